From an optimization exercise on the open Yosys and OpenROAD flow, aimed at small area, a short achievable clock period and few clock cycles; shortcuts taken in it are not production practice.
In this exercise RTL edits were held to simulation tests only and were not proved equivalent to the original.
The runs stand in the order in which they began. Some may have run side by side, so a run need not build on the results above it, and the first need not be the original design.
The series may have gaps, and a smaller design here may also do less where the tests do not look.

$ cat design.v
package udpw_pkg;
  typedef struct packed {
    logic        first_level;
    logic [14:0] first_duration;
    logic        second_level;
    logic [14:0] second_duration;
    logic        last_symbol;
  } udpw_in_t;
  typedef struct packed {
    logic [7:0] byte_value;
    logic       has_byte;
    logic       last_byte;
  } udpw_out_t;
  localparam logic REG_BIT_TIME  = 1'b0;
  localparam logic REG_MAX_BYTES = 1'b1;
  localparam int unsigned IDLE_US     = 3000;
  localparam int unsigned STOP_FACTOR = 19;
  localparam int unsigned FRAME_BITS  = 10;
  localparam int unsigned OUT_LIMIT   = 64;
  localparam int unsigned STOP_INDEX  = 8;
  typedef struct packed {
    logic load_first;
    logic load_second;
    logic append;
    logic scan_rd;
    logic scan_skip;
    logic edge_take;
    logic samp_rd;
    logic samp_hit;
    logic samp_adv;
    logic frame_ok;
    logic frame_drop;
    logic push_mid;
    logic push_final;
  } udpw_cmd_t;
  typedef struct packed {
    logic last_hold;
    logic scan_done;
    logic edge_found;
    logic s_in;
    logic at_end;
    logic k_stop;
    logic stop_high;
    logic pend_valid;
    logic out_free;
  } udpw_stat_t;
endpackage
module udpw_ctrl (
  input  logic                clk,
  input  logic                rst_n,
  input  logic                in_valid,
  output logic                in_stall,
  input  udpw_pkg::udpw_stat_t st,
  output udpw_pkg::udpw_cmd_t  cmd
);
  typedef enum logic [8:0] {
    S_IDLE     = 9'b000000001,
    S_SEG2     = 9'b000000010,
    S_APPEND   = 9'b000000100,
    S_SCAN_RD  = 9'b000001000,
    S_SCAN_CHK = 9'b000010000,
    S_SAMP_RD  = 9'b000100000,
    S_SAMP_CHK = 9'b001000000,
    S_EMIT     = 9'b010000000,
    S_FINISH   = 9'b100000000
  } state_t;
  state_t state_r, state_nxt;
  assign in_stall = (state_r != S_IDLE);
  always_comb begin
    state_nxt = state_r;
    cmd       = '0;
    unique case (state_r)
      S_IDLE: begin
        if (in_valid) begin
          cmd.load_first = 1'b1;
          state_nxt      = S_SEG2;
        end
      end
      S_SEG2: begin
        cmd.load_second = 1'b1;
        state_nxt       = st.last_hold ? S_APPEND : S_IDLE;
      end
      S_APPEND: begin
        cmd.append = 1'b1;
        state_nxt  = S_SCAN_RD;
      end
      S_SCAN_RD: begin
        if (st.scan_done) begin
          state_nxt = S_FINISH;
        end else begin
          cmd.scan_rd = 1'b1;
          state_nxt   = S_SCAN_CHK;
        end
      end
      S_SCAN_CHK: begin
        if (st.edge_found) begin
          cmd.edge_take = 1'b1;
          state_nxt     = S_SAMP_RD;
        end else begin
          cmd.scan_skip = 1'b1;
          state_nxt     = S_SCAN_RD;
        end
      end
      S_SAMP_RD: begin
        cmd.samp_rd = 1'b1;
        state_nxt   = S_SAMP_CHK;
      end
      S_SAMP_CHK: begin
        if (st.s_in) begin
          if (!st.k_stop) begin
            cmd.samp_hit = 1'b1;
            state_nxt    = S_SAMP_RD;
          end else if (st.stop_high) begin
            cmd.frame_ok = 1'b1;
            state_nxt    = st.pend_valid ? S_EMIT : S_SCAN_RD;
          end else begin
            cmd.frame_drop = 1'b1;
            state_nxt      = S_SCAN_RD;
          end
        end else if (st.at_end) begin
          cmd.frame_drop = 1'b1;
          state_nxt      = S_SCAN_RD;
        end else begin
          cmd.samp_adv = 1'b1;
          state_nxt    = S_SAMP_RD;
        end
      end
      S_EMIT: begin
        if (st.out_free) begin
          cmd.push_mid = 1'b1;
          state_nxt    = S_SCAN_RD;
        end
      end
      S_FINISH: begin
        if (st.out_free) begin
          cmd.push_final = 1'b1;
          state_nxt      = S_IDLE;
        end
      end
      default: state_nxt = S_IDLE;
    endcase
  end
  always_ff @(posedge clk) begin
    if (!rst_n) begin
      state_r <= S_IDLE;
    end else begin
      state_r <= state_nxt;
    end
  end
endmodule
module udpw_dpath #(
  parameter int SYMBOLS = 64
) (
  input  logic                clk,
  input  logic                rst_n,
  input  udpw_pkg::udpw_in_t  in_data,
  input  logic                cfg_we,
  input  logic                cfg_addr,
  input  logic [15:0]         cfg_wdata,
  input  logic                out_stall,
  output logic                out_valid,
  output udpw_pkg::udpw_out_t out_data,
  input  udpw_pkg::udpw_cmd_t  cmd,
  output udpw_pkg::udpw_stat_t st
);
  localparam int DEPTH = 2 * SYMBOLS;
  localparam int AW    = $clog2(DEPTH);
  localparam int CW    = $clog2(DEPTH + 1);
  localparam int KW    = $clog2(SYMBOLS + 1);
  localparam int TW    = $clog2(DEPTH * 32767 + udpw_pkg::IDLE_US + 1);
  localparam int SW    = ((TW > 20) ? TW : 20) + 1;
  localparam int MW    = TW + 1;
  logic [15:0] bit_r;
  logic [6:0]  max_bytes_r;
  always_ff @(posedge clk) begin
    if (!rst_n) begin
      bit_r       <= 16'd104;
      max_bytes_r <= 7'd64;
    end else if (cfg_we) begin
      unique case (cfg_addr)
        udpw_pkg::REG_BIT_TIME:  bit_r       <= cfg_wdata;
        udpw_pkg::REG_MAX_BYTES: max_bytes_r <= cfg_wdata[6:0];
        default: ;
      endcase
    end
  end
  logic [CW-1:0] total_r;
  logic [KW-1:0] taken_r;
  logic [TW-1:0] cursor_r;
  logic          take_r;
  logic          last_r;
  logic          sec_lvl_r;
  logic [14:0]   sec_dur_r;
  logic [TW-1:0] line_end_r;
  logic [CW-1:0] i_r;
  logic [CW-1:0] j_r;
  logic [6:0]    count_r;
  logic [SW-1:0] not_before_r;
  logic          prev_r;
  logic [TW-1:0] t_r;
  logic          jlvl_r;
  logic [3:0]    k_r;
  logic [7:0]    val_r;
  logic [SW-1:0] s_r;
  logic [7:0]    pend_r;
  logic          pend_valid_r;
  logic          out_valid_r;
  udpw_pkg::udpw_out_t     out_r;
  logic [MW-1:0] seg_mem [DEPTH];
  logic [MW-1:0] rd_data_r;
  logic          rd_en;
  logic [AW-1:0] rd_addr;
  logic          wr_en;
  logic [AW-1:0] wr_addr;
  logic [MW-1:0] wr_data;
  logic          take;
  logic          room;
  logic          add_ok;
  logic          add_lvl;
  logic [14:0]   add_dur;
  logic          add_en;
  logic          rd_lvl;
  logic [TW-1:0] rd_start;
  logic [6:0]    limit;
  logic [4:0]    factor;
  logic [20:0]   prod;
  logic [TW-1:0] seg_end;
  logic          out_free;
  assign take     = (taken_r < KW'(SYMBOLS));
  assign room     = (total_r < CW'(DEPTH));
  assign rd_lvl   = rd_data_r[MW-1];
  assign rd_start = rd_data_r[TW-1:0];
  assign limit    = (max_bytes_r > 7'(udpw_pkg::OUT_LIMIT)) ? 7'(udpw_pkg::OUT_LIMIT) : max_bytes_r;
  assign out_free = !out_valid_r || !out_stall;
  always_comb begin
    add_ok  = 1'b0;
    add_lvl = 1'b0;
    add_dur = '0;
    if (cmd.load_first) begin
      add_ok  = take;
      add_lvl = in_data.first_level;
      add_dur = in_data.first_duration;
    end else if (cmd.load_second) begin
      add_ok  = take_r;
      add_lvl = sec_lvl_r;
      add_dur = sec_dur_r;
    end
  end
  assign add_en  = add_ok && (add_dur != '0) && room;
  assign wr_en   = add_en || (cmd.append && room);
  assign wr_addr = total_r[AW-1:0];
  assign wr_data = {(cmd.append ? 1'b1 : add_lvl), cursor_r};
  assign rd_en   = cmd.scan_rd || cmd.samp_rd;
  assign rd_addr = cmd.scan_rd ? i_r[AW-1:0] : AW'(j_r + CW'(1));
  always_ff @(posedge clk) begin
    if (wr_en) begin
      seg_mem[wr_addr] <= wr_data;
    end
    if (rd_en) begin
      rd_data_r <= seg_mem[rd_addr];
    end
  end
  assign factor = (k_r == 4'(udpw_pkg::STOP_INDEX)) ? 5'(udpw_pkg::STOP_FACTOR) : {k_r[2:0], 1'b1} + 5'd2;
  assign prod   = 21'(factor) * 21'(bit_r);
  assign seg_end = st.at_end ? line_end_r : rd_start;
  assign st.last_hold  = last_r;
  assign st.scan_done  = (i_r >= total_r) || (count_r >= limit);
  assign st.edge_found = !rd_lvl && prev_r && (SW'(rd_start) >= not_before_r);
  assign st.at_end     = ((j_r + CW'(1)) == total_r);
  assign st.s_in       = (s_r < SW'(seg_end));
  assign st.k_stop     = (k_r == 4'(udpw_pkg::STOP_INDEX));
  assign st.stop_high  = jlvl_r;
  assign st.pend_valid = pend_valid_r;
  assign st.out_free   = out_free;
  always_ff @(posedge clk) begin
    if (!rst_n) begin
      total_r      <= '0;
      taken_r      <= '0;
      cursor_r     <= '0;
      pend_valid_r <= 1'b0;
      out_valid_r  <= 1'b0;
    end else begin
      if (add_en) begin
        total_r  <= total_r + CW'(1);
        cursor_r <= cursor_r + TW'(add_dur);
      end
      if (cmd.append && room) begin
        total_r <= total_r + CW'(1);
      end
      if (cmd.load_first && take) begin
        taken_r <= taken_r + KW'(1);
      end
      if (cmd.frame_ok) begin
        pend_valid_r <= 1'b1;
      end
      if (cmd.push_mid || cmd.push_final) begin
        out_valid_r <= 1'b1;
      end else if (!out_stall) begin
        out_valid_r <= 1'b0;
      end
      if (cmd.push_final) begin
        pend_valid_r <= 1'b0;
        total_r      <= '0;
        taken_r      <= '0;
        cursor_r     <= '0;
      end
    end
  end
  always_ff @(posedge clk) begin
    if (cmd.load_first) begin
      take_r    <= take;
      last_r    <= in_data.last_symbol;
      sec_lvl_r <= in_data.second_level;
      sec_dur_r <= in_data.second_duration;
    end
    if (cmd.append) begin
      line_end_r   <= room ? cursor_r + TW'(udpw_pkg::IDLE_US) : cursor_r;
      i_r          <= '0;
      count_r      <= '0;
      not_before_r <= '0;
      prev_r       <= 1'b1;
    end
    if (cmd.scan_skip) begin
      prev_r <= rd_lvl;
      i_r    <= i_r + CW'(1);
    end
    if (cmd.edge_take) begin
      prev_r <= rd_lvl;
      t_r    <= rd_start;
      j_r    <= i_r;
      jlvl_r <= rd_lvl;
      k_r    <= '0;
      val_r  <= '0;
    end
    if (cmd.samp_rd) begin
      s_r <= SW'(t_r) + SW'(prod[20:1]);
    end
    if (cmd.samp_hit) begin
      val_r[k_r[2:0]] <= jlvl_r;
      k_r             <= k_r + 4'd1;
    end
    if (cmd.samp_adv) begin
      j_r    <= j_r + CW'(1);
      jlvl_r <= rd_lvl;
    end
    if (cmd.frame_drop) begin
      i_r <= i_r + CW'(1);
    end
    if (cmd.frame_ok) begin
      i_r          <= i_r + CW'(1);
      count_r      <= count_r + 7'd1;
      not_before_r <= SW'(t_r) + SW'(bit_r) * SW'(udpw_pkg::FRAME_BITS);
      if (!pend_valid_r) begin
        pend_r <= val_r;
      end
    end
    if (cmd.push_mid) begin
      out_r  <= {pend_r, 1'b1, 1'b0};
      pend_r <= val_r;
    end
    if (cmd.push_final) begin
      if (pend_valid_r) begin
        out_r <= {pend_r, 1'b1, 1'b1};
      end else begin
        out_r <= {8'd0, 1'b0, 1'b1};
      end
    end
  end
  assign out_valid = out_valid_r;
  assign out_data  = out_r;
endmodule
module uart_decode_from_pulse_widths #(
  parameter int SYMBOLS = 64
) (
  input  logic                clk,
  input  logic                rst_n,
  input  logic                in_valid,
  output logic                in_stall,
  input  logic [32:0]         in_data,
  output logic                out_valid,
  input  logic                out_stall,
  output logic [9:0]          out_data,
  input  logic                cfg_we,
  input  logic                cfg_addr,
  input  logic [15:0]         cfg_wdata
);
  udpw_pkg::udpw_cmd_t  cmd;
  udpw_pkg::udpw_stat_t st;
  udpw_pkg::udpw_in_t   in_s;
  udpw_pkg::udpw_out_t  out_s;
  assign in_s     = udpw_pkg::udpw_in_t'(in_data);
  assign out_data = 10'(out_s);
  udpw_ctrl u_ctrl (
    .clk      (clk),
    .rst_n    (rst_n),
    .in_valid (in_valid),
    .in_stall (in_stall),
    .st       (st),
    .cmd      (cmd)
  );
  udpw_dpath #(
    .SYMBOLS (SYMBOLS)
  ) u_dpath (
    .clk       (clk),
    .rst_n     (rst_n),
    .in_data   (in_s),
    .cfg_we    (cfg_we),
    .cfg_addr  (cfg_addr),
    .cfg_wdata (cfg_wdata),
    .out_stall (out_stall),
    .out_valid (out_valid),
    .out_data  (out_s),
    .cmd       (cmd),
    .st        (st)
  );
endmodule
$ cat run.sh
#!/bin/bash
# synth_recipe.tcl (not shown) runs the flow's synth.tcl, then flattens the netlist and writes it again
# the make line also repeats each setting of config.mk as NAME=value (left out here)
make -C /OpenROAD-flow-scripts/flow DESIGN_CONFIG=/design/flow/config.mk WORK_HOME=/design/flow/orfs CLKGATE_MAP_FILE= SYNTH_SCRIPT=/design/flow/synth_recipe.tcl finish
$ cat config.mk
export PLATFORM = sky130hd
export DESIGN_NAME = uart_decode_from_pulse_widths
export DESIGN_NICKNAME = uart_decode_from_pulse_widths
export VERILOG_FILES = /design/flow/design.v
export SDC_FILE = /design/flow/constraint.sdc
export NUM_CORES = 4
export LEC_CHECK = 0
export CAP_MARGIN = 20
export CORE_MARGIN = 2
export CORE_UTILIZATION = 40
export SLEW_MARGIN = 20
$ cat constraint.sdc
create_clock -name core_clock -period 8.0 [get_ports {clk}]
set_input_delay 1.6000 -clock core_clock [delete_from_list [all_inputs] [get_ports {clk}]]
set_output_delay 1.6000 -clock core_clock [all_outputs]
set_load 0.01 [all_outputs]
==> results of run 1 <==
## Yosys cell counts (60+ instances only)
library cell     n
buf_2           66
dfxtp_1         80
nand2_1        754
buf_6           64
a22o_1          88
a22oi_1        146
a21oi_1        447
edfxtp_1      3255
ha_1           184
mux2i_1        323
nor4_1         107
mux4_2         459
nor2_1         278
a2111oi_0       60
o22ai_1        101
clkbuf_1       169
xnor2_1         85
nor3_1          65
o21ai_0         64
inv_1          150
## sequential cells by signal (all words and copies together), names as in the netlist, 8 cells and up
register / flops
u_dpath.out_r: 10
u_dpath.bit_r: 16
u_dpath.j_r: 8
u_ctrl.state_r: 9
u_dpath.not_before_r: 24
u_dpath.t_r: 23
u_dpath.s_r: 24
u_dpath.total_r: 8
u_dpath.seg_mem: 3072
u_dpath.pend_r: 8
u_dpath.cursor_r: 23
u_dpath.val_r: 8
u_dpath.rd_data_r: 24
u_dpath.line_end_r: 23
u_dpath.i_r: 8
u_dpath.sec_dur_r: 15
## timing repair
action | in CTS | in global routing
hold endpoints to repair | 0 | 0
setup buffers | 0 | 0
setup endpoints to repair | 0 | 1
resized for setup | 0 | 1
## worst max-delay path by stage
stage / end / cells after the start / slack, ps
finish: u_dpath.s_r[21]$_DFFE_PP_ / 28 / 890
global route: u_dpath.s_r[21]$_DFFE_PP_ / 28 / 220
CTS: u_dpath.s_r[21]$_DFFE_PP_ / 28 / 720
detailed placement: u_dpath.s_r[21]$_DFFE_PP_ / 28 / 780
global placement: u_dpath.s_r[21]$_DFFE_PP_ / 25 / 700
floorplan: u_dpath.s_r[21]$_DFFE_PP_ / 29 / 1210
## worst max-delay path, delay by kind of cell (launching register included)
kind,cells,cell delay [ps]
compound gates,13,2800
xor+xnor,2,320
fa+ha+maj,6,2330
buf+inv,3,370
flops,1,450
simple gates,4,590
## per-stage QoR
stage | std cells | util | hold slack, ps | setup slack [ps]
after detailed placement | 12232 | 0.425 | 422 | 778
after floorplan | 7664 | - | 402 | 1210
after CTS | 12860 | 0.457 | 438 | 724
final | 12904 | 0.458 | 439 | 887
after global placement | 12231 | 0.424 | 420 | 699
after global routing | 12893 | 0.458 | 447 | 224
## cell type report
class,instances,area [sq um],area share
repair buffers,451,4140,0.0269
clock inverters,200,1880,0.0122
well taps,4515,5650,0.0367
inverters,151,567,0.00368
diodes,40,100,0.000650
flip-flops and latches,3335,99400,0.645
clock buffers,428,9080,0.0589
multi-input cells,3784,33200,0.216
## placed cells by master (no fill, tap or decap), drive strengths merged, types with 146 or more instances in the layout
cell type and count:
edfxtp 3255, nand2 756, mux4 482, a21oi 449, clkbuf 428, buf 385, mux2i 324, nor2 280
ha 184, inv 167, clkinv 148, a22oi 146
## routing by layer
layer,share of wire,up-vias
met5,0.000073,-
met4,0.034,4
met3,0.075,552
met2,0.49,3188
met1,0.40,39029
li1,-,31446
## logic make-up (layout without fill, tap and decap cells)
kind of cell / count (synthesis) / in the layout / share of synthesized area
multiplexers: 813 / 813 / 0.106
other: 0 / 40 / 0
flip-flops: 3335 / 3335 / 0.734
buffers and inverters: 545 / 1230 / 0.0236
AND/OR/NAND/NOR: 1446 / 1446 / 0.0476
adder cells (fa/ha/maj): 230 / 230 / 0.0238
XOR/XNOR: 133 / 133 / 0.00877
AO/OA/AOI/OAI: 1162 / 1162 / 0.0562
==> run_results.csv, run 1 <==
group,metric,value,unit
layout,drive_above_1_share,0.183,
sta,rsz0062_at_grt,"false",
critical_path,r2r_cells,28,
yosys,ys_types,86,
drt,vias_per_cell,5.75,
drt,drt_iter0_drc,8676,
floorplanning,start_util,0.402,
yosys,synth-edff-count,3255,
floorplanning,die_h,586,microns
grt,grt_util_met3,0.0322,
placed_design,postPlaceCellArea,143000,sq um
yosys,yosysTopAreaCellShare,0.723,
drt,ant_nets,0,
grt,met1_usage,0.288,
yosys,mappedNetlistNets,7949,
critical_path,slowest_stage,"fa_1",
layout,fin_area,154000,sq um
critical_path,crit_arrival,7840,ps
critical_path,r2r_start,"u_dpath.k_r[1]$_SDFFCE_PN0P_",
sta,relSlewSlack,0.232,
clock_tree,clk_pin_slew_worst_paths,70,ps
yosys,synth_top_flop_cell,"edfxtp_1",
yosys,synthArstFlopShare,0,
clock_tree,cts_tree,"built",
sta,fin_crit,7110,ps
grt,grt_start_max_net_pins,98,
hold_path,worstHoldStart,"u_dpath.val_r[6]$_DFF_P_",
yosys,synth_cells,7664,
sta,slew_viol_final,0,
floorplanning,coreArea,337000,sq um
critical_path,critPathRequiredTime,8720,ps
layout,syn_to_final_growth,13.9,%
clock_tree,clk_latency,970,ps
placed_design,place_congestion,0.856,
drt,totalWireLength,371000,microns
clock_tree,clock_path_buffers,4,
drt,dr.pass1.iters,6,
hold_path,min_to,"u_dpath.pend_r[6]$_DFFE_PP_",
grt,gr-usage-met2,0.351,
layout,n_fill_cell,28388,
grt,grt.busiest_layer,"met2",
critical_path,crit_type,"reg -> reg",
floorplanning,die_area,343000,sq um
placed_design,portBuffers,66,
sta,fmax,141,MHz
clock_tree,cts_made_buffers,344,
floorplanning,die_x,586,microns
drt,num_vias,74219,
critical_path,critPathMaxFanout,25,
floorplanning,ioPinCount,67,
sta,setup_violations,0,
drt,route.detailed.drc,0,
yosys,ys_ff_latch,3335,
run,drv_cap,0,
clock_tree,clock_sinks,3335,
yosys,ys_warn_count,2,
drt,wire_per_inst,28.8,microns
critical_path,cpMostUsedCell,"o21ai_0",
hold_path,hold_path.class,"reg -> reg",
critical_path,end_kind,"register",
yosys,avgSynthCellArea,17.6,sq um
layout,nets,8352,
floorplanning,fp-row-count,213,
clock_tree,cts-root-buf,"clkbuf_16",
grt,grt_overflow,0,
critical_path,start_kind,"register",
critical_path,critPathLaunch,"u_dpath.k_r[1]$_SDFFCE_PN0P_",
clock_tree,cts_hold_buf,0,
placed_design,dp.final_hpwl,223000,microns
sta,final_hold_viol_count,0,
sta,finalCritPeriodShare,0.889,
grt,grt_usage,0.213,
yosys,synth_area,135000,sq um
run_status,status,"timing/DRC/antenna clean",
sta,tightest_slew,1140,ps
sta,totalNegativeSetupSlack,0,ps
yosys,synth_top_area_cell,"edfxtp_1",
clock_tree,cts-htree-levels,5,
critical_path,rrSetupSlack,890,ps
grt,first_global_vias,73476,
grt,antenna_found_initial,23,
sta,fin_worst_skew,96.0,ps
yosys,yosysSeqAreaShare,0.734,
grt,grt_pass1_wl,529000,microns
critical_path,r2r-end,"u_dpath.s_r[21]$_DFFE_PP_",
hold_path,hold_path_depth,0,
critical_path,cpPeakStageDelay,590,ps
yosys,ys_top_cells_by_area,"edfxtp_1, mux4_2, mux2i_1",
Testbench counts, summed over its fixed seeds: cycles 49,733.
Power of run 1 is not shown: the default activity estimate is doubtful for this run.
==> run 2: changes to the inputs <==
==> design.v (replaced) <==
package udpw_pkg;
  localparam int unsigned IDLE_US   = 3000;
  localparam int unsigned OUT_LIMIT = 64;
endpackage
module uart_decode_from_pulse_widths (
  input  logic                clk,
  input  logic                rst_n,
  input  logic                in_valid,
  output logic                in_stall,
  input  logic [32:0]         in_data,
  output logic                out_valid,
  input  logic                out_stall,
  output logic [9:0]          out_data,
  input  logic                cfg_we,
  input  logic                cfg_addr,
  input  logic [15:0]         cfg_wdata
);
  localparam int RW = 21;           
  localparam int QD = 8;            
  logic [15:0] bit_r;
  logic [6:0]  max_bytes_r;
  always_ff @(posedge clk) begin
    if (!rst_n) begin
      bit_r       <= 16'd104;
      max_bytes_r <= 7'd64;
    end else if (cfg_we) begin
      if (cfg_addr) max_bytes_r <= cfg_wdata[6:0];
      else          bit_r       <= cfg_wdata;
    end
  end
  logic [19:0] off [9];
  logic [19:0] off10;
  always_ff @(posedge clk) begin
    for (int k = 0; k < 9; k++) begin
      off[k] <= 20'((18'(bit_r) * 18'd3) >> 1) + 20'(20'(bit_r) * 20'(k));
    end
    off10 <= 20'(bit_r) * 20'd10;
  end
  logic [6:0] limit;
  assign limit = (max_bytes_r > 7'd64) ? 7'd64 : max_bytes_r;
  logic [31:0] mem [64];
  logic [6:0]  wr_cnt;
  logic        zero_seen;
  logic        last_taken;
  logic        take, store, take_last;
  logic        ovl, new_in, new_pre, to_pre, mem_we;
  logic [32:0] pre;
  logic        pre_v;
  logic [32:0] nb_sym;
  assign in_stall  = last_taken && pre_v;
  assign take      = in_valid && !in_stall;
  assign ovl       = last_taken;
  assign store     = take && !ovl && !wr_cnt[6];
  assign take_last = take && !ovl && in_data[0];
  assign new_in    = take && ovl && finish;
  assign new_pre   = finish && pre_v;
  assign to_pre    = take && ovl;
  assign nb_sym    = pre_v ? pre : in_data;
  logic pre_wb;
  always_ff @(posedge clk) begin
    for (int r = 0; r < 64; r++) begin
      if (store && wr_cnt[5:0] == 6'(r)) mem[r] <= in_data[32:1];
      else if (r == 0 && pre_wb) mem[r] <= pre[32:1];
    end
  end
  always_ff @(posedge clk) begin
    if (to_pre) pre <= in_data;
    pre_wb <= rst_n && (new_in || new_pre);
  end
  logic [6:0]  f_row;
  logic        f_half;
  logic        dr_v, dr_end, dr_last, dr_h;
  logic [5:0]  dr_row;
  logic        dr_l0, dr_l1, dr_z0, dr_z1;
  logic [14:0] dr_d0, dr_d1;
  logic [15:0] dr_s01;
  logic [8:0]  dr_ca0, dr_ca1, dr_cb;
  always_comb begin
    for (int k = 0; k < 9; k++) begin
      dr_ca0[k] = (off[k] < 20'(dr_d0));
      dr_ca1[k] = (off[k] < 20'(dr_s01));
      dr_cb[k]  = (off[k] < 20'(dr_d1));
    end
  end
  logic        consume, jump, finish, stall_d;
  logic        adv, avail;
  logic [31:0] src;
  logic        src_end, src_last;
  logic [15:0] src_s01, nb_s01;
  logic [5:0]  nx_row_j;
  logic        nx_half_j;
  assign adv   = !dr_v || consume;
  assign avail = (f_row < wr_cnt) || store || last_taken;
  always_comb begin
    if (f_row < wr_cnt) begin
      src      = mem[f_row[5:0]];
      src_end  = 1'b0;
      src_last = last_taken && (f_row == wr_cnt - 7'd1);
    end else if (store) begin
      src      = in_data[32:1];
      src_end  = 1'b0;
      src_last = in_data[0];
    end else begin
      src      = {1'b1, (wr_cnt[6] && !zero_seen) ? 15'd0 : 15'd3000, 1'b0, 15'd0};
      src_end  = 1'b1;
      src_last = 1'b0;
    end
    src_s01 = 16'(src[30:16]) + 16'(src[14:0]);
    nb_s01  = 16'(nb_sym[31:17]) + 16'(nb_sym[15:1]);
  end
  always_ff @(posedge clk) begin
    if (!rst_n) begin
      f_row  <= '0;
      f_half <= 1'b0;
      dr_v   <= 1'b0;
    end else if (finish) begin
      f_row  <= 7'(new_in || new_pre);
      f_half <= 1'b0;
      dr_v   <= new_in || new_pre;
    end else if (jump && consume) begin
      f_row  <= 7'(nx_row_j);
      f_half <= nx_half_j;
      dr_v   <= 1'b0;
    end else if (adv) begin
      dr_v <= avail;
      if (avail) begin
        f_row  <= f_row + 7'd1;
        f_half <= 1'b0;
      end
    end
  end
  always_ff @(posedge clk) begin
    if (adv || finish) begin
      dr_h    <= f_half && !finish;
      dr_row  <= finish ? 6'd0 : f_row[5:0];
      if (finish) begin
        dr_end  <= 1'b0;
        dr_last <= nb_sym[0];
        dr_l0   <= nb_sym[32];
        dr_d0   <= nb_sym[31:17];
        dr_l1   <= nb_sym[16];
        dr_d1   <= nb_sym[15:1];
        dr_s01  <= nb_s01;
      end else begin
        dr_end  <= src_end;
        dr_last <= src_last;
        dr_l0   <= src[31];
        dr_d0   <= src[30:16];
        dr_l1   <= src[15];
        dr_d1   <= src[14:0];
        dr_s01  <= src_s01;
      end
    end
  end
  logic          trk, prev, nbok;
  logic [RW-1:0] rel;
  logic [8:0]    asg, val;
  logic          nx_v, nx_half;
  logic [5:0]    nx_row;
  logic [6:0]    count;
  logic [7:0]    pend;
  logic          pend_v;
  logic          n_trk, n_prev, n_nbok;
  logic [RW-1:0] n_rel;
  logic [8:0]    n_asg, n_val;
  logic          n_nx_v, n_nx_half;
  logic [5:0]    n_nx_row;
  logic          acc;
  logic [7:0]    acc_b;
  logic          end_done;
  logic          lim_now, lim_next;
  logic [RW-1:0] e0c, e1c;
  logic [8:0]    c0c, c1c;
  logic          nb_r, nb_e0;
  assign dr_z0 = (dr_d0 == '0);
  assign dr_z1 = (dr_d1 == '0);
  assign e0c = rel + RW'(dr_d0);
  assign e1c = rel + RW'(dr_s01);
  assign nb_r  = nbok || (rel >= RW'(off10));
  assign nb_e0 = (e0c >= RW'(off10));
  assign lim_now  = (count >= limit);
  assign lim_next = (count + 7'd1 >= limit);
  always_comb begin
    for (int k = 0; k < 9; k++) begin
      c0c[k] = (RW'(off[k]) < e0c);
      c1c[k] = (RW'(off[k]) < e1c);
    end
  end
  always_comb begin
    logic       a0, a1;
    logic       trk0, nbok0, prev0, acc0, jump0, ma0;
    logic [8:0] asg0, val0, new0, new1, c1;
    logic       nxv0, nxh0;
    logic [5:0] nxr0;
    logic       nb1, cand0, cand1;
    logic       tb;
    new0  = '0;
    new1  = '0;
    a0    = dr_v && !dr_z0 && !dr_h && !lim_now;
    trk0  = trk;
    ma0   = 1'b0;
    nbok0 = nbok;
    prev0 = prev;
    asg0  = asg;
    val0  = val;
    nxv0  = nx_v;
    nxr0  = nx_row;
    nxh0  = nx_half;
    acc0  = 1'b0;
    jump0 = 1'b0;
    cand0 = 1'b0;
    if (a0) begin
      if (trk) begin
        new0 = ~asg & c0c;
        asg0 = asg | new0;
        val0 = (val & ~new0) | (new0 & {9{dr_l0}});
        if (!dr_l0 && prev && !nx_v) begin
          nxv0 = 1'b1;
          nxr0 = dr_row;
          nxh0 = 1'b0;
        end
        if (c0c[8]) begin
          trk0 = 1'b0;
          if (dr_l0) begin
            acc0  = 1'b1;
            nbok0 = 1'b0;
          end else if (nxv0) begin
            jump0 = 1'b1;
          end else begin
            nbok0 = 1'b1;
          end
        end
      end else begin
        cand0 = !dr_l0 && prev && nb_r;
        nbok0 = nb_r;
        if (cand0) begin
          asg0 = dr_ca0;
          val0 = '0;
          nxv0 = 1'b0;
          trk0 = !dr_ca0[8];
          ma0  = 1'b1;
        end
      end
      prev0 = dr_l0;
    end
    a1       = dr_v && !dr_z1 && !jump0 && !lim_now && !(acc0 && lim_next);
    c1       = ma0 ? dr_ca1 : c1c;
    n_trk    = trk0;
    n_nbok   = nbok0;
    n_prev   = prev0;
    n_asg    = asg0;
    n_val    = val0;
    n_nx_v   = nxv0;
    n_nx_row = nxr0;
    n_nx_half = nxh0;
    acc      = acc0;
    acc_b    = val0[7:0];
    jump     = jump0;
    n_rel    = ma0 ? RW'(dr_s01) : e1c;
    tb       = 1'b0;
    nb1      = nbok0 || nb_e0;
    cand1    = 1'b0;
    if (a1) begin
      if (trk0) begin
        new1  = ~asg0 & c1;
        n_asg = asg0 | new1;
        n_val = (val0 & ~new1) | (new1 & {9{dr_l1}});
        if (!dr_l1 && prev0 && !nxv0) begin
          n_nx_v    = 1'b1;
          n_nx_row  = dr_row;
          n_nx_half = 1'b1;
        end
        if (c1[8]) begin
          n_trk = 1'b0;
          if (dr_l1) begin
            acc    = 1'b1;
            acc_b  = n_val[7:0];
            n_nbok = 1'b0;
          end else if (n_nx_v) begin
            jump = 1'b1;
          end else begin
            n_nbok = 1'b1;
          end
        end
      end else begin
        cand1  = !dr_l1 && prev0 && nb1;
        n_nbok = nb1;
        if (cand1) begin
          n_asg  = dr_cb;
          n_val  = '0;
          n_nx_v = 1'b0;
          n_trk  = !dr_cb[8];
          tb     = 1'b1;
          n_rel  = RW'(dr_d1);
        end
      end
      n_prev = dr_l1;
    end
    if (!tb && n_rel[RW-1]) n_rel = RW'(1 << (RW - 1));
    end_done = 1'b0;
    if (dr_v && !jump) begin
      if (dr_end) begin
        if (n_trk && n_nx_v) jump = 1'b1;
        else end_done = 1'b1;
      end else if (dr_last && !n_trk) begin
        end_done = 1'b1;
      end
    end
    nx_row_j  = n_nx_row;
    nx_half_j = n_nx_half;
  end
  logic [9:0]  q_mem [QD];
  logic [2:0]  q_head, q_tail;
  logic [3:0]  q_cnt, q_hold;
  logic        pop;
  logic [1:0]  npush;
  logic [9:0]  w0, w1;
  logic [1:0]  p_n;
  logic [9:0]  p_w0, p_w1;
  logic        p_rel;
  assign stall_d = (q_cnt + 4'(p_n) > 4'(QD - 2));
  assign consume = dr_v && !stall_d;
  assign finish  = last_taken && !stall_d &&
                   (lim_now || (consume && ((acc && lim_next) || end_done)));
  always_comb begin
    npush = 2'd0;
    w0    = '0;
    w1    = '0;
    if (acc && consume) begin
      if (pend_v) begin
        w0    = {pend, 2'b10};
        w1    = {acc_b, 2'b11};
        npush = finish ? 2'd2 : 2'd1;
      end else begin
        w0    = {acc_b, 2'b11};
        npush = finish ? 2'd1 : 2'd0;
      end
    end else if (finish) begin
      w0    = pend_v ? {pend, 2'b11} : 10'b00000000_0_1;
      npush = 2'd1;
    end
  end
  always_ff @(posedge clk) begin
    if (!rst_n || finish) begin
      trk    <= 1'b0;
      prev   <= 1'b1;
      nbok   <= 1'b1;
      count  <= '0;
      pend_v <= 1'b0;
      nx_v   <= 1'b0;
    end else if (consume) begin
      if (jump) begin
        trk  <= 1'b0;
        prev <= 1'b1;
        nbok <= 1'b1;
      end else begin
        trk  <= n_trk;
        prev <= n_prev;
        nbok <= n_nbok;
      end
      nx_v  <= n_nx_v;
      count <= count + 7'(acc);
      if (acc) pend_v <= 1'b1;
    end
  end
  always_ff @(posedge clk) begin
    if (consume) begin
      rel     <= n_rel;
      asg     <= n_asg;
      val     <= n_val;
      nx_half <= n_nx_half;
      nx_row  <= n_nx_row;
      if (acc) pend <= acc_b;
    end
  end
  always_ff @(posedge clk) begin
    if (!rst_n) begin
      wr_cnt     <= '0;
      zero_seen  <= 1'b0;
      last_taken <= 1'b0;
      pre_v      <= 1'b0;
    end else if (finish) begin
      wr_cnt     <= 7'(new_in || new_pre);
      zero_seen  <= (new_in || new_pre) && (nb_sym[31:17] == '0 || nb_sym[15:1] == '0);
      last_taken <= (new_in || new_pre) && nb_sym[0];
      pre_v      <= 1'b0;
    end else begin
      if (to_pre) pre_v <= 1'b1;
      if (store) begin
        wr_cnt <= wr_cnt + 7'd1;
        if (in_data[31:17] == '0 || in_data[15:1] == '0) zero_seen <= 1'b1;
      end
      if (take_last) last_taken <= 1'b1;
    end
  end
  assign out_valid = (q_cnt > q_hold);
  assign out_data  = q_mem[q_head];
  assign pop       = out_valid && !out_stall;
  always_ff @(posedge clk) begin
    if (!rst_n) p_n <= '0;
    else        p_n <= npush;
    p_w0  <= w0;
    p_w1  <= w1;
    p_rel <= last_taken || take_last;
  end
  always_ff @(posedge clk) begin
    if (!rst_n) begin
      q_head <= '0;
      q_tail <= '0;
      q_cnt  <= '0;
      q_hold <= '0;
    end else begin
      q_head <= q_head + 3'(pop);
      q_tail <= q_tail + 3'(p_n);
      q_cnt  <= q_cnt + 4'(p_n) - 4'(pop);
      q_hold <= (last_taken || take_last) ? 4'd0 : q_hold + (p_rel ? 4'd0 : 4'(p_n));
    end
  end
  always_ff @(posedge clk) begin
    if (p_n != 2'd0) q_mem[q_tail] <= p_w0;
    if (p_n == 2'd2) q_mem[q_tail + 3'd1] <= p_w1;
  end
endmodule
==> run 2 against run 1 <==
  * Hold slack gained 44 ps
  * Still clean on timing, DRC and antenna
  * Non-clock buffer count grew 65
  * Synthesized cell count grew 11%
  * Register-to-register slack lost 600 ps
  * Area after synthesis shrank 12%
  * Worst setup slack lost 600 ps
  * Critical path type unchanged
  * Global-route usage grew 11 points
  * Die area shrank 12%
==> run_results.csv, run 2 <==
group,metric,value,unit
layout,top_regs,"mem x2048, off x157, q_mem x80",
grt,grt_usage,0.327,
sta,fin_worst_skew,133,ps
layout,n_fill_cell,25771,
clock_tree,cts_tree,"built",
clock_tree,cts-root-buf,"clkbuf_16",
critical_path,start_kind,"register",
critical_path,slowest_stage,"a2111oi_0",
layout,nets,10099,
clock_tree,cts_made_buffers,280,
drt,wire_per_inst,38.4,microns
grt,grt_overflow,0,
clock_tree,clock_path_buffers,4,
sta,tightest_slew,1260,ps
placed_design,portBuffers,66,
placed_design,dp.final_hpwl,336000,microns
yosys,synth_cells,8502,
layout,largest_reg_flops,2048,
sta,totalNegativeSetupSlack,0,ps
yosys,synthTopCellsByCount,"edfxtp_1, ha_1, inv_1",
grt,antenna_found_initial,22,
layout,final_common_cell,"edfxtp_1",
critical_path,crit_arrival,8340,ps
sta,final_hold_viol_count,0,
yosys,synth_top_flop_cell,"edfxtp_1",
yosys,synth_most_common_cell,"edfxtp_1",
drt,dr.pass1.iters,8,
sta,setup_violations,0,
hold_path,hold_path.class,"reg -> reg",
drt,vias_per_cell,6.60,
yosys,ys_warn_count,3,
clock_tree,cts-htree-levels,5,
clock_tree,clock_sinks,2536,
yosys,synth_top_area_cell,"edfxtp_1",
layout,most-common-layout-cells,"edfxtp_1, ha_1, buf_4, inv_1, a21oi_1",
yosys,synth-edff-count,2270,
yosys,synth_area,119000,sq um
yosys,avgSynthCellArea,14.0,sq um
yosys,ys_types,108,
yosys,ys_ff_latch,2536,
sta,finalCritPeriodShare,0.964,
layout,drive_above_1_share,0.135,
floorplanning,coreArea,296000,sq um
floorplanning,start_util,0.401,
sta,rsz0062_at_grt,"false",
drt,ant_nets,0,
clock_tree,clk_pin_slew_worst_paths,60,ps
sta,fmax,130,MHz
grt,grt_start_max_net_pins,69,
sta,relSlewSlack,0.162,
placed_design,place_congestion,0.977,
critical_path,r2r_cells,25,
drt,route.detailed.drc,0,
yosys,yosysSeqAreaShare,0.618,
clock_tree,postCtsResizedCells,0,
run_status,status,"timing/DRC/antenna clean",
hold_path,hold_path_depth,2,
floorplanning,ioPinCount,67,
yosys,synthArstFlopShare,0,
layout,fin_util,0.463,
critical_path,critPathRequiredTime,8630,ps
drt,num_vias,86813,
run,drv_cap,0,
clock_tree,cts_setup_buffers,0,
floorplanning,die_h,549,microns
sta,setup_ws,286,ps
critical_path,critPathMaxFanout,13,
floorplanning,fp-row-count,200,
clock_tree,clk_latency,980,ps
floorplanning,die_area,302000,sq um
layout,syn_to_final_growth,15.4,%
yosys,mappedNetlistNets,9609,
yosys,ys_top_cells_by_area,"edfxtp_1, ha_1, dfxtp_1",
critical_path,cpMostUsedCell,"a21oi_1",
floorplanning,die_x,549,microns
sta,slew_viol_final,0,
grt,first_global_vias,83067,
layout,largest-register,"mem",
grt,grt_pass1_wl,681000,microns
critical_path,crit_type,"reg -> reg",
placed_design,place_ws,651,ps
yosys,yosysTopAreaCellShare,0.573,
critical_path,cpPeakStageDelay,800,ps
sta,fin_crit,7710,ps
clock_tree,cts_hold_buf,0,
drt,totalWireLength,505000,microns
critical_path,end_kind,"register",
drt,drt_iter0_drc,14153,
-- run 2: changes by cell type in the layout (fill, tap and decap cells not counted), sizes merged, moves of 228 or more --
cell,previous run,this run
mux2i,324,40
a221oi,2,322
nand2,756,279
edfxtp,3255,2270
ha,184,981
inv,167,395
mux4,482,20
-- run 2: cells by family after synthesis --
family | after synthesis | share of synthesized area
AO/OA/AOI/OAI | 2383 | 0.147
XOR/XNOR | 225 | 0.0166
adder cells (fa/ha/maj) | 1061 | 0.116
buffers and inverters | 690 | 0.0220
flip-flops | 2536 | 0.618
multiplexers | 211 | 0.0215
AND/OR/NAND/NOR | 1396 | 0.0590
-- run 2: worst max-delay path: cells and delay by family (launching register included) --
family	cells	cell delay (ps)
AOI/OAI and AO/OA	13	3120
and+or+nand+nor	8	2270
adders and majority gates	1	500
buffers and inverters	3	940
DFF	1	630
-- run 2: layout make-up --
class | instances | area (sq um) | share of cell area
Multi-Input combinational cell | 5276 | 43900 | 0.320
Antenna cell | 8 | 20.0 | 0.000146
Timing Repair Buffer | 516 | 4450 | 0.0324
Inverter | 382 | 1430 | 0.0104
Clock inverter | 159 | 1640 | 0.0119
Tap cell | 3939 | 4930 | 0.0359
Sequential cell | 2536 | 73500 | 0.536
Clock buffer | 347 | 7400 | 0.0540
-- run 2: worst paths after layout --
| check | from | endpoint | slack [ps] |
|---|---|---|---|
| worst max-delay path | f_row[3]$_SDFFE_PN0P_ | dr_s01[14]$_DFFE_PP_ | 290 |
| worst min-delay path | max_bytes_r[0]$_SDFFE_PN0P_ | max_bytes_r[0]$_SDFFE_PN0P_ | 480 |
| worst max register to register | f_row[3]$_SDFFE_PN0P_ | dr_s01[14]$_DFFE_PP_ | 290 |
| worst min register to register | max_bytes_r[0]$_SDFFE_PN0P_ | max_bytes_r[0]$_SDFFE_PN0P_ | 480 |
-- run 2: through the flow --
step                      hold slack (ps)  std cells  cell area, sq um
after global routing                  502      13156            137000
final                                 483      13163            137000
after floorplan                       432       8502            119000
after global placement                459      12634            128000
after detailed placement              466      12647            128000
after CTS                             480      13153            137000
-- run 2: layer usage --
metal / routed length (microns) / GRT usage / up-vias
li1: - / - / 35033
met3: 62700 / 0.0881 / 1862
met5: 54 / 0 / -
met1: 176000 / 0.396 / 43203
met2: 224000 / 0.510 / 6707
met4: 42900 / 0.224 / 8
Testbench counts for the RTL of run 2, summed over its fixed seeds: cycles 3,853.
Power of run 2 is not shown: the default activity estimate is doubtful for this run.
==> run 3: changes to the inputs <==
--- a/design.v
+++ b/design.v
@@ -38,2 +38,8 @@
   end
+  function automatic logic ltu(input logic [20:0] a, input logic [20:0] b);
+    logic r;
+    r = 1'b0;
+    for (int i = 0; i < 21; i++) r = (~a[i] & b[i]) | (~(a[i] & ~b[i]) & r);
+    ltu = r;
+  endfunction
   logic [6:0] limit;
@@ -79,5 +85,5 @@
     for (int k = 0; k < 9; k++) begin
-      dr_ca0[k] = (off[k] < 20'(dr_d0));
-      dr_ca1[k] = (off[k] < 20'(dr_s01));
-      dr_cb[k]  = (off[k] < 20'(dr_d1));
+      dr_ca0[k] = ltu(21'(off[k]), 21'(dr_d0));
+      dr_ca1[k] = ltu(21'(off[k]), 21'(dr_s01));
+      dr_cb[k]  = ltu(21'(off[k]), 21'(dr_d1));
     end
@@ -85,10 +91,14 @@
   logic        consume, jump, finish, stall_d;
-  logic        adv, avail;
-  logic [31:0] src;
+  logic        dr_free, avail, take_next;
+  logic [31:0] src, dsrc;
   logic        src_end, src_last;
-  logic [15:0] src_s01, nb_s01;
+  logic [15:0] d_s01, nb_s01;
   logic [5:0]  nx_row_j;
   logic        nx_half_j;
-  assign adv   = !dr_v || consume;
-  assign avail = (f_row < wr_cnt) || store || last_taken;
+  logic        raw_v, raw_end, raw_last, raw_h;
+  logic [5:0]  raw_row;
+  logic [31:0] raw;
+  assign dr_free   = !dr_v || consume;
+  assign avail     = (f_row < wr_cnt) || store || last_taken;
+  assign take_next = avail && (!raw_v || dr_free);
   always_comb begin
@@ -107,4 +117,7 @@
     end
-    src_s01 = 16'(src[30:16]) + 16'(src[14:0]);
-    nb_s01  = 16'(nb_sym[31:17]) + 16'(nb_sym[15:1]);
+    if (raw_v)      dsrc = raw;
+    else if (store) dsrc = in_data[32:1];
+    else            dsrc = {1'b1, (wr_cnt[6] && !zero_seen) ? 15'd0 : 15'd3000, 1'b0, 15'd0};
+    d_s01  = 16'(dsrc[30:16]) + 16'(dsrc[14:0]);
+    nb_s01 = 16'(nb_sym[31:17]) + 16'(nb_sym[15:1]);
   end
@@ -114,2 +127,3 @@
       f_half <= 1'b0;
+      raw_v  <= 1'b0;
       dr_v   <= 1'b0;
@@ -118,2 +132,3 @@
       f_half <= 1'b0;
+      raw_v  <= 1'b0;
       dr_v   <= new_in || new_pre;
@@ -122,6 +137,6 @@
       f_half <= nx_half_j;
+      raw_v  <= 1'b0;
       dr_v   <= 1'b0;
-    end else if (adv) begin
-      dr_v <= avail;
-      if (avail) begin
+    end else begin
+      if (take_next) begin
         f_row  <= f_row + 7'd1;
@@ -129,2 +144,25 @@
       end
+      if (raw_v) begin
+        if (dr_free) begin
+          dr_v  <= 1'b1;
+          raw_v <= avail;
+        end
+      end else if (f_row < wr_cnt) begin
+        raw_v <= 1'b1;
+        if (dr_free) dr_v <= 1'b0;
+      end else if (avail) begin
+        if (dr_free) dr_v  <= 1'b1;
+        else         raw_v <= 1'b1;
+      end else if (dr_free) begin
+        dr_v <= 1'b0;
+      end
+    end
+  end
+  always_ff @(posedge clk) begin
+    if (!raw_v || dr_free) begin
+      raw      <= src;
+      raw_end  <= src_end;
+      raw_last <= src_last;
+      raw_h    <= f_half;
+      raw_row  <= f_row[5:0];
     end
@@ -132,6 +170,6 @@
   always_ff @(posedge clk) begin
-    if (adv || finish) begin
-      dr_h    <= f_half && !finish;
-      dr_row  <= finish ? 6'd0 : f_row[5:0];
+    if (dr_free || finish) begin
       if (finish) begin
+        dr_h    <= 1'b0;
+        dr_row  <= 6'd0;
         dr_end  <= 1'b0;
@@ -144,9 +182,11 @@
       end else begin
-        dr_end  <= src_end;
-        dr_last <= src_last;
-        dr_l0   <= src[31];
-        dr_d0   <= src[30:16];
-        dr_l1   <= src[15];
-        dr_d1   <= src[14:0];
-        dr_s01  <= src_s01;
+        dr_h    <= raw_v ? raw_h : f_half;
+        dr_row  <= raw_v ? raw_row : f_row[5:0];
+        dr_end  <= raw_v ? raw_end : !store;
+        dr_last <= raw_v ? raw_last : (store && in_data[0]);
+        dr_l0   <= dsrc[31];
+        dr_d0   <= dsrc[30:16];
+        dr_l1   <= dsrc[15];
+        dr_d1   <= dsrc[14:0];
+        dr_s01  <= d_s01;
       end
@@ -178,4 +218,4 @@
   assign e1c = rel + RW'(dr_s01);
-  assign nb_r  = nbok || (rel >= RW'(off10));
-  assign nb_e0 = (e0c >= RW'(off10));
+  assign nb_r  = nbok || !ltu(rel, 21'(off10));
+  assign nb_e0 = !ltu(e0c, 21'(off10));
   assign lim_now  = (count >= limit);
@@ -184,4 +224,4 @@
     for (int k = 0; k < 9; k++) begin
-      c0c[k] = (RW'(off[k]) < e0c);
-      c1c[k] = (RW'(off[k]) < e1c);
+      c0c[k] = ltu(21'(off[k]), e0c);
+      c1c[k] = ltu(21'(off[k]), e1c);
     end
==> run 3 against run 2 <==
  * Sequential cell count rose by 43
  * Cell count rose by 0.21%
  * Area after synthesis shrank 1.2%
  * Die area fell by 1.2%
  * Highest routed layer unchanged
==> run_results.csv, run 3 <==
group,metric,value,unit
yosys,mappedNetlistNets,9257,
layout,nets,9474,
yosys,synth_top_flop_cell,"edfxtp_1",
sta,finalCritPeriodShare,0.903,
grt,grt_usage,0.333,
layout,seqCellArea,74800,sq um
yosys,synthTopCellsByCount,"edfxtp_1, inv_1, nand2_1",
drt,drt_iter0_drc,15573,
grt,grt_util_met3,0.0955,
run,drv_cap,0,
clock_tree,cts_made_buffers,278,
sta,relSlewSlack,0.137,
hold_path,hold_path_depth,2,
clock_tree,clk_latency,910,ps
clock_tree,clk_pin_slew_worst_paths,60,ps
sta,fin_worst_skew,101,ps
floorplanning,fp-row-count,198,
drt,totalWireLength,512000,microns
placed_design,placed_cells,12683,
hold_path,min_to,"max_bytes_r[0]$_SDFFE_PN0P_",
sta,totalNegativeSetupSlack,0,ps
layout,largest_reg_flops,2048,
hold_path,hold_path.class,"reg -> reg",
floorplanning,die_x,546,microns
layout,drive_above_1_share,0.126,
yosys,ys_ff_latch,2579,
hold_path,worstHoldStart,"max_bytes_r[0]$_SDFFE_PN0P_",
yosys,ys_types,100,
drt,route.detailed.drc,0,
clock_tree,cts-htree-levels,5,
sta,final_hold_viol_count,0,
layout,top_regs,"mem x2048, off x157, q_mem x80",
yosys,synth_cells,8849,
critical_path,rrSetupSlack,770,ps
yosys,synth_area,117000,sq um
critical_path,crit_type,"reg -> reg",
critical_path,start_kind,"register",
yosys,avgSynthCellArea,13.3,sq um
yosys,synth_top_area_cell,"edfxtp_1",
floorplanning,die_h,546,microns
critical_path,end_kind,"register",
clock_tree,cts_hold_buf,0,
floorplanning,die_area,298000,sq um
yosys,synth-edff-count,2311,
run_status,status,"timing/DRC/antenna clean",
sta,tightest_slew,1290,ps
grt,gr-usage-met2,0.509,
layout,n_fill_cell,25904,
yosys,yosysSeqAreaShare,0.637,
clock_tree,clock_path_buffers,4,
yosys,ys_warn_count,3,
drt,dr.pass1.iters,9,
grt,grt_pass1_wl,690000,microns
grt,grt_overflow,0,
sta,fmax,138,MHz
layout,most-common-layout-cells,"edfxtp_1, inv_1, nand2_1, a22oi_1, a21oi_1",
grt,grt.busiest_layer,"met2",
clock_tree,cts-root-buf,"clkbuf_16",
yosys,synth_most_common_cell,"edfxtp_1",
grt,antenna_found_initial,39,
layout,largest-register,"mem",
floorplanning,coreArea,292000,sq um
yosys,yosysTopAreaCellShare,0.591,
layout,final_common_cell,"edfxtp_1",
critical_path,r2r-end,"p_n[0]$_SDFF_PN0_",
clock_tree,cts_setup_buffers,0,
yosys,synthArstFlopShare,0,
yosys,ys_top_cells_by_area,"edfxtp_1, dfxtp_1, ha_1",
layout,fin_cells,13191,
placed_design,portBuffers,66,
drt,ant_nets,0,
clock_tree,postCtsResizedCells,0,
sta,fin_crit,7230,ps
critical_path,critPathMaxFanout,38,
sta,slew_viol_final,0,
critical_path,r2r_cells,22,
floorplanning,start_util,0.403,
sta,rsz0062_at_grt,"false",
placed_design,dp.final_hpwl,328000,microns
layout,multiInputGateArea,39900,sq um
critical_path,critPathRequiredTime,8680,ps
grt,grt_start_max_net_pins,70,
drt,vias_per_cell,6.69,
critical_path,critPathLaunch,"dr_d0[0]$_DFFE_PP_",
clock_tree,cts_tree,"built",
critical_path,crit_arrival,7900,ps
critical_path,r2r_start,"dr_d0[0]$_DFFE_PP_",
grt,met1_usage,0.424,
layout,syn_to_final_growth,13.7,%
grt,first_global_vias,83197,
drt,wire_per_inst,38.8,microns
clock_tree,clock_sinks,2579,
sta,setup_violations,0,
placed_design,place_congestion,0.983,
drt,num_vias,88229,
floorplanning,ioPinCount,67,
[run 3: cell type report]
cell class / instances / share of cell area
Antenna cell: 20 / 0.000375
Clock buffer: 353 / 0.0556
Clock inverter: 132 / 0.00831
Inverter: 537 / 0.0151
Multi-Input combinational cell: 5259 / 0.299
Sequential cell: 2579 / 0.560
Tap cell: 3900 / 0.0365
Timing Repair Buffer: 411 / 0.0254
[run 3: kinds of logic after synthesis]
logic type / synth area share
XOR/XNOR: 0.0167
AND/OR/NAND/NOR: 0.0669
buffers and inverters: 0.0326
multiplexers: 0.0310
flip-flops: 0.637
AO/OA/AOI/OAI: 0.151
adder cells (fa/ha/maj): 0.0653
[run 3: worst max path at each step]
| stage | cells after the start | slack (ps) | endpoint |
|---|---|---|---|
| 6_report | 22 | 770 | p_n[0]$_SDFF_PN0_ |
| 5_1_grt | 22 | 470 | p_n[0]$_SDFF_PN0_ |
| 4_1_cts | 24 | 760 | p_n[0]$_SDFF_PN0_ |
| 3_5_place_dp | 24 | 820 | p_n[0]$_SDFF_PN0_ |
| 3_3_place_gp | 22 | 850 | p_n[0]$_SDFF_PN0_ |
| 2_1_floorplan | 21 | 2580 | p_w0[1]$_SDFF_PP1_ |
[run 3: per-stage QoR]
stage	instance area [sq um]	setup WS, ps	util	hold WS [ps]
CTS	133000	764	0.458	454
detailed placement	125000	819	0.428	446
finish	134000	774	0.458	453
floorplan	117000	2580	-	422
global placement	125000	853	0.427	446
global route	133000	471	0.458	480
[run 3: metal layers]
layer,routed length [microns],part of all wire
met2,225000,0.44
met4,35300,0.069
met1,183000,0.36
met3,68700,0.13
met5,243,0.00047
[run 3: worst max-delay path, stage by stage (launching register included)]
cell,delay (ps)
edfxtp_1,540
ha_1,260
inv_1,60
fa_1,480
nor2b_1,260
o211a_1,360
o211a_1,240
o21ai_0,200
a21oi_1,370
nand3_1,150
xor2_1,730
nand2_1,200
a2111oi_0,570
nor2_1,200
o31ai_2,670
o221ai_2,210
a21oi_1,450
o31ai_4,100
clkinv_2,100
buf_4,420
ha_1,340
nand2_1,60
a21oi_1,60
Testbench counts for the RTL of run 3, summed over its fixed seeds: cycles 3,991.
Power of run 3 is not shown: the default activity estimate is doubtful for this run.
==> run 4: changes to the inputs <==
--- a/config.mk
+++ b/config.mk
@@ -10,2 +10,3 @@
 export CORE_UTILIZATION = 40
+export SETUP_SLACK_MARGIN = 2.5
 export SLEW_MARGIN = 20
==> run 4 against run 3 <==
  * Register-to-register slack improved by 1400 ps
  * Global-route usage rose by 0.37 points
  * Via count rose by 1.2%
  * Critical path depth fell by 1
  * Clock skew fell by 4.6 ps
  * Cell area rose by 3.2%
  * Worst setup slack improved by 1400 ps
  * Synthesized cell count did not move
  * Fmax rose by 25%
  * Sequential share of layout area fell by 1.7 points
  * Hold slack barely moved
  * Critical path type unchanged
  * Highest routed layer unchanged
==> run_results.csv, run 4 <==
group,metric,value,unit
run_status,status,"timing/DRC/antenna clean",
layout,most-common-layout-cells,"edfxtp_1, inv_1, buf_4, nand2_1, a22oi_1",
floorplanning,fp-row-count,198,
floorplanning,coreArea,292000,sq um
grt,grt_usage,0.337,
critical_path,end_kind,"register",
grt,grt_overflow,0,
drt,route.detailed.drc,0,
sta,fin_worst_skew,96.7,ps
sta,setup_violations,0,
sta,relSlewSlack,0.111,
layout,n_fill_cell,25525,
hold_path,min_to,"max_bytes_r[0]$_SDFFE_PN0P_",
placed_design,dp.final_hpwl,328000,microns
grt,first_global_vias,84172,
clock_tree,clock_path_buffers,4,
critical_path,critPathMaxFanout,6,
yosys,synth_top_area_cell,"edfxtp_1",
sta,finalCritPeriodShare,0.724,
clock_tree,cts-htree-levels,5,
floorplanning,ioPinCount,67,
layout,syn_to_final_growth,17.4,%
yosys,synth-simple-area-share,0.0669,
clock_tree,clk_latency,910,ps
yosys,synth_top_flop_cell,"edfxtp_1",
yosys,ys_top_cells_by_area,"edfxtp_1, dfxtp_1, ha_1",
critical_path,rrSetupSlack,2210,ps
sta,tightest_slew,1330,ps
critical_path,r2r_cells,21,
drt,vias_per_cell,6.68,
critical_path,start_kind,"register",
floorplanning,die_x,546,microns
drt,drt_iter0_drc,15520,
critical_path,r2r_start,"dr_s01[0]$_DFFE_PP_",
critical_path,crit_arrival,6500,ps
drt,wire_per_inst,38.9,microns
clock_tree,cts_made_buffers,278,
clock_tree,cts_tree,"built",
sta,final_hold_viol_count,0,
floorplanning,die_h,546,microns
sta,setup_ws,2210,ps
yosys,synth_most_common_cell,"edfxtp_1",
grt,antenna_found_initial,38,
yosys,synthArstFlopShare,0,
yosys,synth_comb_area_leader,"compound AO/OA/AOI/OAI gates",
clock_tree,clk_pin_slew_worst_paths,60,ps
layout,top_regs,"mem x2048, off x157, q_mem x80",
hold_path,hold_path.class,"reg -> reg",
placed_design,portBuffers,66,
grt,grt_start_max_net_pins,70,
yosys,ys_ff_latch,2579,
grt,grt.busiest_layer,"met2",
yosys,avgSynthCellArea,13.3,sq um
grt,grt_util_met3,0.0982,
sta,totalNegativeSetupSlack,0,ps
grt,grt_pass1_wl,697000,microns
yosys,synth_cells,8849,
sta,rsz0062_at_grt,"true",
sta,fin_crit,5790,ps
layout,largest-register,"mem",
yosys,mappedNetlistNets,9257,
drt,dr.pass1.iters,10,
hold_path,hold_path_depth,2,
layout,nets,9661,
critical_path,r2r-end,"prev$_SDFFE_PP1P_",
sta,fmax,173,MHz
critical_path,crit_type,"reg -> reg",
placed_design,place_congestion,0.983,
run,drv_cap,0,
clock_tree,cts-root-buf,"clkbuf_16",
floorplanning,start_util,0.403,
layout,final_common_cell,"edfxtp_1",
drt,ant_nets,0,
yosys,synth-compound-area-share,0.151,
yosys,yosysTopAreaCellShare,0.591,
layout,largest_reg_flops,2048,
clock_tree,clock_sinks,2579,
yosys,synthMuxAreaShare,0.0310,
yosys,ys_warn_count,3,
layout,drive_above_1_share,0.181,
yosys,synthTopCellsByCount,"edfxtp_1, inv_1, nand2_1",
yosys,synth-edff-count,2311,
drt,totalWireLength,520000,microns
yosys,yosysSeqAreaShare,0.637,
floorplanning,die_area,298000,sq um
yosys,ys_types,100,
yosys,synth-adder-area-share,0.0653,
critical_path,critPathRequiredTime,8700,ps
clock_tree,cts_hold_buf,0,
grt,met1_usage,0.427,
yosys,synth_area,117000,sq um
hold_path,worstHoldStart,"max_bytes_r[0]$_SDFFE_PN0P_",
sta,slew_viol_final,0,
grt,gr-usage-met2,0.513,
yosys,synth_xor_area_frac,0.0167,
drt,num_vias,89328,
placed_design,place_ws,819,ps
## run 4: cell counts after synthesis
No cell type changed its count.
## run 4: worst max-delay path by stage
stage	startpoint	to	slack, ps	depth (start not counted)
after floorplan	dr_s01[0]$_DFFE_PP_	p_w0[1]$_SDFF_PP1_	2580	21
after global placement	dr_d0[0]$_DFFE_PP_	p_n[0]$_SDFF_PN0_	850	22
after detailed placement	dr_d0[0]$_DFFE_PP_	p_n[0]$_SDFF_PN0_	820	24
after CTS	dr_s01[0]$_DFFE_PP_	dr_d1[12]$_DFFE_PP_	2060	20
after global routing	dr_d0[0]$_DFFE_PP_	prev$_SDFFE_PP1P_	2100	28
final	dr_s01[0]$_DFFE_PP_	prev$_SDFFE_PP1P_	2210	21
## run 4: critical path: stages, from the launching register on
cell      delay (ps)
edfxtp_1         500
ha_4             220
fa_2             440
maj3_2           330
maj3_2           320
maj3_2           340
maj3_2           360
o32ai_4          290
o31ai_4          100
a222oi_1         450
o21ai_1          190
a31oi_4          300
a211oi_4         140
a211oi_2         250
nand2b_4         190
a21oi_4           70
o31ai_4          260
clkinv_4          90
buf_12           170
buf_4            160
buf_16           130
or3_1            340
## run 4: area by class of cell
cell class                      count  area [sq um]  area share
Sequential cell                  2579         74800       0.543
Multi-Input combinational cell   5261         42300       0.307
Clock buffer                      353          7420      0.0539
Timing Repair Buffer              596          5280      0.0383
Tap cell                         3900          4880      0.0354
Inverter                          537          2030      0.0148
Clock inverter                    132          1110     0.00805
Antenna cell                       17          42.5    0.000309
## run 4: repair_timing
action | in CTS | in global routing
resized for setup | 355 | 229
endpoints found under the setup margin | 205 | 179
setup buffers | 93 | 84
cloned | 8 | 3
pin swaps | 121 | 124
## run 4: logic make-up (layout without fill, tap and decap cells)
family	Yosys count	count (layout)
compound gates	2448	2448
xor+xnor	224	225
fa+ha+maj	619	619
buf+inv	1011	1618
flops	2579	2579
mux	318	318
other cells	0	17
simple gates	1650	1651
## run 4: stage by stage
step | std cells | cell area (sq um) | utilization | hold slack, ps
after detailed placement | 12683 | 125000 | 0.428 | 446
after global routing | 13359 | 138000 | 0.473 | 480
after floorplan | 8849 | 117000 | - | 422
final | 13375 | 138000 | 0.473 | 453
after CTS | 13269 | 136000 | 0.467 | 454
after global placement | 12674 | 125000 | 0.427 | 446
## run 4: layer usage
| layer | part of all wire | wire length [microns] |
|---|---|---|
| met1 | 0.35 | 184000 |
| met2 | 0.44 | 228000 |
| met3 | 0.14 | 70500 |
| met4 | 0.072 | 37700 |
| met5 | 0.00071 | 369 |
Power of run 4 is not shown: the default activity estimate is doubtful for this run.
==> run 5: changes to the inputs <==
--- a/design.v
+++ b/design.v
@@ -44,2 +44,20 @@
   endfunction
+  function automatic logic [20:0] ks_add(input logic [20:0] a, input logic [20:0] b);
+    logic [20:0] g, p, gn, pn;
+    g = a & b;
+    p = a ^ b;
+    for (int t = 0; t < 5; t++) begin
+      gn = g;
+      pn = p;
+      for (int i = 0; i < 21; i++) begin
+        if (i >= (1 << t)) begin
+          gn[i] = g[i] | (p[i] & g[i - (1 << t)]);
+          pn[i] = p[i] & p[i - (1 << t)];
+        end
+      end
+      g = gn;
+      p = pn;
+    end
+    ks_add = (a ^ b) ^ {g[19:0], 1'b0};
+  endfunction
   logic [6:0] limit;
@@ -91,14 +109,10 @@
   logic        consume, jump, finish, stall_d;
-  logic        dr_free, avail, take_next;
-  logic [31:0] src, dsrc;
+  logic        adv, avail;
+  logic [31:0] src;
   logic        src_end, src_last;
-  logic [15:0] d_s01, nb_s01;
+  logic [15:0] src_s01, nb_s01;
   logic [5:0]  nx_row_j;
   logic        nx_half_j;
-  logic        raw_v, raw_end, raw_last, raw_h;
-  logic [5:0]  raw_row;
-  logic [31:0] raw;
-  assign dr_free   = !dr_v || consume;
-  assign avail     = (f_row < wr_cnt) || store || last_taken;
-  assign take_next = avail && (!raw_v || dr_free);
+  assign adv   = !dr_v || consume;
+  assign avail = (f_row < wr_cnt) || store || last_taken;
   always_comb begin
@@ -117,7 +131,4 @@
     end
-    if (raw_v)      dsrc = raw;
-    else if (store) dsrc = in_data[32:1];
-    else            dsrc = {1'b1, (wr_cnt[6] && !zero_seen) ? 15'd0 : 15'd3000, 1'b0, 15'd0};
-    d_s01  = 16'(dsrc[30:16]) + 16'(dsrc[14:0]);
-    nb_s01 = 16'(nb_sym[31:17]) + 16'(nb_sym[15:1]);
+    src_s01 = 16'(ks_add(21'(src[30:16]), 21'(src[14:0])));
+    nb_s01  = 16'(ks_add(21'(nb_sym[31:17]), 21'(nb_sym[15:1])));
   end
@@ -127,3 +138,2 @@
       f_half <= 1'b0;
-      raw_v  <= 1'b0;
       dr_v   <= 1'b0;
@@ -132,3 +142,2 @@
       f_half <= 1'b0;
-      raw_v  <= 1'b0;
       dr_v   <= new_in || new_pre;
@@ -137,6 +146,6 @@
       f_half <= nx_half_j;
-      raw_v  <= 1'b0;
       dr_v   <= 1'b0;
-    end else begin
-      if (take_next) begin
+    end else if (adv) begin
+      dr_v <= avail;
+      if (avail) begin
         f_row  <= f_row + 7'd1;
@@ -144,16 +153,2 @@
       end
-      if (raw_v) begin
-        if (dr_free) begin
-          dr_v  <= 1'b1;
-          raw_v <= avail;
-        end
-      end else if (f_row < wr_cnt) begin
-        raw_v <= 1'b1;
-        if (dr_free) dr_v <= 1'b0;
-      end else if (avail) begin
-        if (dr_free) dr_v  <= 1'b1;
-        else         raw_v <= 1'b1;
-      end else if (dr_free) begin
-        dr_v <= 1'b0;
-      end
     end
@@ -161,15 +156,6 @@
   always_ff @(posedge clk) begin
-    if (!raw_v || dr_free) begin
-      raw      <= src;
-      raw_end  <= src_end;
-      raw_last <= src_last;
-      raw_h    <= f_half;
-      raw_row  <= f_row[5:0];
-    end
-  end
-  always_ff @(posedge clk) begin
-    if (dr_free || finish) begin
+    if (adv || finish) begin
+      dr_h    <= f_half && !finish;
+      dr_row  <= finish ? 6'd0 : f_row[5:0];
       if (finish) begin
-        dr_h    <= 1'b0;
-        dr_row  <= 6'd0;
         dr_end  <= 1'b0;
@@ -182,11 +168,9 @@
       end else begin
-        dr_h    <= raw_v ? raw_h : f_half;
-        dr_row  <= raw_v ? raw_row : f_row[5:0];
-        dr_end  <= raw_v ? raw_end : !store;
-        dr_last <= raw_v ? raw_last : (store && in_data[0]);
-        dr_l0   <= dsrc[31];
-        dr_d0   <= dsrc[30:16];
-        dr_l1   <= dsrc[15];
-        dr_d1   <= dsrc[14:0];
-        dr_s01  <= d_s01;
+        dr_end  <= src_end;
+        dr_last <= src_last;
+        dr_l0   <= src[31];
+        dr_d0   <= src[30:16];
+        dr_l1   <= src[15];
+        dr_d1   <= src[14:0];
+        dr_s01  <= src_s01;
       end
@@ -216,4 +200,4 @@
   assign dr_z1 = (dr_d1 == '0);
-  assign e0c = rel + RW'(dr_d0);
-  assign e1c = rel + RW'(dr_s01);
+  assign e0c = ks_add(rel, RW'(dr_d0));
+  assign e1c = ks_add(rel, RW'(dr_s01));
   assign nb_r  = nbok || !ltu(rel, 21'(off10));
@@ -357,6 +341,5 @@
   logic [9:0]  w0, w1;
-  logic [1:0]  p_n;
-  logic [9:0]  p_w0, p_w1;
-  logic        p_rel;
-  assign stall_d = (q_cnt + 4'(p_n) > 4'(QD - 2));
+  logic        r_acc, r_fin, r_rel;
+  logic [7:0]  r_accb;
+  assign stall_d = (q_cnt + 4'(r_acc) + 4'(r_fin) > 4'(QD - 2));
   assign consume = dr_v && !stall_d;
@@ -364,2 +347,13 @@
                    (lim_now || (consume && ((acc && lim_next) || end_done)));
+  always_ff @(posedge clk) begin
+    if (!rst_n) begin
+      r_acc <= 1'b0;
+      r_fin <= 1'b0;
+    end else begin
+      r_acc <= acc && consume;
+      r_fin <= finish;
+    end
+    r_accb <= acc_b;
+    r_rel  <= last_taken || take_last;
+  end
   always_comb begin
@@ -368,12 +362,12 @@
     w1    = '0;
-    if (acc && consume) begin
+    if (r_acc) begin
       if (pend_v) begin
         w0    = {pend, 2'b10};
-        w1    = {acc_b, 2'b11};
-        npush = finish ? 2'd2 : 2'd1;
+        w1    = {r_accb, 2'b11};
+        npush = r_fin ? 2'd2 : 2'd1;
       end else begin
-        w0    = {acc_b, 2'b11};
-        npush = finish ? 2'd1 : 2'd0;
+        w0    = {r_accb, 2'b11};
+        npush = r_fin ? 2'd1 : 2'd0;
       end
-    end else if (finish) begin
+    end else if (r_fin) begin
       w0    = pend_v ? {pend, 2'b11} : 10'b00000000_0_1;
@@ -383,2 +377,12 @@
   always_ff @(posedge clk) begin
+    if (!rst_n) begin
+      pend_v <= 1'b0;
+    end else if (r_fin) begin
+      pend_v <= 1'b0;
+    end else if (r_acc) begin
+      pend_v <= 1'b1;
+    end
+    if (r_acc) pend <= r_accb;
+  end
+  always_ff @(posedge clk) begin
     if (!rst_n || finish) begin
@@ -388,3 +392,2 @@
       count  <= '0;
-      pend_v <= 1'b0;
       nx_v   <= 1'b0;
@@ -402,3 +405,2 @@
       count <= count + 7'(acc);
-      if (acc) pend_v <= 1'b1;
     end
@@ -412,3 +414,2 @@
       nx_row  <= n_nx_row;
-      if (acc) pend <= acc_b;
     end
@@ -439,9 +440,2 @@
   always_ff @(posedge clk) begin
-    if (!rst_n) p_n <= '0;
-    else        p_n <= npush;
-    p_w0  <= w0;
-    p_w1  <= w1;
-    p_rel <= last_taken || take_last;
-  end
-  always_ff @(posedge clk) begin
     if (!rst_n) begin
@@ -453,5 +447,5 @@
       q_head <= q_head + 3'(pop);
-      q_tail <= q_tail + 3'(p_n);
-      q_cnt  <= q_cnt + 4'(p_n) - 4'(pop);
-      q_hold <= (last_taken || take_last) ? 4'd0 : q_hold + (p_rel ? 4'd0 : 4'(p_n));
+      q_tail <= q_tail + 3'(npush);
+      q_cnt  <= q_cnt + 4'(npush) - 4'(pop);
+      q_hold <= (last_taken || take_last) ? 4'd0 : q_hold + (r_rel ? 4'd0 : 4'(npush));
     end
@@ -459,4 +453,4 @@
   always_ff @(posedge clk) begin
-    if (p_n != 2'd0) q_mem[q_tail] <= p_w0;
-    if (p_n == 2'd2) q_mem[q_tail + 3'd1] <= p_w1;
+    if (npush != 2'd0) q_mem[q_tail] <= w0;
+    if (npush == 2'd2) q_mem[q_tail + 3'd1] <= w1;
   end
--- a/config.mk
+++ b/config.mk
@@ -10,3 +10,3 @@
 export CORE_UTILIZATION = 40
-export SETUP_SLACK_MARGIN = 2.5
+export SETUP_SLACK_MARGIN = 3.5
 export SLEW_MARGIN = 20
==> run 5 against run 4 <==
  * Worst setup slack got worse by 270 ps
  * Cell area increased by 2.4%
  * Area after synthesis decreased by 2.4%
  * Critical path depth unchanged
  * Hold slack improved by 4.4 ps
  * Die area decreased by 2.4%
  * First-iteration DRC count increased by 2.7%
  * Count of clock-buffer cells in the layout decreased by 29
  * Sequential cell count decreased by 53
  * Core utilization increased by 2.3 points
==> run_results.csv, run 5 <==
group,metric,value,unit
yosys,ys_types,100,
yosys,synth_area,115000,sq um
yosys,synthMuxAreaShare,0.0130,
placed_design,place_congestion,0.989,
drt,totalWireLength,525000,microns
yosys,synth_comb_area_leader,"compound AO/OA/AOI/OAI gates",
run,drv_cap,0,
layout,largest_reg_flops,2048,
yosys,ys_warn_count,3,
drt,drt_iter0_drc,15933,
layout,most-common-layout-cells,"edfxtp_1, buf_4, inv_1, nor2_1, a22oi_1",
sta,slew_viol_final,0,
yosys,synth-simple-area-share,0.0666,
grt,grt_overflow,0,
yosys,mappedNetlistNets,8972,
layout,top_regs,"mem x2048, off x157, q_mem x80",
layout,nets,9784,
drt,wire_per_inst,39.3,microns
drt,route.detailed.drc,0,
critical_path,cpPeakStageDelay,570,ps
layout,drive_above_1_share,0.254,
drt,dr.pass1.iters,9,
layout,largest-register,"mem",
critical_path,end_kind,"register",
floorplanning,die_h,539,microns
placed_design,dp.final_hpwl,335000,microns
clock_tree,clk_latency,890,ps
yosys,synth-compound-area-share,0.159,
grt,grt_start_max_net_pins,69,
critical_path,start_kind,"register",
clock_tree,cts_tree,"built",
sta,fin_worst_skew,109,ps
drt,vias_per_cell,6.75,
clock_tree,clock_path_buffers,4,
grt,grt_pass1_wl,702000,microns
sta,setup_violations,0,
critical_path,crit_type,"reg -> reg",
grt,grt_usage,0.348,
yosys,ys_top_cells_by_area,"edfxtp_1, dfxtp_1, ha_1",
critical_path,crit_arrival,6760,ps
floorplanning,die_area,291000,sq um
layout,final_common_cell,"edfxtp_1",
sta,tightest_slew,1210,ps
floorplanning,die_x,539,microns
yosys,synth_cells,8560,
clock_tree,cts_made_buffers,273,
grt,antenna_found_initial,31,
critical_path,slowest_stage,"fa_2",
clock_tree,cts-htree-levels,5,
clock_tree,cts-root-buf,"clkbuf_16",
clock_tree,clk_pin_slew_worst_paths,60,ps
yosys,synth_most_common_cell,"edfxtp_1",
critical_path,cpMostUsedCell,"maj3_2",
sta,fin_crit,6060,ps
floorplanning,fp-row-count,196,
yosys,yosysTopAreaCellShare,0.595,
clock_tree,clock_sinks,2526,
yosys,synth_top_area_cell,"edfxtp_1",
sta,finalCritPeriodShare,0.758,
yosys,synth_xor_area_frac,0.0171,
yosys,synth-edff-count,2270,
placed_design,portBuffers,66,
critical_path,critPathRequiredTime,8700,ps
grt,first_global_vias,85053,
yosys,yosysSeqAreaShare,0.640,
drt,ant_nets,0,
yosys,synth-adder-area-share,0.0723,
sta,fmax,165,MHz
yosys,ys_ff_latch,2526,
sta,final_hold_viol_count,0,
drt,num_vias,90193,
sta,relSlewSlack,0.190,
floorplanning,coreArea,285000,sq um
yosys,synthTopCellsByCount,"edfxtp_1, nor2_1, inv_1",
hold_path,hold_path.class,"reg -> reg",
critical_path,crit_chain,"ha_2, fa_2, inv_2, buf_4, maj3_2, maj3_2, maj3_2, maj3_2, maj3_2, maj3_2, maj3_2, o211a_1, o211ai_1, o211ai_1, a2111oi_4, nor2_1, o21ai_1, nand4_1, buf_4, o21ai_2, o311a_1",
yosys,synthArstFlopShare,0,
floorplanning,ioPinCount,67,
floorplanning,start_util,0.402,
layout,syn_to_final_growth,23.3,%
critical_path,critPathMaxFanout,3,
yosys,synth_top_flop_cell,"edfxtp_1",
yosys,avgSynthCellArea,13.4,sq um
sta,rsz0062_at_grt,"true",
sta,totalNegativeSetupSlack,0,ps
run_status,status,"timing/DRC/antenna clean",
run 5: final cells by class:
cell class | instances | area [sq um]
diodes | 21 | 52.6
clock buffers | 324 | 7220
clock inverters | 156 | 1510
fillers | 24154 | 144000
inverters | 497 | 1900
multi-input cells | 5107 | 43700
flip-flops and latches | 2526 | 73300
well taps | 3762 | 4710
repair buffers | 967 | 8760
run 5: worst max-delay path: cells and delay by family (launching register included):
| kind | cells | cell delay, ps |
|---|---|---|
| compound gates | 7 | 1710 |
| simple gates | 2 | 320 |
| buf+inv | 3 | 410 |
| fa+ha+maj | 9 | 3050 |
| flops | 1 | 430 |
run 5: timing repair:
action                     in CTS  in global routing
gates cloned                    9                  4
hold buffers                    0                  0
setup endpoints to repair     473                289
gates resized for setup       683                312
pin swaps                     334                266
setup buffers                 324                147
run 5: final timing paths:
| path | slack, ps | end | start | cells after the start |
|---|---|---|---|---|
| setup reg to reg | 1940 | val[6]$_DFFE_PP_ | dr_s01[0]$_DFFE_PP_ | 21 |
| hold / removal | 460 | pend[1]$_DFFE_PP_ | r_accb[1]$_DFF_P_ | 0 |
| hold reg to reg | 460 | pend[1]$_DFFE_PP_ | r_accb[1]$_DFF_P_ | 0 |
| setup / recovery | 1940 | val[6]$_DFFE_PP_ | dr_s01[0]$_DFFE_PP_ | 21 |
run 5: metrics by stage:
| stage | hold WS, ps | area [sq um] | instances | util | worst slack (ps) |
|---|---|---|---|---|---|
| 4_1_cts | 460 | 138000 | 13187 | 0.485 | 1940 |
| 2_1_floorplan | 427 | 116000 | 8560 | - | 2580 |
| 6_report | 457 | 141000 | 13360 | 0.496 | 1940 |
| 5_1_grt | 461 | 141000 | 13343 | 0.495 | 1770 |
| 3_5_place_dp | 456 | 123000 | 12374 | 0.433 | 875 |
| 3_3_place_gp | 448 | 123000 | 12364 | 0.432 | 918 |
run 5: metal layers:
metal	wire length, microns	up-vias	GRT usage	part of all wire
li1	-	35495	-	-
met1	181000	44871	0.431	0.34
met2	225000	7818	0.522	0.43
met3	77000	1987	0.118	0.15
met4	42000	22	0.213	0.080
met5	274	-	0.00132	0.00052
run 5: cells by family (layout without fill, tap and decap cells):
kind of cell	count (synthesis)	in the layout
AOI/OAI and AO/OA	2478	2479
xor gates and xnor gates	223	223
adders and majority gates	674	674
buffers and inverters	933	1944
DFF	2526	2526
muxes	116	116
other	0	21
and+or+nand+nor	1610	1615
Testbench counts for the RTL of run 5, summed over its fixed seeds: cycles 3,853.
Power of run 5 is not shown: the default activity estimate is doubtful for this run.
==> run 6: changes to the inputs <==
--- a/config.mk
+++ b/config.mk
@@ -9,4 +9,4 @@
 export CORE_MARGIN = 2
-export CORE_UTILIZATION = 40
-export SETUP_SLACK_MARGIN = 3.5
+export CORE_UTILIZATION = 55
+export SETUP_SLACK_MARGIN = 2.5
 export SLEW_MARGIN = 20
==> run 6 against run 5 <==
  * Area after synthesis unchanged
  * Still clean on timing, DRC and antenna
  * Largest cell class unchanged
  * First-iteration DRC count down 4.1%
  * Wire length is 2.3% lower
  * Core utilization rose by 16 points
==> run_results.csv, run 6 <==
group,metric,value,unit
run_status,status,"timing/DRC/antenna clean",
yosys,mappedNetlistNets,8972,
layout,n_fill_cell,14968,
sta,fin_worst_skew,102,ps
yosys,synth_comb_area_leader,"compound AO/OA/AOI/OAI gates",
yosys,avgSynthCellArea,13.4,sq um
grt,grt_overflow,0,
grt,grt_util_met3,0.174,
layout,top_regs,"mem x2048, off x157, q_mem x80",
layout,most-common-layout-cells,"edfxtp_1, buf_4, inv_1, nor2_1, a22oi_1",
layout,largest_reg_flops,2048,
floorplanning,ioPinCount,67,
yosys,ys_ff_latch,2526,
clock_tree,clk_latency,960,ps
sta,fmax,165,MHz
grt,met1_usage,0.571,
sta,setup_violations,0,
clock_tree,cts-root-buf,"clkbuf_16",
grt,first_global_vias,84421,
grt,grt_pass1_wl,689000,microns
sta,relSlewSlack,0.140,
grt,grt_start_max_net_pins,69,
critical_path,start_kind,"register",
critical_path,end_kind,"register",
critical_path,critPathRequiredTime,8630,ps
yosys,synthTopCellsByCount,"edfxtp_1, nor2_1, inv_1",
clock_tree,cts_made_buffers,279,
sta,tightest_slew,1290,ps
drt,ant_nets,0,
drt,num_vias,89649,
placed_design,place_congestion,1.01,
yosys,synth_xor_area_frac,0.0171,
clock_tree,clock_path_buffers,4,
yosys,synth_most_common_cell,"edfxtp_1",
grt,grt.busiest_layer,"met2",
layout,largest-register,"mem",
critical_path,crit_arrival,6690,ps
layout,drive_above_1_share,0.206,
placed_design,dp.final_hpwl,326000,microns
drt,wire_per_inst,42.2,microns
critical_path,critPathMaxFanout,4,
run,drv_cap,0,
yosys,yosysTopAreaCellShare,0.595,
yosys,synth_cells,8560,
layout,syn_to_final_growth,18.6,%
floorplanning,start_util,0.553,
floorplanning,die_h,460,microns
yosys,synth_area,115000,sq um
placed_design,portBuffers,66,
yosys,ys_warn_count,3,
floorplanning,fp-row-count,167,
yosys,synth-simple-area-share,0.0666,
clock_tree,cts_tree,"built",
yosys,ys_top_cells_by_area,"edfxtp_1, dfxtp_1, ha_1",
sta,rsz0062_at_grt,"true",
drt,dr.pass1.iters,8,
placed_design,postPlaceCellArea,122000,sq um
yosys,synthMuxAreaShare,0.0130,
sta,slew_viol_final,0,
grt,antenna_found_initial,27,
drt,vias_per_cell,7.37,
critical_path,crit_type,"reg -> reg",
clock_tree,clock_sinks,2526,
layout,fin_area,136000,sq um
layout,final_common_cell,"edfxtp_1",
sta,finalCritPeriodShare,0.757,
drt,route.detailed.drc,0,
floorplanning,die_area,212000,sq um
drt,totalWireLength,513000,microns
grt,gr-usage-met2,0.709,
hold_path,hold_path.class,"reg -> reg",
clock_tree,cts_hold_buf,0,
yosys,synthArstFlopShare,0,
layout,seqCellArea,73300,sq um
yosys,yosysSeqAreaShare,0.640,
clock_tree,cts-htree-levels,5,
drt,drt_iter0_drc,15283,
floorplanning,coreArea,207000,sq um
yosys,synth_top_area_cell,"edfxtp_1",
yosys,synth-edff-count,2270,
yosys,synth-compound-area-share,0.159,
sta,final_hold_viol_count,0,
grt,grt_usage,0.477,
floorplanning,die_x,460,microns
clock_tree,clk_pin_slew_worst_paths,60,ps
yosys,synth-adder-area-share,0.0723,
sta,fin_crit,6060,ps
yosys,ys_types,100,
layout,nets,9588,
yosys,synth_top_flop_cell,"edfxtp_1",
layout,multiInputGateArea,41600,sq um
[run 6: cell counts after synthesis]
No cell type changed its count.
[run 6: layout make-up]
class,count,area share
Clock buffer,341,0.0542
Inverter,497,0.0138
Sequential cell,2526,0.540
Multi-Input combinational cell,5103,0.306
Tap cell,2788,0.0257
Timing Repair Buffer,769,0.0507
Antenna cell,23,0.000424
Clock inverter,122,0.00914
[run 6: path summary, 6_finish.rpt]
kind	startpoint	to	slack, ps	cells past startpoint
max reg2reg	dr_s01[0]$_DFFE_PP_	val[6]$_DFFE_PP_	1940	20
min reg2reg	max_bytes_r[0]$_SDFFE_PN0P_	max_bytes_r[0]$_SDFFE_PN0P_	470	2
min	max_bytes_r[0]$_SDFFE_PN0P_	max_bytes_r[0]$_SDFFE_PN0P_	470	2
max	dr_s01[0]$_DFFE_PP_	val[6]$_DFFE_PP_	1940	20
[run 6: routing by layer]
layer / vias up / wire length (microns)
li1: 35069 / -
met1: 44149 / 167000
met2: 8087 / 220000
met3: 2332 / 76800
met4: 12 / 49400
met5: - / 177
[run 6: through the flow]
stage / TNS [ps] / hold slack (ps) / util / worst slack, ps / cells
finish: 0 / 468 / 0.656 / 1940 / 12169
global route: 0 / 497 / 0.656 / 1870 / 12149
CTS: 0 / 472 / 0.648 / 1800 / 12066
detailed placement: 0 / 457 / 0.588 / 621 / 11431
global placement: -196 / 453 / 0.587 / -133 / 11422
floorplan: 0 / 427 / - / 2410 / 8560
[run 6: worst max-delay path, stage by stage (launching register included)]
cell	delay (ps)
edfxtp_1	420
ha_2	210
fa_2	550
inv_2	60
buf_4	130
maj3_2	350
maj3_2	310
maj3_2	290
maj3_2	320
maj3_2	320
maj3_2	400
maj3_2	310
o211a_1	240
o211ai_1	170
o211ai_1	280
a2111oi_4	400
a211oi_2	70
o31ai_1	240
buf_4	160
nand4_1	190
o311a_1	360
[run 6: logic make-up after synthesis]
family                     count (synthesis)
buffers and inverters                    933
xor gates and xnor gates                 223
muxes                                    116
adders and majority gates                674
and+or+nand+nor                         1610
AOI/OAI and AO/OA                       2478
DFF                                     2526
[run 6: what timing repair did]
item                       4_1_cts  5_1_grt
setup buffers                  160       71
setup endpoints to repair      184      160
cloned                          12        3
pin swaps                      214      137
gates resized for setup        518      192
Power of run 6 is not shown: the default activity estimate is doubtful for this run.
==> run 7: changes to the inputs <==
--- a/design.v
+++ b/design.v
@@ -62,2 +62,9 @@
   endfunction
+  function automatic logic [20:0] add3(input logic [20:0] a, input logic [20:0] b,
+                                      input logic [20:0] c);
+    logic [20:0] x, y;
+    x = a ^ b ^ c;
+    y = {((a[19:0] & b[19:0]) | (a[19:0] & c[19:0]) | (b[19:0] & c[19:0])), 1'b0};
+    add3 = ks_add(x, y);
+  endfunction
   logic [6:0] limit;
@@ -109,10 +116,14 @@
   logic        consume, jump, finish, stall_d;
-  logic        adv, avail;
-  logic [31:0] src;
+  logic        dr_free, avail, take_next;
+  logic [31:0] src, dsrc;
   logic        src_end, src_last;
-  logic [15:0] src_s01, nb_s01;
+  logic [15:0] d_s01, nb_s01;
   logic [5:0]  nx_row_j;
   logic        nx_half_j;
-  assign adv   = !dr_v || consume;
-  assign avail = (f_row < wr_cnt) || store || last_taken;
+  logic        raw_v, raw_end, raw_last, raw_h;
+  logic [5:0]  raw_row;
+  logic [31:0] raw;
+  assign dr_free   = !dr_v || consume;
+  assign avail     = (f_row < wr_cnt) || store || last_taken;
+  assign take_next = avail && (!raw_v || dr_free);
   always_comb begin
@@ -131,4 +142,7 @@
     end
-    src_s01 = 16'(ks_add(21'(src[30:16]), 21'(src[14:0])));
-    nb_s01  = 16'(ks_add(21'(nb_sym[31:17]), 21'(nb_sym[15:1])));
+    if (raw_v)            dsrc = raw;
+    else if (!last_taken) dsrc = in_data[32:1];
+    else                  dsrc = {1'b1, (wr_cnt[6] && !zero_seen) ? 15'd0 : 15'd3000, 1'b0, 15'd0};
+    d_s01  = 16'(ks_add(21'(dsrc[30:16]), 21'(dsrc[14:0])));
+    nb_s01 = 16'(ks_add(21'(nb_sym[31:17]), 21'(nb_sym[15:1])));
   end
@@ -138,2 +152,3 @@
       f_half <= 1'b0;
+      raw_v  <= 1'b0;
       dr_v   <= 1'b0;
@@ -142,2 +157,3 @@
       f_half <= 1'b0;
+      raw_v  <= 1'b0;
       dr_v   <= new_in || new_pre;
@@ -146,6 +162,6 @@
       f_half <= nx_half_j;
+      raw_v  <= 1'b0;
       dr_v   <= 1'b0;
-    end else if (adv) begin
-      dr_v <= avail;
-      if (avail) begin
+    end else begin
+      if (take_next) begin
         f_row  <= f_row + 7'd1;
@@ -153,2 +169,25 @@
       end
+      if (raw_v) begin
+        if (dr_free) begin
+          dr_v  <= 1'b1;
+          raw_v <= avail;
+        end
+      end else if (f_row < wr_cnt) begin
+        raw_v <= 1'b1;
+        if (dr_free) dr_v <= 1'b0;
+      end else if (avail) begin
+        if (dr_free) dr_v  <= 1'b1;
+        else         raw_v <= 1'b1;
+      end else if (dr_free) begin
+        dr_v <= 1'b0;
+      end
+    end
+  end
+  always_ff @(posedge clk) begin
+    if (!raw_v || dr_free) begin
+      raw      <= src;
+      raw_end  <= src_end;
+      raw_last <= src_last;
+      raw_h    <= f_half;
+      raw_row  <= f_row[5:0];
     end
@@ -156,6 +195,6 @@
   always_ff @(posedge clk) begin
-    if (adv || finish) begin
-      dr_h    <= f_half && !finish;
-      dr_row  <= finish ? 6'd0 : f_row[5:0];
+    if (dr_free || finish) begin
       if (finish) begin
+        dr_h    <= 1'b0;
+        dr_row  <= 6'd0;
         dr_end  <= 1'b0;
@@ -168,9 +207,11 @@
       end else begin
-        dr_end  <= src_end;
-        dr_last <= src_last;
-        dr_l0   <= src[31];
-        dr_d0   <= src[30:16];
-        dr_l1   <= src[15];
-        dr_d1   <= src[14:0];
-        dr_s01  <= src_s01;
+        dr_h    <= raw_v ? raw_h : f_half;
+        dr_row  <= raw_v ? raw_row : f_row[5:0];
+        dr_end  <= raw_v ? raw_end : last_taken;
+        dr_last <= raw_v ? raw_last : (!last_taken && in_data[0]);
+        dr_l0   <= dsrc[31];
+        dr_d0   <= dsrc[30:16];
+        dr_l1   <= dsrc[15];
+        dr_d1   <= dsrc[14:0];
+        dr_s01  <= d_s01;
       end
@@ -178,4 +219,13 @@
   end
+  always_ff @(posedge clk) begin
+    if (dr_free) begin
+      pe_c0 <= ks_add(bc, RW'(dsrc[30:16]));
+      pe_c1 <= add3(bc, RW'(dsrc[30:16]), RW'(dsrc[14:0]));
+      pe_a0 <= ks_add(RW'(dr_s01), RW'(dsrc[30:16]));
+      pe_a1 <= add3(RW'(dr_s01), RW'(dsrc[30:16]), RW'(dsrc[14:0]));
+      pe_b0 <= ks_add(RW'(dr_d1), RW'(dsrc[30:16]));
+      pe_b1 <= add3(RW'(dr_d1), RW'(dsrc[30:16]), RW'(dsrc[14:0]));
+    end
+  end
   logic          trk, prev, nbok;
-  logic [RW-1:0] rel;
   logic [8:0]    asg, val;
@@ -187,3 +237,2 @@
   logic          n_trk, n_prev, n_nbok;
-  logic [RW-1:0] n_rel;
   logic [8:0]    n_asg, n_val;
@@ -196,2 +245,8 @@
   logic [RW-1:0] e0c, e1c;
+  logic [1:0]    rsrc, n_rsrc;
+  logic [RW-1:0] prc;
+  logic [15:0]   pra;
+  logic [14:0]   prb;
+  logic [RW-1:0] pe_c0, pe_c1, pe_a0, pe_a1, pe_b0, pe_b1;
+  logic [RW-1:0] relv, e1sat, bc;
   logic [8:0]    c0c, c1c;
@@ -200,5 +255,8 @@
   assign dr_z1 = (dr_d1 == '0);
-  assign e0c = ks_add(rel, RW'(dr_d0));
-  assign e1c = ks_add(rel, RW'(dr_s01));
-  assign nb_r  = nbok || !ltu(rel, 21'(off10));
+  assign relv  = (rsrc == 2'd1) ? RW'(pra) : (rsrc == 2'd2) ? RW'(prb) : prc;
+  assign e0c   = (rsrc == 2'd1) ? pe_a0 : (rsrc == 2'd2) ? pe_b0 : pe_c0;
+  assign e1c   = (rsrc == 2'd1) ? pe_a1 : (rsrc == 2'd2) ? pe_b1 : pe_c1;
+  assign e1sat = e1c[RW-1] ? RW'(1 << (RW - 1)) : e1c;
+  assign bc    = dr_v ? e1sat : relv;
+  assign nb_r  = nbok || !ltu(relv, 21'(off10));
   assign nb_e0 = !ltu(e0c, 21'(off10));
@@ -282,3 +340,3 @@
     jump     = jump0;
-    n_rel    = ma0 ? RW'(dr_s01) : e1c;
+    n_rsrc   = ma0 ? 2'd1 : 2'd0;
     tb       = 1'b0;
@@ -317,3 +375,3 @@
           tb     = 1'b1;
-          n_rel  = RW'(dr_d1);
+          n_rsrc = 2'd2;
         end
@@ -322,3 +380,2 @@
     end
-    if (!tb && n_rel[RW-1]) n_rel = RW'(1 << (RW - 1));
     end_done = 1'b0;
@@ -409,3 +466,6 @@
     if (consume) begin
-      rel     <= n_rel;
+      prc     <= e1sat;
+      pra     <= dr_s01;
+      prb     <= dr_d1;
+      rsrc    <= n_rsrc;
       asg     <= n_asg;
@@ -414,2 +474,5 @@
       nx_row  <= n_nx_row;
+    end else if (!dr_v) begin
+      prc     <= relv;
+      rsrc    <= 2'd0;
     end
--- a/config.mk
+++ b/config.mk
@@ -9,3 +9,3 @@
 export CORE_MARGIN = 2
-export CORE_UTILIZATION = 55
+export CORE_UTILIZATION = 40
 export SETUP_SLACK_MARGIN = 2.5
==> run 7 against run 6 <==
  * Hold slack got worse by 0.59 ps
  * Fmax rose by 4.6%
  * Sequential share of layout area rose by 0.39 points
  * Cell count rose by 18%
  * Wire length rose by 5.3%
  * Synthesized cell count rose by 12%
  * Clock skew rose by 40 ps
  * Cell area rose by 6.7%
  * Highest routed layer unchanged
==> run_results.csv, run 7 <==
group,metric,value,unit
critical_path,cpPeakStageDelay,460,ps
critical_path,r2r_cells,16,
drt,dr.pass1.iters,9,
sta,fin_crit,5790,ps
hold_path,hold_path_depth,0,
clock_tree,clock_sinks,2710,
critical_path,crit_type,"reg -> reg",
yosys,synthArstFlopShare,0,
run_status,status,"timing/DRC/antenna clean",
layout,top_regs,"mem x2048, off x157, q_mem x80",
yosys,ys_top_cells_by_area,"edfxtp_1, dfxtp_1, ha_1",
critical_path,cp_num_buf_inv,1,
yosys,synth-edff-count,2453,
sta,fmax,173,MHz
yosys,synth_top_flop_cell,"edfxtp_1",
critical_path,critPathRequiredTime,8680,ps
critical_path,critPathMaxFanout,4,
sta,tightest_slew,1320,ps
drt,num_vias,95267,
hold_path,worstHoldStart,"f_half$_SDFFE_PP0P_",
yosys,synth_top_area_cell,"edfxtp_1",
drt,route.detailed.drc,0,
layout,syn_to_final_growth,15.6,%
critical_path,end_kind,"register",
sta,slew_viol_final,0,
drt,met1_length,190000,microns
critical_path,r2r-end,"asg[7]$_DFFE_PP_",
run,drv_cap,0,
placed_design,place_congestion,0.940,
drt,topRoutingLayerUsed,"met5",
critical_path,critPathLaunch,"dr_d1[1]$_DFFE_PP_",
drt,drt_iter0_drc,16774,
clock_tree,clk_latency,960,ps
sta,setup_violations,0,
critical_path,start_kind,"register",
yosys,ys_types,82,
grt,grt_start_max_net_pins,77,
floorplanning,die_h,564,microns
critical_path,crit_arrival,6480,ps
yosys,synth_area,125000,sq um
floorplanning,fp-row-count,205,
sta,rsz0062_at_grt,"true",
placed_design,dp.final_hpwl,340000,microns
floorplanning,die_area,318000,sq um
clock_tree,cts_tree,"built",
placed_design,portBuffers,66,
grt,grt_overflow,0,
clock_tree,cts-htree-levels,5,
yosys,ys_warn_count,3,
yosys,ys_ff_latch,2710,
drt,wire_per_inst,37.8,microns
layout,most-common-layout-cells,"edfxtp_1, inv_1, a22oi_1, a21oi_1, nor2_1",
drt,vias_per_cell,6.66,
sta,relSlewSlack,0.121,
grt,antenna_found_initial,47,
floorplanning,coreArea,312000,sq um
sta,fin_worst_skew,142,ps
drt,totalWireLength,540000,microns
sta,totalNegativeSetupSlack,0,ps
floorplanning,start_util,0.402,
layout,nets,10425,
yosys,synthTopCellsByCount,"edfxtp_1, inv_1, a21oi_1",
yosys,mappedNetlistNets,10106,
hold_path,min_to,"raw_h$_DFFE_PN_",
hold_path,hold_path.class,"reg -> reg",
critical_path,rrSetupSlack,2210,ps
yosys,yosysTopAreaCellShare,0.587,
clock_tree,clk_pin_slew_worst_paths,70,ps
yosys,synth_most_common_cell,"edfxtp_1",
clock_tree,cts-root-buf,"clkbuf_16",
layout,final_common_cell,"edfxtp_1",
grt,grt_pass1_wl,729000,microns
critical_path,cp_top_family,"adder cells",
grt,grt_usage,0.330,
layout,drive_above_1_share,0.146,
clock_tree,cts_hold_buf,0,
yosys,yosysSeqAreaShare,0.628,
drt,route.met2.wl,236000,microns
drt,wl_met3,69800,microns
critical_path,slowest_stage,"edfxtp_1",
layout,largest_reg_flops,2048,
sta,final_hold_viol_count,0,
drt,ant_nets,0,
sta,finalCritPeriodShare,0.724,
yosys,synth_cells,9587,
critical_path,r2r_start,"dr_d1[1]$_DFFE_PP_",
clock_tree,clock_path_buffers,4,
critical_path,cpMostUsedCell,"maj3_2",
layout,largest-register,"mem",
grt,first_global_vias,89985,
floorplanning,ioPinCount,67,
yosys,avgSynthCellArea,13.1,sq um
critical_path,crit_chain,"clkinvlp_4, maj3_2, maj3_2, maj3_2, maj3_2, maj3_2, maj3_2, maj3_2, maj3_2, maj3_2, maj3_2, maj3_2, maj3_2, maj3_2, maj3_2, o41ai_2",
floorplanning,die_x,564,microns
clock_tree,cts_made_buffers,293,
run 7: changes by cell type after synthesis, sizes merged, moves of 106 or more:
cell	delta
o21ai	+118
a21oi	+119
edfxtp	+183
a22oi	+158
inv	+106
run 7: worst max path at each step:
| stage | endpoint | cells after the start |
|---|---|---|
| floorplan | pe_c1[19]$_DFFE_PP_ | 22 |
| global placement | pe_c1[17]$_DFFE_PP_ | 24 |
| detailed placement | pe_c1[17]$_DFFE_PP_ | 24 |
| CTS | asg[7]$_DFFE_PP_ | 16 |
| global route | asg[7]$_DFFE_PP_ | 16 |
| finish | asg[7]$_DFFE_PP_ | 16 |
run 7: worst reg2reg max path, stage by stage (launching register included):
cell and delay (ps):
edfxtp_1 460, clkinvlp_4 220, maj3_2 390, maj3_2 320, maj3_2 310, maj3_2 330
maj3_2 310, maj3_2 330, maj3_2 330, maj3_2 320, maj3_2 310, maj3_2 330
maj3_2 330, maj3_2 330, maj3_2 350, maj3_2 330, o41ai_2 210
run 7: routing by layer:
metal  track usage  vias up
li1              -    37920
met1         0.410    47659
met2         0.503     7711
met3        0.0920     1953
met4         0.220       24
met5       0.00313        -
run 7: area by class of cell:
class / instances / area [sq um]
fillers: 27503 / 167000
inverters: 608 / 2310
clock buffers: 354 / 7730
multi-input cells: 5759 / 44300
clock inverters: 168 / 1890
flip-flops and latches: 2710 / 78800
diodes: 30 / 75.1
repair buffers: 534 / 4680
well taps: 4140 / 5180
run 7: kinds of logic (layout without fill, tap and decap cells):
| group | Yosys count | after routing | synth area share |
|---|---|---|---|
| compound gates | 2711 | 2714 | 0.152 |
| flops | 2710 | 2710 | 0.628 |
| simple gates | 1771 | 1771 | 0.0670 |
| buf+inv | 1122 | 1664 | 0.0340 |
| fa+ha+maj | 716 | 716 | 0.0740 |
| mux | 286 | 287 | 0.0262 |
| xor+xnor | 271 | 271 | 0.0189 |
| other cells | 0 | 30 | 0 |
run 7: repair_timing:
action,CTS,global route
setup buffers,40,39
gates cloned,5,4
pin swaps,43,56
setup endpoints to repair,170,142
gates resized for setup,131,162
run 7: per-stage QoR:
| step | cells | instance area (sq um) | hold slack, ps | utilization | worst slack (ps) |
|---|---|---|---|---|---|
| after floorplan | 9587 | 125000 | 430 | - | 2540 |
| after global placement | 13650 | 133000 | 456 | 0.427 | 538 |
| after detailed placement | 13658 | 133000 | 452 | 0.428 | 915 |
| after CTS | 14225 | 144000 | 468 | 0.461 | 2230 |
| after global routing | 14289 | 145000 | 483 | 0.465 | 2140 |
| final | 14303 | 145000 | 467 | 0.465 | 2210 |
Testbench counts for the RTL of run 7, summed over its fixed seeds: cycles 3,991.
Power of run 7 is not shown: the default activity estimate is doubtful for this run.
==> run 8: changes to the inputs <==
--- a/design.v
+++ b/design.v
@@ -39,6 +39,16 @@
   function automatic logic ltu(input logic [20:0] a, input logic [20:0] b);
-    logic r;
-    r = 1'b0;
-    for (int i = 0; i < 21; i++) r = (~a[i] & b[i]) | (~(a[i] & ~b[i]) & r);
-    ltu = r;
+    logic [31:0] lt, eq;
+    lt = '0;
+    eq = '1;
+    for (int i = 0; i < 21; i++) begin
+      lt[i] = ~a[i] & b[i];
+      eq[i] = ~(lt[i] | (a[i] & ~b[i]));
+    end
+    for (int t = 0; t < 5; t++) begin
+      for (int i = 0; i < (16 >> t); i++) begin
+        lt[i] = lt[2 * i + 1] | (eq[2 * i + 1] & lt[2 * i]);
+        eq[i] = eq[2 * i + 1] & eq[2 * i];
+      end
+    end
+    ltu = lt[0];
   endfunction
==> run 8 against run 7 <==
  * Cell count grew 4.3%
  * Cell area up 4.0%
  * Hold slack got worse by 11 ps
  * Sequential cell count stayed put
  * Register-to-register slack gained 370 ps
  * Via count increased by 2.8%
  * Core utilization down 0.34 points
  * Clock skew decreased by 16 ps
==> run_results.csv, run 8 <==
group,metric,value,unit
hold_path,hold_path.class,"reg -> reg",
floorplanning,fp-row-count,210,
critical_path,critPathRequiredTime,8710,ps
clock_tree,clock_path_buffers,4,
drt,dr.pass1.iters,7,
yosys,synth_top_area_cell,"edfxtp_1",
yosys,mappedNetlistNets,11108,
grt,grt_usage,0.334,
sta,slew_viol_final,0,
drt,num_vias,97933,
yosys,synth_top_flop_cell,"edfxtp_1",
critical_path,r2r_start,"rsrc[0]$_SDFFCE_PN0P_",
yosys,ys_warn_count,3,
grt,antenna_found_initial,36,
run,drv_cap,0,
placed_design,place_congestion,0.950,
clock_tree,cts-root-buf,"clkbuf_16",
placed_design,portBuffers,66,
yosys,ys_types,95,
clock_tree,cts_made_buffers,293,
critical_path,start_kind,"primary input",
clock_tree,cts-htree-levels,5,
placed_design,dp.final_hpwl,359000,microns
grt,grt_start_max_net_pins,77,
drt,wire_per_inst,38.1,microns
layout,largest_reg_flops,2048,
floorplanning,start_util,0.402,
drt,ant_nets,0,
critical_path,cpMostUsedCell,"o21ai_0",
critical_path,crit_type,"in -> reg",
yosys,yosysTopAreaCellShare,0.561,
critical_path,cp_num_buf_inv,3,
critical_path,slowest_stage,"a21oi_1",
sta,setup_violations,0,
floorplanning,die_h,577,microns
yosys,synthTopCellsByCount,"edfxtp_1, ha_1, inv_1",
sta,fmax,183,MHz
sta,final_hold_viol_count,0,
yosys,synthArstFlopShare,0,
critical_path,cpPeakStageDelay,670,ps
clock_tree,cts_tree,"built",
layout,syn_to_final_growth,14.9,%
clock_tree,clk_pin_slew_worst_paths,60,ps
yosys,synth_area,131000,sq um
sta,fin_worst_skew,126,ps
critical_path,cp_top_family,"compound AO/OA/AOI/OAI gates",
floorplanning,die_x,577,microns
layout,most-common-layout-cells,"edfxtp_1, ha_1, inv_1, a21oi_1, a22oi_1",
floorplanning,die_area,333000,sq um
yosys,avgSynthCellArea,13.3,sq um
layout,final_common_cell,"edfxtp_1",
critical_path,rrSetupSlack,2580,ps
yosys,synth_cells,9876,
layout,fin_area,151000,sq um
clock_tree,clk_latency,980,ps
critical_path,r2r_cells,18,
hold_path,hold_path_depth,0,
layout,nets,11558,
grt,grt_overflow,0,
critical_path,crit_chain,"buf_2, nor3b_1, a21oi_1, buf_4, inv_1, fa_1, ha_1, o21ai_0, a21boi_0, o21ai_0, a21boi_0, o21ai_0, a21boi_0, o21ai_0, a21oi_1, or4_1, o211ai_1",
sta,tightest_slew,1350,ps
yosys,ys_ff_latch,2710,
yosys,yosysSeqAreaShare,0.600,
critical_path,critPathMaxFanout,3,
yosys,synth-edff-count,2453,
yosys,ys_top_cells_by_area,"edfxtp_1, ha_1, dfxtp_1",
drt,drt_iter0_drc,15566,
run_status,status,"timing/DRC/antenna clean",
critical_path,end_kind,"register",
yosys,synth_most_common_cell,"edfxtp_1",
drt,vias_per_cell,6.56,
grt,first_global_vias,94265,
critical_path,crit_arrival,6170,ps
drt,route.detailed.drc,0,
sta,finalCritPeriodShare,0.683,
grt,grt_pass1_wl,767000,microns
layout,top_regs,"mem x2048, off x157, q_mem x80",
critical_path,r2r-end,"dr_last$_DFFE_PP_",
hold_path,min_to,"off10[1]$_DFF_P_",
floorplanning,coreArea,327000,sq um
floorplanning,ioPinCount,67,
sta,relSlewSlack,0.0768,
layout,largest-register,"mem",
drt,totalWireLength,569000,microns
clock_tree,clock_sinks,2710,
hold_path,worstHoldStart,"bit_r[0]$_SDFFE_PN0P_",
sta,fin_crit,5460,ps
placed_design,postPlaceCellArea,140000,sq um
sta,totalNegativeSetupSlack,0,ps
sta,rsz0062_at_grt,"true",
layout,drive_above_1_share,0.123,
-- run 8: cell count changes after synthesis, moves of 67 or more --
| cell | delta |
|---|---|
| clkbuf_1 | -145 |
| a21o_1 | +190 |
| o21a_1 | +78 |
| o21ai_0 | -80 |
| nand4_1 | +69 |
| ha_1 | +713 |
| maj3_1 | -226 |
| o22ai_1 | -67 |
| nor3_1 | +73 |
| a22oi_1 | -68 |
-- run 8: worst max path at each step --
| stage | startpoint | to | cells past startpoint |
|---|---|---|---|
| after global placement | rsrc[0]$_SDFFCE_PN0P_ | dr_d0[6]$_DFFE_PP_ | 17 |
| final | in_data[5] | pe_b1[15]$_DFFE_PP_ | 17 |
| after floorplan | in_data[18] | pe_b1[15]$_DFFE_PP_ | 18 |
| after CTS | bit_r[0]$_SDFFE_PN0P_ | off[5][17]$_DFF_P_ | 22 |
| after detailed placement | rsrc[0]$_SDFFCE_PN0P_ | dr_d0[6]$_DFFE_PP_ | 17 |
| after global routing | rsrc[0]$_SDFFCE_PN0P_ | dr_last$_DFFE_PP_ | 18 |
-- run 8: worst reg2reg max path, cell delays in order, from the launching register on --
cell	delay [ps]
edfxtp_1	370
buf_12	150
buf_4	220
buf_16	230
mux2_2	360
o21ai_1	310
ha_1	320
nand4_1	160
nor3_1	90
a211oi_2	240
o211ai_1	200
or4_4	570
or3_4	440
a32oi_2	290
nor2_1	170
o31a_4	440
nor2_4	220
buf_12	220
mux2i_1	260
-- run 8: cell families after synthesis --
logic type | count (synthesis) | share of synthesized area
mux | 251 | 0.0220
flops | 2710 | 0.600
buf+inv | 952 | 0.0275
xor+xnor | 267 | 0.0178
fa+ha+maj | 1177 | 0.119
simple gates | 1856 | 0.0691
compound gates | 2663 | 0.144
-- run 8: per-stage QoR --
step / util / setup slack, ps / hold slack [ps] / cells
finish: 0.462 / 2540 / 457 / 14919
global route: 0.461 / 2450 / 471 / 14904
CTS: 0.460 / 2450 / 468 / 14877
detailed placement: 0.430 / 1210 / 452 / 14336
global placement: 0.429 / 1270 / 449 / 14328
floorplan: - / 2500 / 422 / 9876
-- run 8: final cells by class --
type	instances	area, sq um
diodes	19	47.5
clock buffers	373	7830
clock inverters	150	1440
fillers	28904	176000
inverters	605	2290
multi-input cells	6217	50600
flip-flops and latches	2710	78800
well taps	4346	5440
repair buffers	499	4430
-- run 8: timing repair --
item | in CTS | in global routing
gates resized for setup | 63 | 63
cloned | 4 | 1
setup buffers | 14 | 18
setup endpoints to repair | 172 | 126
pin swaps | 7 | 12
hold buffers | 0 | 0
-- run 8: routing by layer --
metal	wire, microns	share of wire	up-vias	GRT usage
met2	248000	0.44	7617	0.510
met4	52300	0.092	18	0.248
met1	198000	0.35	48467	0.404
li1	-	-	39638	-
met5	143	0.00025	-	0
met3	70600	0.12	2193	0.0921
Testbench counts for the RTL of run 8, summed over its fixed seeds: cycles 3,991.
Power of run 8 is not shown: the default activity estimate is doubtful for this run.
==> run 9: changes to the inputs <==
--- a/config.mk
+++ b/config.mk
@@ -9,3 +9,3 @@
 export CORE_MARGIN = 2
-export CORE_UTILIZATION = 40
+export CORE_UTILIZATION = 55
 export SETUP_SLACK_MARGIN = 2.5
==> run 9 against run 8 <==
  * Synthesized cell count stayed put
  * Global-route usage is 13 points higher
  * Cell count is 7.6% lower
  * Area after synthesis stayed put
  * Core utilization is 17 points higher
  * Fmax is 2.0% lower
  * Sequential cell count stayed put
  * Clock skew is 32 ps lower
  * Wire length is 1.3% higher
  * Register-to-register slack worse by 150 ps
  * Via count is 1.3% higher
  * Non-clock buffer count is 32 higher
  * Critical endpoint is now raw[31]$_DFFE_PN_
  * Highest routed layer unchanged
==> run_results.csv, run 9 <==
group,metric,value,unit
layout,fin_cells,13790,
clock_tree,clock_sinks,2710,
grt,grt_start_max_net_pins,86,
floorplanning,die_x,493,microns
sta,slew_viol_final,0,
critical_path,rrSetupSlack,2430,ps
drt,num_vias,99252,
sta,fmax,179,MHz
sta,finalCritPeriodShare,0.697,
floorplanning,coreArea,238000,sq um
yosys,yosysSeqAreaShare,0.600,
yosys,ys_ff_latch,2710,
yosys,synth_top_flop_cell,"edfxtp_1",
critical_path,cpPeakStageDelay,730,ps
clock_tree,cts_made_buffers,301,
floorplanning,ioPinCount,67,
layout,fin_util,0.629,
critical_path,cp_num_buf_inv,4,
grt,antenna_found_initial,44,
critical_path,cpMostUsedCell,"or4_1",
critical_path,r2r_cells,12,
placed_design,dp.final_hpwl,374000,microns
layout,drive_above_1_share,0.125,
drt,wire_per_inst,41.8,microns
sta,tightest_slew,1390,ps
sta,rsz0062_at_grt,"true",
critical_path,crit_type,"reg -> reg",
grt,grt_overflow,0,
grt,first_global_vias,93638,
sta,relSlewSlack,0.0661,
yosys,ys_top_cells_by_area,"edfxtp_1, ha_1, dfxtp_1",
layout,largest_reg_flops,2048,
sta,fin_worst_skew,94.6,ps
run_status,status,"timing/DRC/antenna clean",
sta,setup_violations,0,
placed_design,place_ws,1300,ps
layout,multiInputGateArea,50600,sq um
layout,nets,11597,
yosys,synth_most_common_cell,"edfxtp_1",
clock_tree,clock_path_buffers,4,
critical_path,end_kind,"register",
run,drv_cap,0,
placed_design,portBuffers,66,
drt,route.detailed.drc,0,
floorplanning,die_h,493,microns
critical_path,crit_chain,"buf_4, inv_1, nand2_1, nor2_4, buf_4, or4_1, or4_1, nor3_2, buf_12, or4_1, a21oi_1, a21oi_1",
layout,final_common_cell,"edfxtp_1",
yosys,synthTopCellsByCount,"edfxtp_1, ha_1, inv_1",
critical_path,crit_cells,12,
clock_tree,clk_latency,970,ps
layout,top_regs,"mem x2048, off x157, q_mem x80",
layout,syn_to_final_growth,13.9,%
hold_path,hold_path.class,"reg -> reg",
yosys,synth-edff-count,2453,
critical_path,critPathRequiredTime,8750,ps
yosys,ys_warn_count,3,
critical_path,cp_top_family,"simple AND/OR/NAND/NOR gates",
critical_path,crit_arrival,6320,ps
placed_design,place_congestion,1.02,
sta,final_hold_viol_count,0,
sta,totalNegativeSetupSlack,0,ps
critical_path,start_kind,"register",
yosys,synth_cells,9876,
grt,grt_usage,0.468,
drt,drt_iter0_drc,16201,
yosys,yosysTopAreaCellShare,0.561,
drt,vias_per_cell,7.20,
drt,dr.pass1.iters,9,
grt,grt_pass1_wl,774000,microns
drt,ant_nets,0,
hold_path,hold_path_depth,2,
placed_design,placed_cells,13196,
layout,seqCellArea,78800,sq um
yosys,ys_types,95,
yosys,mappedNetlistNets,11108,
clock_tree,cts-htree-levels,5,
yosys,avgSynthCellArea,13.3,sq um
floorplanning,fp-row-count,179,
yosys,synth_top_area_cell,"edfxtp_1",
sta,fin_crit,5570,ps
floorplanning,die_area,243000,sq um
critical_path,critPathMaxFanout,39,
layout,largest-register,"mem",
clock_tree,cts_tree,"built",
sta,setup_ws,2430,ps
layout,n_fill_cell,17912,
yosys,synth_area,131000,sq um
layout,most-common-layout-cells,"edfxtp_1, ha_1, inv_1, a21oi_1, a22oi_1",
clock_tree,clk_pin_slew_worst_paths,60,ps
floorplanning,start_util,0.553,
clock_tree,cts-root-buf,"clkbuf_16",
yosys,synthArstFlopShare,0,
drt,totalWireLength,576000,microns
critical_path,slowest_stage,"nand2_1",
-- run 9: stage by stage --
| step | hold WS [ps] | area [sq um] |
|---|---|---|
| 3_3_place_gp | 439 | 139000 |
| 4_1_cts | 461 | 149000 |
| 6_report | 459 | 150000 |
| 5_1_grt | 475 | 149000 |
| 3_5_place_dp | 451 | 139000 |
| 2_1_floorplan | 422 | 131000 |
-- run 9: logic make-up (layout without fill, tap and decap cells) --
family          Yosys count  count (layout)  synth area share
flops                  2710            2710             0.600
fa+ha+maj              1177            1177             0.119
buf+inv                 952            1648            0.0275
other cells               0              49                 0
xor+xnor                267             267            0.0178
simple gates           1856            1858            0.0691
compound gates         2663            2663             0.144
mux                     251             251            0.0220
-- run 9: tightest hold or removal path, stage by stage (launching register included) --
cell	delay, ps
dfxtp_1	310
nand2_1	50
a21oi_1	50
-- run 9: final timing paths --
kind	startpoint	to
max reg2reg	f_row[4]$_SDFFE_PN0P_	raw[31]$_DFFE_PN_
max	f_row[4]$_SDFFE_PN0P_	raw[31]$_DFFE_PN_
min reg2reg	max_bytes_r[4]$_SDFFE_PN0P_	max_bytes_r[4]$_SDFFE_PN0P_
min	max_bytes_r[4]$_SDFFE_PN0P_	max_bytes_r[4]$_SDFFE_PN0P_
-- run 9: cell type report --
type                            instances  area share
Clock inverter                        125     0.00865
Antenna cell                           49    0.000820
Multi-Input combinational cell       6216       0.338
Inverter                              605      0.0153
Clock buffer                          387      0.0534
Timing Repair Buffer                  531      0.0301
Sequential cell                      2710       0.527
Tap cell                             3167      0.0265
-- run 9: repair_timing --
action	in CTS	in global routing
endpoints found under the setup margin	162	126
gates cloned	2	1
hold buffers	0	0
gates resized for setup	59	78
pin swaps	7	16
hold endpoints to repair	0	0
setup buffers	13	11
-- run 9: metal layers --
layer  wire, microns  global-route usage  vias up
met5             131             0.00215        -
met4           58600               0.375       20
met3           77800               0.157     2408
met2          251000               0.704     8313
met1          189000               0.548    48811
li1                -                   -    39700
Power of run 9 is not shown: the default activity estimate is doubtful for this run.
==> run 10: changes to the inputs <==
--- a/config.mk
+++ b/config.mk
@@ -10,3 +10,3 @@
 export CORE_UTILIZATION = 55
-export SETUP_SLACK_MARGIN = 2.5
+export SETUP_SLACK_MARGIN = 4
 export SLEW_MARGIN = 20
==> run 10 against run 9 <==
  * Synthesized cell count unchanged
  * First-iteration DRC count grew 2.8%
  * Core utilization is 4.6 points higher
  * Critical path depth rose by 1
  * Worst setup slack improved by 520 ps
  * Via count up 4.8%
  * Wire length increased by 7.0%
  * Highest routed layer unchanged
  * Register-to-register slack better by 520 ps
  * Hold slack got worse by 3.5 ps
==> run_results.csv, run 10 <==
group,metric,value,unit
run_status,status,"timing/DRC/antenna clean",
placed_design,postPlaceCellArea,140000,sq um
layout,largest_reg_flops,2048,
run,drv_cap,0,
layout,nets,12112,
critical_path,cp_num_buf_inv,3,
clock_tree,clock_sinks,2710,
critical_path,crit_type,"reg -> reg",
yosys,synthArstFlopShare,0,
clock_tree,cts_tree,"built",
critical_path,cpPeakStageDelay,720,ps
yosys,yosysSeqAreaShare,0.600,
layout,final_common_cell,"edfxtp_1",
clock_tree,cts-htree-levels,5,
placed_design,placed_cells,13163,
critical_path,start_kind,"register",
grt,gr-usage-met2,0.731,
yosys,synth_cells,9876,
critical_path,crit_chain,"inv_1, ha_1, nand4_1, a211oi_4, o21ai_1, nand3b_1, buf_4, nand3_2, o311a_4, o31a_1, nor2_4, buf_12, mux2_4",
critical_path,slowest_stage,"dfxtp_1",
grt,grt_start_max_net_pins,133,
layout,largest-register,"mem",
clock_tree,cts-root-buf,"clkbuf_16",
clock_tree,cts_made_buffers,301,
sta,totalNegativeSetupSlack,0,ps
yosys,ys_warn_count,3,
placed_design,dp.final_hpwl,384000,microns
layout,fin_area,160000,sq um
drt,route.detailed.drc,0,
layout,drive_above_1_share,0.234,
floorplanning,fp-row-count,179,
grt,grt_overflow,0,
floorplanning,start_util,0.553,
grt,met1_usage,0.557,
yosys,avgSynthCellArea,13.3,sq um
critical_path,critPathRequiredTime,8630,ps
sta,fin_crit,5050,ps
layout,most-common-layout-cells,"edfxtp_1, ha_1, buf_4, inv_1, a22oi_1",
drt,drt_iter0_drc,16652,
floorplanning,coreArea,238000,sq um
drt,num_vias,104053,
sta,rsz0062_at_grt,"true",
grt,antenna_found_initial,50,
clock_tree,clock_path_buffers,4,
placed_design,place_congestion,1.01,
drt,dr.pass1.iters,7,
layout,multiInputGateArea,55400,sq um
sta,fin_worst_skew,136,ps
sta,fmax,198,MHz
grt,grt_usage,0.497,
layout,top_regs,"mem x2048, off x157, q_mem x80",
clock_tree,clk_pin_slew_worst_paths,60,ps
critical_path,end_kind,"register",
clock_tree,clk_latency,1020,ps
grt,first_global_vias,96685,
yosys,synth_top_area_cell,"edfxtp_1",
drt,wire_per_inst,43.1,microns
yosys,yosysTopAreaCellShare,0.561,
critical_path,rrSetupSlack,2950,ps
yosys,synth_area,131000,sq um
yosys,synth-edff-count,2453,
yosys,ys_types,95,
floorplanning,ioPinCount,67,
yosys,ys_ff_latch,2710,
drt,vias_per_cell,7.27,
yosys,synthTopCellsByCount,"edfxtp_1, ha_1, inv_1",
floorplanning,die_area,243000,sq um
grt,grt.busiest_layer,"met2",
layout,fin_util,0.675,
floorplanning,die_x,493,microns
floorplanning,die_h,493,microns
sta,relSlewSlack,0.0722,
sta,slew_viol_final,0,
layout,syn_to_final_growth,22.2,%
yosys,synth_most_common_cell,"edfxtp_1",
layout,fin_cells,14303,
yosys,mappedNetlistNets,11108,
critical_path,cp_top_family,"compound AO/OA/AOI/OAI gates",
grt,grt_util_met3,0.183,
sta,setup_violations,0,
critical_path,crit_arrival,5680,ps
layout,n_fill_cell,16624,
drt,ant_nets,0,
critical_path,critPathMaxFanout,6,
yosys,ys_top_cells_by_area,"edfxtp_1, ha_1, dfxtp_1",
clock_tree,cts_hold_buf,0,
sta,finalCritPeriodShare,0.631,
hold_path,hold_path.class,"reg -> reg",
grt,grt_pass1_wl,816000,microns
layout,seqCellArea,78900,sq um
drt,totalWireLength,616000,microns
yosys,synth_top_flop_cell,"edfxtp_1",
placed_design,portBuffers,66,
sta,tightest_slew,1380,ps
sta,final_hold_viol_count,0,
==> run 10: cell count changes in the layout (fill, tap and decap cells not counted), sizes merged, moves of 2 or more <==
| cell | before | now |
|---|---|---|
| clkinvlp | 9 | 18 |
| bufinv | 23 | 27 |
| buf | 496 | 1014 |
| clkinv | 88 | 105 |
| bufbuf | 1 | 3 |
| diode | 49 | 38 |
| clkdlybuf4s50 | 34 | 22 |
| inv | 610 | 605 |
| clkbuf | 387 | 375 |
==> run 10: tightest hold or removal path: stages (launching register included) <==
cell and delay (ps):
dfxtp_1 310, nand2_1 50, a21oi_1 50
==> run 10: per-stage QoR <==
step           hold slack [ps]  setup slack (ps)
2_1_floorplan              422              3150
3_3_place_gp               439              1890
3_5_place_dp               447              1790
4_1_cts                    458              3060
5_1_grt                    480              2840
6_report                   455              2950
==> run 10: metal layers <==
metal  part of all wire  vias to the layer above
li1                   -                    40736
met1               0.31                    50830
met2               0.43                     9303
met3               0.14                     3134
met4               0.12                       50
met5            0.00073                        -
==> run 10: what timing repair did <==
action,CTS,global route
pin swaps,327,267
gates resized for setup,881,417
setup buffers,387,161
gates cloned,27,4
endpoints found under the setup margin,494,336
==> run 10: path summary, 6_finish.rpt <==
kind,endpoint,cells after the start,startpoint
setup / recovery,dr_s01[0]$_DFFE_PP_,13,off[8][8]$_DFF_P_
hold reg to reg,max_bytes_r[3]$_SDFFE_PN0P_,2,max_bytes_r[3]$_SDFFE_PN0P_
setup reg to reg,dr_s01[0]$_DFFE_PP_,13,off[8][8]$_DFF_P_
hold / removal,max_bytes_r[3]$_SDFFE_PN0P_,2,max_bytes_r[3]$_SDFFE_PN0P_
==> run 10: cells by family after synthesis <==
| group | count (synthesis) | share of synthesized area |
|---|---|---|
| AOI/OAI and AO/OA | 2663 | 0.144 |
| xor gates and xnor gates | 267 | 0.0178 |
| adders and majority gates | 1177 | 0.119 |
| buffers and inverters | 952 | 0.0275 |
| DFF | 2710 | 0.600 |
| muxes | 251 | 0.0220 |
| and+or+nand+nor | 1856 | 0.0691 |
==> run 10: cell type report <==
type,count,share of cell area
clock inverter,150,0.00935
tap,3167,0.0247
timing repair buffer,1044,0.0640
clock buffer,371,0.0499
antenna,38,0.000593
multi-input combinational,6218,0.345
sequential,2710,0.492
inverter,605,0.0145
Power of run 10 is not shown: the default activity estimate is doubtful for this run.

[static timing again, ports no longer ideal]
Ports are ideal in the flow. The routed layouts listed here were re-timed in OpenROAD. Step 1 (the two cells are an assumption about what drives the block):
set clk [get_ports {clk}]
set_driving_cell -lib_cell sky130_fd_sc_hd__clkbuf_16 $clk
set_driving_cell -lib_cell sky130_fd_sc_hd__buf_2 [delete_from_list [all_inputs] $clk]
Step 2, shift: input delay + t, output delay - t, t = (earliest + latest rising clock arrival at the registers) / 2. This alone moves slack from input paths to output paths. Slacks: ideal / step 1 / step 2; pairs: ideal / step 1.
| run | t (ns) | setup WS [ns] | worst setup path at the end | clock arrival spread, ns | pins driven straight from the clock port |
|---|---|---|---|---|---|
| run 1 | 1.030 | 0.887 / 0.887 / 0.887 | register to register | 0.104 / 0.104 | 1 |
| run 2 | 1.022 | 0.286 / 0.286 / 0.286 | register to register | 0.134 / 0.135 | 1 |
| run 3 | 0.965 | 0.774 / 0.774 / 0.774 | register to register | 0.103 / 0.103 | 1 |
| run 4 | 0.968 | 2.205 / 2.205 / 1.573 | input to register | 0.098 / 0.099 | 1 |
| run 5 | 0.952 | 1.939 / 1.939 / 1.657 | input to register | 0.132 / 0.132 | 1 |
| run 6 | 1.008 | 1.940 / 1.940 / 1.468 | input to register | 0.115 / 0.115 | 1 |
| run 7 | 0.998 | 2.207 / 2.207 / 1.728 | input to register | 0.148 / 0.149 | 1 |
| run 8 | 1.047 | 2.536 / 2.584 / 1.595 | input to register | 0.134 / 0.134 | 1 |
| run 9 | 1.040 | 2.426 / 2.426 / 1.684 | input to register | 0.116 / 0.116 | 1 |
| run 10 | 1.051 | 2.949 / 2.949 / 2.174 | input to register | 0.151 / 0.151 | 1 |
After both steps every run listed still meets setup and hold. The setup slack of run 8, which loses most, moves by +0.048 ns with the drivers and by -0.941 ns with both steps.
